Source: an optimization exercise on an open RTL-to-GDS flow (aim: a short achievable clock period and few clock cycles per item). Production flows keep margins and buffers that such runs may drop.
Only simulation tests tie the RTL to the original design; equivalence was not proved.
The runs stand in the order in which they began. Some may have run side by side, so a run need not build on the results above it, and the first need not be the original design.
Not every run is shown, and edits may drop behaviour that the tests do not exercise.
No activity file was given, so power comes from the tool's default toggle rates.

**flow/run.sh**
```bash
#!/bin/bash
# synth_recipe.tcl (not shown) runs the flow's synth.tcl, then flattens the netlist and writes it again
# the make line also repeats each setting of config.mk as NAME=value (left out here)
make -C /OpenROAD-flow-scripts/flow DESIGN_CONFIG=/design/flow/config.mk WORK_HOME=/design/flow/orfs CLKGATE_MAP_FILE= SYNTH_SCRIPT=/design/flow/synth_recipe.tcl finish
```
**flow/config.mk**
```make
export PLATFORM = sky130hd
export DESIGN_NAME = cpu_alu_with_flags
export DESIGN_NICKNAME = cpu_alu_with_flags
export VERILOG_FILES = /design/flow/design.v
export SDC_FILE = /design/flow/constraint.sdc
export NUM_CORES = 4
export LEC_CHECK = 0
export CAP_MARGIN = 20
export CORE_MARGIN = 2
export CORE_UTILIZATION = 40
export SETUP_SLACK_MARGIN = 5
export SLEW_MARGIN = 20
export SYNTH_HIERARCHICAL = 1
export SYNTH_MINIMUM_KEEP_SIZE = 0
```
**flow/constraint.sdc**
```tcl
create_clock -name core_clock -period 9.0 [get_ports {aclk}]
set_input_delay 1.8000 -clock core_clock [delete_from_list [all_inputs] [get_ports {aclk}]]
set_output_delay 1.8000 -clock core_clock [all_outputs]
set_load 0.01 [all_outputs]
```
**flow/design.v**
```verilog
module cafl_add #(parameter int W = 16) (
    input  logic [W-1:0] a,
    input  logic [W-1:0] b,
    input  logic         cin,
    output logic [W-1:0] sum,
    output logic         cout
);
    logic [W-1:0] g, p, x;
    logic [W:0]   c;
    cafl_gp  #(.W(W)) u_gp (.a(a), .b(b), .g(g), .p(p));
    cafl_xor #(.W(W)) u_x  (.a(a), .b(b), .y(x));
    cafl_pfx #(.W(W)) u_pf (.g(g), .p(p), .cin(cin), .c(c));
    cafl_xor #(.W(W)) u_s  (.a(x), .b(c[W-1:0]), .y(sum));
    assign cout = c[W];
endmodule
module cafl_gp #(parameter int W = 16) (
    input  logic [W-1:0] a,
    input  logic [W-1:0] b,
    output logic [W-1:0] g,
    output logic [W-1:0] p
);
    assign g = a & b;
    assign p = a | b;
endmodule
module cafl_xor #(parameter int W = 16) (
    input  logic [W-1:0] a,
    input  logic [W-1:0] b,
    output logic [W-1:0] y
);
    assign y = a ^ b;
endmodule
module cafl_pfx #(parameter int W = 16) (
    input  logic [W-1:0] g,
    input  logic [W-1:0] p,
    input  logic         cin,
    output logic [W:0]   c
);
    logic [W-1:0] gg, pp;
    always_comb begin
        gg = {g[W-1:1], g[0] | (p[0] & cin)};
        pp = p;
        for (int l = 1; l < W; l = l * 2) begin
            gg = gg | (pp & (gg << l));
            pp = pp & (pp << l);
        end
    end
    assign c = {gg, cin};
endmodule
module cafl_oh (
    input  logic [4:0]  op,
    output logic [31:0] oh
);
    always_comb begin
        oh = 32'd0;
        oh[op] = 1'b1;
    end
endmodule
module cafl_sel_dec (
    input  logic [4:0]  op,
    input  logic        mc_done,
    input  logic        s_zero,
    input  logic        dneg,
    output logic [27:0] sel
);
    logic [31:0] oh;
    always_comb begin
        oh = 32'd0;
        oh[op] = 1'b1;
    end
    logic g, div;
    assign g   = !mc_done;
    assign div = oh[5] | oh[6] | oh[7] | oh[8];
    assign sel[0]  = g & oh[0];                     
    assign sel[1]  = g & oh[1];                     
    assign sel[2]  = g & oh[22];                    
    assign sel[3]  = g & oh[2];                     
    assign sel[4]  = g & oh[23];                    
    assign sel[5]  = g & oh[9];                     
    assign sel[6]  = g & oh[10];                    
    assign sel[7]  = g & oh[11];                    
    assign sel[8]  = g & oh[12];                    
    assign sel[9]  = g & oh[13];                    
    assign sel[10] = g & oh[14];                    
    assign sel[11] = g & oh[15];                    
    assign sel[12] = g & oh[16];                    
    assign sel[13] = g & oh[17];                    
    assign sel[14] = g & oh[18];                    
    assign sel[15] = g & oh[19];                    
    assign sel[16] = g & oh[20];                    
    assign sel[17] = g & oh[21];                    
    assign sel[18] = g & (oh[30] | oh[31]);         
    assign sel[19] = g & oh[30];                    
    assign sel[20] = g & oh[31];                    
    assign sel[21] = g & (oh[25] | oh[26] | oh[27] | oh[28] | oh[29]);    
    assign sel[22] = g & div & s_zero;              
    assign sel[23] = g & (oh[5] | oh[6]) & !s_zero;                      
    assign sel[24] = g & (oh[7] | (oh[8] & !dneg)) & !s_zero;            
    assign sel[25] = g & oh[8] & dneg & !s_zero;                         
    assign sel[26] = g & !(oh[21] | oh[30] | oh[31] | oh[25] | oh[26] | oh[27] | oh[28]
                          | oh[29] | (div & s_zero));                    
    assign sel[27] = g;
endmodule
module cafl_arith (
    input  logic [15:0] d,
    input  logic [15:0] s,
    input  logic        ci,
    output logic [16:0] add0,
    output logic [16:0] add1,
    output logic [16:0] sub0,
    output logic [16:0] sub1,
    output logic [15:0] r_inc,
    output logic [15:0] r_dec,
    output logic [15:0] r_neg,
    output logic [15:0] r_sm2,          
    output logic        z_add0,
    output logic        z_add1,
    output logic        z_sub1,
    output logic        z_sm2,
    output logic        s_lt            
);
    function automatic logic sum_zero(input logic [15:0] a, input logic [15:0] b,
                                      input logic cin);
        logic [15:0] x, o;
        x = a ^ b;
        o = a | b;
        sum_zero = (x == {o[14:0], cin});
    endfunction
    logic c_add0, c_add1, c_sub0, c_sub1;
    cafl_add #(.W(16)) u_add0 (.a(d), .b(s), .cin(1'b0), .sum(add0[15:0]), .cout(c_add0));
    cafl_add #(.W(16)) u_add1 (.a(d), .b(s), .cin(ci), .sum(add1[15:0]), .cout(c_add1));
    cafl_add #(.W(16)) u_sub0 (.a(d), .b(~s), .cin(1'b1), .sum(sub0[15:0]), .cout(c_sub0));
    cafl_add #(.W(16)) u_sub1 (.a(d), .b(~s), .cin(!ci), .sum(sub1[15:0]), .cout(c_sub1));
    assign add0[16] = c_add0;
    assign add1[16] = c_add1;
    assign sub0[16] = !c_sub0;          
    assign sub1[16] = !c_sub1;
    logic c_inc, c_dec, c_neg, c_sm2;
    cafl_add #(.W(16)) u_inc (.a(d), .b(16'd0), .cin(1'b1), .sum(r_inc), .cout(c_inc));
    cafl_add #(.W(16)) u_dec (.a(d), .b(16'hFFFF), .cin(1'b0), .sum(r_dec), .cout(c_dec));
    cafl_add #(.W(16)) u_neg (.a(~d), .b(16'd0), .cin(1'b1), .sum(r_neg), .cout(c_neg));
    cafl_add #(.W(16)) u_sm2 (.a(d), .b({s[14:0], 1'b0}), .cin(1'b0), .sum(r_sm2), .cout(c_sm2));
    assign z_add0 = sum_zero(d, s, 1'b0);
    assign z_add1 = sum_zero(d, s, ci);
    assign z_sub1 = sum_zero(d, ~s, !ci);
    assign z_sm2  = sum_zero(d, {s[14:0], 1'b0}, 1'b0);
    assign s_lt   = (d[15] ^ s[15]) ? d[15] : sub0[16];
endmodule
module cafl_shift (
    input  logic [15:0] d,
    input  logic [15:0] s,
    output logic [15:0] r_shl,
    output logic [15:0] r_shr,
    output logic [15:0] r_sar,
    output logic [15:0] r_rol,
    output logic [15:0] r_ror,
    output logic        z_shl,
    output logic        z_shr,
    output logic        z_sar,
    output logic        bit_clr             
);
    function automatic logic [15:0] rol16(input logic [15:0] x, input logic [3:0] n);
        logic [15:0] y;
        y = x;
        if (n[0]) y = {y[14:0], y[15]};
        if (n[1]) y = {y[13:0], y[15:14]};
        if (n[2]) y = {y[11:0], y[15:12]};
        if (n[3]) y = {y[7:0], y[15:8]};
        rol16 = y;
    endfunction
    function automatic logic [15:0] ror16(input logic [15:0] x, input logic [3:0] n);
        logic [15:0] y;
        y = x;
        if (n[0]) y = {y[0], y[15:1]};
        if (n[1]) y = {y[1:0], y[15:2]};
        if (n[2]) y = {y[3:0], y[15:4]};
        if (n[3]) y = {y[7:0], y[15:8]};
        ror16 = y;
    endfunction
    logic [3:0]  rot;
    logic        big;
    logic [15:0] keep_lo, keep_hi;      
    assign rot = s[3:0];
    assign big = |s[15:4];
    assign r_shl = big ? 16'd0 : (d << rot);
    assign r_shr = big ? 16'd0 : (d >> rot);
    assign r_sar = big ? {16{d[15]}} : 16'($signed(d) >>> rot);
    assign r_rol = rol16(d, rot);
    assign r_ror = ror16(d, rot);
    assign keep_lo = 16'hFFFF >> rot;
    assign keep_hi = 16'hFFFF << rot;
    assign z_shl = big | ((d & keep_lo) == 16'd0);
    assign z_shr = big | ((d & keep_hi) == 16'd0);
    assign z_sar = big ? !d[15] : ((d & keep_hi) == 16'd0);
    assign bit_clr = !d[rot];
endmodule
module cafl_sel (
    input  logic [27:0] sel,
    input  logic [15:0] d,
    input  logic [15:0] s,
    input  logic [16:0] add0,
    input  logic [16:0] add1,
    input  logic [16:0] sub0,
    input  logic [16:0] sub1,
    input  logic [15:0] r_inc,
    input  logic [15:0] r_dec,
    input  logic [15:0] r_neg,
    input  logic [15:0] r_sm2,
    input  logic        z_add0,
    input  logic        z_add1,
    input  logic        z_sub1,
    input  logic        z_sm2,
    input  logic        s_lt,
    input  logic [15:0] r_shl,
    input  logic [15:0] r_shr,
    input  logic [15:0] r_sar,
    input  logic [15:0] r_rol,
    input  logic [15:0] r_ror,
    input  logic        z_shl,
    input  logic        z_shr,
    input  logic        z_sar,
    input  logic        bit_clr,
    output logic [20:0] rec
);
    logic s_zero, d_zero, d_eq_s, d_ones, lt1, smod_k1;
    assign s_zero  = (s == 16'd0);
    assign d_zero  = (d == 16'd0);
    assign d_eq_s  = (d == s);
    assign d_ones  = &d;
    assign lt1     = sub0[16];
    assign smod_k1 = add0[16];
    logic [15:0] res;
    logic        cy, zf;
    always_comb begin
        res = ({16{sel[0]}}  & s)
            | ({16{sel[1]}}  & add0[15:0])
            | ({16{sel[2]}}  & add1[15:0])
            | ({16{sel[3]}}  & sub0[15:0])
            | ({16{sel[4]}}  & sub1[15:0])
            | ({16{sel[5]}}  & (d & s))
            | ({16{sel[6]}}  & (d | s))
            | ({16{sel[7]}}  & (d ^ s))
            | ({16{sel[8]}}  & ~d)
            | ({16{sel[9]}}  & r_neg)
            | ({16{sel[10]}} & r_inc)
            | ({16{sel[11]}} & r_dec)
            | ({16{sel[12]}} & r_shl)
            | ({16{sel[13]}} & r_shr)
            | ({16{sel[14]}} & r_sar)
            | ({16{sel[15]}} & r_rol)
            | ({16{sel[16]}} & r_ror)
            | ({16{sel[17] | sel[18] | sel[21] | sel[22]}} & d)
            | {15'd0, sel[23] & !lt1}
            | ({16{sel[24] & lt1}} & d)
            | ({16{sel[24] & !lt1}} & sub0[15:0])
            | ({16{sel[25] & smod_k1}} & add0[15:0])
            | ({16{sel[25] & !smod_k1}} & r_sm2);
        cy = (sel[1] & add0[16]) | (sel[2] & add1[16])
           | (sel[3] & sub0[16]) | (sel[4] & sub1[16])
           | (sel[10] & d_ones) | (sel[11] & d_zero)
           | (sel[12] & d[15])
           | (sel[19] & lt1)
           | (sel[20] & s_lt);
        zf = (sel[0] & s_zero)
           | (sel[1] & z_add0) | (sel[2] & z_add1)
           | (sel[3] & d_eq_s) | (sel[4] & z_sub1)
           | (sel[5] & ((d & s) == 16'd0))
           | (sel[6] & d_zero & s_zero)
           | (sel[7] & d_eq_s)
           | (sel[8] & d_ones)
           | (sel[9] & d_zero)
           | (sel[10] & d_ones)
           | (sel[11] & (d == 16'd1))
           | (sel[12] & z_shl) | (sel[13] & z_shr) | (sel[14] & z_sar)
           | ((sel[15] | sel[16] | sel[21] | sel[22]) & d_zero)
           | (sel[17] & (bit_clr | d_zero))
           | (sel[18] & d_eq_s)
           | (sel[23] & lt1)
           | (sel[24] & (lt1 ? d_zero : d_eq_s))
           | (sel[25] & (smod_k1 ? z_add0 : z_sm2));
    end
    assign rec = {sel[22], sel[21], sel[26], zf, cy, res};
endmodule
module cafl_alu (
    input  logic [39:0] s_tdata,
    input  logic        mc_done,
    output logic [20:0] rec             
);
    logic [4:0]  op;
    logic [15:0] d, s;
    logic        ci;
    assign op = s_tdata[4:0];
    assign d  = s_tdata[20:5];
    assign s  = s_tdata[36:21];
    assign ci = s_tdata[37];
    logic [27:0] sel;
    cafl_sel_dec u_sdec (
        .op      (op),
        .mc_done (mc_done),
        .s_zero  (s == 16'd0),
        .dneg    (d[15]),
        .sel     (sel)
    );
    logic [16:0] add0, add1, sub0, sub1;
    logic [15:0] r_inc, r_dec, r_neg, r_sm2;
    logic        z_add0, z_add1, z_sub1, z_sm2, s_lt;
    cafl_arith u_arith (
        .d (d), .s (s), .ci (ci),
        .add0 (add0), .add1 (add1), .sub0 (sub0), .sub1 (sub1),
        .r_inc (r_inc), .r_dec (r_dec), .r_neg (r_neg), .r_sm2 (r_sm2),
        .z_add0 (z_add0), .z_add1 (z_add1), .z_sub1 (z_sub1), .z_sm2 (z_sm2),
        .s_lt (s_lt)
    );
    logic [15:0] r_shl, r_shr, r_sar, r_rol, r_ror;
    logic        z_shl, z_shr, z_sar, bit_clr;
    cafl_shift u_shift (
        .d (d), .s (s),
        .r_shl (r_shl), .r_shr (r_shr), .r_sar (r_sar), .r_rol (r_rol), .r_ror (r_ror),
        .z_shl (z_shl), .z_shr (z_shr), .z_sar (z_sar), .bit_clr (bit_clr)
    );
    cafl_sel u_sel (
        .sel (sel), .d (d), .s (s),
        .add0 (add0), .add1 (add1), .sub0 (sub0), .sub1 (sub1),
        .r_inc (r_inc), .r_dec (r_dec), .r_neg (r_neg), .r_sm2 (r_sm2),
        .z_add0 (z_add0), .z_add1 (z_add1), .z_sub1 (z_sub1), .z_sm2 (z_sm2),
        .s_lt (s_lt),
        .r_shl (r_shl), .r_shr (r_shr), .r_sar (r_sar), .r_rol (r_rol), .r_ror (r_ror),
        .z_shl (z_shl), .z_shr (z_shr), .z_sar (z_sar), .bit_clr (bit_clr),
        .rec (rec)
    );
endmodule
module cafl_dec (
    input  logic [39:0] s_tdata,
    output logic        is_mul,
    output logic        is_mdiv
);
    logic [4:0]  op;
    logic [15:0] d, s;
    assign op = s_tdata[4:0];
    assign d  = s_tdata[20:5];
    assign s  = s_tdata[36:21];
    logic [31:0] oh;
    cafl_oh u_oh (.op(op), .oh(oh));
    logic [16:0] dif2, sum2;
    logic        c_dif2, c_sum2, lt2, k2;
    cafl_add #(.W(17)) u_dif2 (.a({1'b0, d}), .b(~{s, 1'b0}), .cin(1'b1),
                               .sum(dif2), .cout(c_dif2));
    cafl_add #(.W(17)) u_sum2 (.a({1'b0, d}), .b({s, 1'b0}), .cin(1'b0),
                               .sum(sum2), .cout(c_sum2));
    assign lt2 = !c_dif2;
    assign k2  = c_sum2 | sum2[16];
    logic q_ok;
    assign q_ok = ((oh[5] | oh[7] | (oh[8] & !d[15]) | (oh[6] & !d[15] & !s[15])) & lt2)
                | (oh[8] & d[15] & k2);
    assign is_mul  = oh[3] | oh[4] | oh[24];
    assign is_mdiv = (oh[5] | oh[6] | oh[7] | oh[8]) & (s != 16'd0) & !q_ok;
endmodule
module cafl_div_cap (
    input  logic [39:0] s_tdata,
    output logic [15:0] a,
    output logic [15:0] b,
    output logic        negq,
    output logic        negr,
    output logic [2:0]  grp             
);
    logic [4:0]  op;
    logic [15:0] d, s;
    assign op = s_tdata[4:0];
    assign d  = s_tdata[20:5];
    assign s  = s_tdata[36:21];
    function automatic logic [4:0] nbits(input logic [15:0] x);
        nbits = 5'd0;
        for (int i = 0; i < 16; i++) if (x[i]) nbits = 5'(i + 1);
    endfunction
    logic d_ng, s_ng;
    assign d_ng = (op == 5'd6 || op == 5'd8) && d[15];
    assign s_ng = (op == 5'd6) && s[15];
    logic [15:0] nd, ns;
    logic        c_nd, c_ns;
    cafl_add #(.W(16)) u_nd (.a(~d), .b(16'd0), .cin(1'b1), .sum(nd), .cout(c_nd));
    cafl_add #(.W(16)) u_ns (.a(~s), .b(16'd0), .cin(1'b1), .sum(ns), .cout(c_ns));
    assign a    = d_ng ? nd : d;
    assign b    = s_ng ? ns : s;
    assign negq = d[15] ^ s[15];
    assign negr = d[15];
    logic [4:0] la_e, lb_e;
    logic [5:0] pd_e;
    assign la_e = d_ng ? (nbits(~d) + 5'd1) : nbits(d);
    assign lb_e = s_ng ? nbits(~s) : nbits(s);
    assign pd_e = {1'b0, la_e} - {1'b0, lb_e};
    always_comb begin
        case (pd_e)
            6'd0, 6'd1, 6'd2:    grp = 3'd0;
            6'd3, 6'd4, 6'd5:    grp = 3'd1;
            6'd6, 6'd7, 6'd8:    grp = 3'd2;
            6'd9, 6'd10, 6'd11:  grp = 3'd3;
            6'd12, 6'd13, 6'd14: grp = 3'd4;
            default:             grp = 3'd5;
        endcase
    end
endmodule
module cafl_div_setup (
    input  logic [15:0]       a,
    input  logic [15:0]       b,
    input  logic [2:0]        grp,
    input  logic [1:0]        dop,      
    input  logic              negq,
    input  logic              negr,
    output logic              early,
    output logic [20:0]       early_rec,
    output logic [7:1][20:0]  mk
);
    logic [16:0] amb;
    logic [15:0] bma, tbma;
    logic        a_lt_b, a_eq_b, a_zero;
    logic c_amb, c_bma, c_tbma, c_e;
    logic [16:0] e17;
    cafl_add #(.W(16)) u_amb  (.a(a), .b(~b), .cin(1'b1), .sum(amb[15:0]), .cout(c_amb));
    cafl_add #(.W(16)) u_bma  (.a(b), .b(~a), .cin(1'b1), .sum(bma), .cout(c_bma));
    cafl_add #(.W(16)) u_tbma (.a({b[14:0], 1'b0}), .b(~a), .cin(1'b1), .sum(tbma),
                               .cout(c_tbma));
    cafl_add #(.W(17)) u_e    (.a({1'b0, a}), .b(~{b, 1'b0}), .cin(1'b1), .sum(e17),
                               .cout(c_e));
    assign amb[16] = !c_amb;
    assign a_lt_b  = !c_amb;
    assign early   = !c_e;
    assign a_eq_b = (a == b);
    assign a_zero = (a == 16'd0);
    logic [15:0] res;
    logic        zf;
    always_comb begin
        case (dop)
            2'd0: begin
                res = a_lt_b ? 16'd0 : 16'd1;
                zf  = a_lt_b;
            end
            2'd1: begin
                res = a_lt_b ? 16'd0 : (negq ? 16'hFFFF : 16'd1);
                zf  = a_lt_b;
            end
            2'd2: begin
                res = a_lt_b ? a : amb[15:0];
                zf  = a_lt_b ? a_zero : a_eq_b;
            end
            default: begin
                res = a_lt_b ? ((negr && !a_zero) ? bma : a)
                             : ((negr && !a_eq_b) ? tbma : amb[15:0]);
                zf  = a_lt_b ? a_zero : a_eq_b;
            end
        endcase
    end
    assign early_rec = {3'b001, zf, 1'b0, res};
    logic [7:1][17:0] bm;
    assign bm[1] = {2'b00, b};
    assign bm[2] = {1'b0, b, 1'b0};
    logic c3, c5, c7;
    cafl_add #(.W(18)) u_b3 (.a({2'b00, b}), .b({1'b0, b, 1'b0}), .cin(1'b0), .sum(bm[3]),
                             .cout(c3));
    assign bm[4] = {b, 2'b00};
    cafl_add #(.W(18)) u_b5 (.a({2'b00, b}), .b({b, 2'b00}), .cin(1'b0), .sum(bm[5]),
                             .cout(c5));
    assign bm[6] = {bm[3][16:0], 1'b0};
    logic [18:0] b7;
    cafl_add #(.W(19)) u_b7 (.a({b, 3'b000}), .b(~{3'b000, b}), .cin(1'b1), .sum(b7),
                             .cout(c7));
    assign bm[7] = b7[17:0];
    for (genvar k = 1; k <= 7; k++) begin : g_mk
        assign mk[k] = {3'b000, bm[k]} << (3 * grp);
    end
endmodule
module cafl_div_iter (
    input  logic [15:0]      rem,
    input  logic [7:1][20:0] mk,
    output logic [2:0]       dig,
    output logic [15:0]      rem_n
);
    logic [7:1][21:0] rdiff;
    for (genvar k = 1; k <= 7; k++) begin : g_rdiff
        logic [20:0] df;
        logic        cf;
        cafl_add #(.W(21)) u_df (.a({5'd0, rem}), .b(~mk[k]), .cin(1'b1), .sum(df),
                                 .cout(cf));
        assign rdiff[k] = {!cf, df};
    end
    always_comb begin
        if      (!rdiff[7][21]) begin dig = 3'd7; rem_n = rdiff[7][15:0]; end
        else if (!rdiff[6][21]) begin dig = 3'd6; rem_n = rdiff[6][15:0]; end
        else if (!rdiff[5][21]) begin dig = 3'd5; rem_n = rdiff[5][15:0]; end
        else if (!rdiff[4][21]) begin dig = 3'd4; rem_n = rdiff[4][15:0]; end
        else if (!rdiff[3][21]) begin dig = 3'd3; rem_n = rdiff[3][15:0]; end
        else if (!rdiff[2][21]) begin dig = 3'd2; rem_n = rdiff[2][15:0]; end
        else if (!rdiff[1][21]) begin dig = 3'd1; rem_n = rdiff[1][15:0]; end
        else                    begin dig = 3'd0; rem_n = rem;            end
    end
endmodule
module cafl_div_fix (
    input  logic [15:0] quo,
    input  logic [15:0] rem,
    input  logic [15:0] b,
    input  logic [1:0]  dop,
    input  logic        negq,
    input  logic        negr,
    output logic [20:0] rec
);
    logic [15:0] nquo, bmr;
    logic        c_nq, c_bmr;
    cafl_add #(.W(16)) u_nq  (.a(~quo), .b(16'd0), .cin(1'b1), .sum(nquo), .cout(c_nq));
    cafl_add #(.W(16)) u_bmr (.a(b), .b(~rem), .cin(1'b1), .sum(bmr), .cout(c_bmr));
    logic [15:0] res;
    logic        zf;
    always_comb begin
        case (dop)
            2'd0:    res = quo;
            2'd1:    res = negq ? nquo : quo;
            2'd2:    res = rem;
            default: res = (negr && rem != 16'd0) ? bmr : rem;
        endcase
        zf = dop[1] ? (rem == 16'd0) : (quo == 16'd0);
    end
    assign rec = {3'b001, zf, 1'b0, res};
endmodule
module cafl_booth (
    input  logic [39:0] s_tdata,
    output logic [31:0] ma,             
    output logic [8:0]  bneg,
    output logic [8:0]  bone,
    output logic [8:0]  btwo,
    output logic        mulc_ci
);
    logic [4:0]  op;
    logic [15:0] d, s;
    logic        sx;
    assign op = s_tdata[4:0];
    assign d  = s_tdata[20:5];
    assign s  = s_tdata[36:21];
    assign sx = (op == 5'd4);
    logic [18:0] mb;
    assign mb = {{2{sx & s[15]}}, s, 1'b0};
    for (genvar i = 0; i < 9; i++) begin : g_dig
        assign bneg[i] = mb[2*i+2] & !(mb[2*i+1] & mb[2*i]);
        assign bone[i] = mb[2*i+1] ^ mb[2*i];
        assign btwo[i] = (mb[2*i+2] & !mb[2*i+1] & !mb[2*i])
                       | (!mb[2*i+2] & mb[2*i+1] & mb[2*i]);
    end
    assign ma      = {{16{sx & d[15]}}, d};
    assign mulc_ci = (op == 5'd24) & s_tdata[37];
endmodule
module cafl_mul_tree (
    input  logic [31:0] ma,
    input  logic [8:0]  bneg,
    input  logic [8:0]  bone,
    input  logic [8:0]  btwo,
    input  logic        mulc_ci,
    output logic [31:0] ps,
    output logic [31:0] pc
);
    logic [8:0][31:0] pp, mag;
    for (genvar i = 0; i < 9; i++) begin : g_pp
        assign mag[i] = (({32{bone[i]}} & ma) | ({32{btwo[i]}} & {ma[30:0], 1'b0}))
                      ^ {32{bneg[i]}};
        if (i == 0) begin : g_first
            assign pp[i] = mag[i];
        end else begin : g_rest
            assign pp[i] = (mag[i] << (2 * i)) | (32'(bneg[i-1]) << (2 * i - 2));
        end
    end
    function automatic logic [63:0] csa(input logic [31:0] a, input logic [31:0] b,
                                        input logic [31:0] c);
        logic [31:0] sv, cv;
        sv = a ^ b ^ c;
        cv = ((a & b) | (a & c) | (b & c)) << 1;
        csa = {cv, sv};
    endfunction
    logic [63:0] l1a, l1b, l1c, l2a, l2b, l3a, l4a;
    assign l1a = csa(pp[0], pp[1], pp[2]);
    assign l1b = csa(pp[3], pp[4], pp[5]);
    assign l1c = csa(pp[6], pp[7], pp[8]);
    assign l2a = csa(l1a[31:0], l1a[63:32], l1b[31:0]);
    assign l2b = csa(l1b[63:32], l1c[31:0], l1c[63:32]);
    assign l3a = csa(l2a[31:0], l2a[63:32], l2b[31:0]);
    assign l4a = csa(l3a[31:0], l3a[63:32], l2b[63:32]);
    assign ps = l4a[31:0];
    assign pc = {l4a[63:33], mulc_ci};
endmodule
module cafl_mul_fin (
    input  logic [31:0] ps,
    input  logic [31:0] pc,
    input  logic        smul,
    output logic [20:0] rec
);
    logic [31:0] prod;
    logic        c_prod;
    cafl_add #(.W(32)) u_cpa (.a(ps), .b(pc), .cin(1'b0), .sum(prod), .cout(c_prod));
    logic [15:0] x, o;
    logic        zf, cy;
    assign x  = ps[15:0] ^ pc[15:0];
    assign o  = ps[15:0] | pc[15:0];
    assign zf = (x == {o[14:0], 1'b0});
    assign cy = smul ? (!prod[31] && (prod[30:15] != 16'd0)) : (prod[31:16] != 16'd0);
    assign rec = {3'b001, zf, cy, prod[15:0]};
endmodule
module cpu_alu_with_flags (
    input  logic        aclk,
    input  logic        aresetn,
    input  logic        s_tvalid,
    output logic        s_tready,
    input  logic [39:0] s_tdata,
    output logic        m_tvalid,
    input  logic        m_tready,
    output logic [23:0] m_tdata
);
    logic        mc_done;
    logic [20:0] mc_rec;
    logic [20:0] alu_rec, p_rec;
    logic        is_mul, is_mdiv;
    cafl_alu u_alu (
        .s_tdata (s_tdata),
        .mc_done (mc_done),
        .rec     (alu_rec)
    );
    assign p_rec = alu_rec | ({21{mc_done}} & mc_rec);
    cafl_dec u_dec (
        .s_tdata (s_tdata),
        .is_mul  (is_mul),
        .is_mdiv (is_mdiv)
    );
    logic        rdy_r, ov_r, wp_r, rp_r;
    logic [1:0]  cnt_r;
    logic [20:0] q0_r, q1_r;
    logic        accept, take, p_v;
    logic [1:0]  cnt_n;
    logic        busy_n;
    assign s_tready = rdy_r;
    assign accept   = s_tvalid & rdy_r;
    assign take     = ov_r & m_tready;
    assign p_v      = (accept & !is_mul & !is_mdiv) | mc_done;
    assign cnt_n    = cnt_r + {1'b0, p_v} - {1'b0, take};
    always_ff @(posedge aclk) begin
        if (!aresetn) begin
            cnt_r <= 2'd0;
            ov_r  <= 1'b0;
            wp_r  <= 1'b0;
            rp_r  <= 1'b0;
            rdy_r <= 1'b1;
        end else begin
            cnt_r <= cnt_n;
            ov_r  <= (cnt_n != 2'd0);
            wp_r  <= wp_r ^ p_v;
            rp_r  <= rp_r ^ take;
            rdy_r <= (cnt_n != 2'd2) & !busy_n;
        end
    end
    always_ff @(posedge aclk) begin
        if (!wp_r && cnt_r != 2'd2) q0_r <= p_rec;
        if (wp_r && cnt_r != 2'd2)  q1_r <= p_rec;
    end
    assign m_tvalid = ov_r;
    assign m_tdata  = {3'b000, rp_r ? q1_r : q0_r};
    logic        st_m1, st_m2, st_s, st_it, st_f;
    logic        st_m1_n, st_m2_n, st_s_n, st_it_n, st_f_n;
    logic        early;
    logic [2:0]  cnt_it_r;
    assign st_m1_n = accept & is_mul;
    assign st_m2_n = st_m1;
    assign st_s_n  = accept & is_mdiv;
    assign st_it_n = (st_s & !early) | (st_it & (cnt_it_r != 3'd0));
    assign st_f_n  = st_it & (cnt_it_r == 3'd0);
    assign busy_n  = st_m1_n | st_m2_n | st_s_n | st_it_n | st_f_n;
    assign mc_done = st_m2 | (st_s & early) | st_f;
    always_ff @(posedge aclk) begin
        if (!aresetn) begin
            st_m1 <= 1'b0;
            st_m2 <= 1'b0;
            st_s  <= 1'b0;
            st_it <= 1'b0;
            st_f  <= 1'b0;
        end else begin
            st_m1 <= st_m1_n;
            st_m2 <= st_m2_n;
            st_s  <= st_s_n;
            st_it <= st_it_n;
            st_f  <= st_f_n;
        end
    end
    logic [31:0] ma, ma_r;
    logic [8:0]  bneg, bone, btwo, bneg_r, bone_r, btwo_r;
    logic        mulc_ci, mulc_ci_r, smul_r;
    logic [15:0] a, b, a_r, b_r;
    logic        negq, negr, negq_r, negr_r;
    logic [2:0]  grp, grp_r;
    logic [1:0]  dop_r;
    cafl_booth u_booth (
        .s_tdata (s_tdata),
        .ma      (ma),
        .bneg    (bneg),
        .bone    (bone),
        .btwo    (btwo),
        .mulc_ci (mulc_ci)
    );
    cafl_div_cap u_dcap (
        .s_tdata (s_tdata),
        .a       (a),
        .b       (b),
        .negq    (negq),
        .negr    (negr),
        .grp     (grp)
    );
    always_ff @(posedge aclk) begin
        if (accept) begin
            ma_r      <= ma;
            bneg_r    <= bneg;
            bone_r    <= bone;
            btwo_r    <= btwo;
            mulc_ci_r <= mulc_ci;
            smul_r    <= (s_tdata[4:0] == 5'd4);
            a_r       <= a;
            b_r       <= b;
            negq_r    <= negq;
            negr_r    <= negr;
            grp_r     <= grp;
            dop_r     <= 2'(s_tdata[4:0] - 5'd5);
        end
    end
    logic [31:0] ps, pc, ps_r, pc_r;
    logic [20:0] mul_rec;
    cafl_mul_tree u_mtree (
        .ma      (ma_r),
        .bneg    (bneg_r),
        .bone    (bone_r),
        .btwo    (btwo_r),
        .mulc_ci (mulc_ci_r),
        .ps      (ps),
        .pc      (pc)
    );
    always_ff @(posedge aclk) begin
        if (st_m1) begin
            ps_r <= ps;
            pc_r <= pc;
        end
    end
    cafl_mul_fin u_mfin (
        .ps   (ps_r),
        .pc   (pc_r),
        .smul (smul_r),
        .rec  (mul_rec)
    );
    logic [20:0]      early_rec, fix_rec;
    logic [7:1][20:0] mk, mk_r, mk_sh;
    logic [15:0]      rem_r, quo_r, rem_n;
    logic [2:0]       dig;
    cafl_div_setup u_dset (
        .a         (a_r),
        .b         (b_r),
        .grp       (grp_r),
        .dop       (dop_r),
        .negq      (negq_r),
        .negr      (negr_r),
        .early     (early),
        .early_rec (early_rec),
        .mk        (mk)
    );
    cafl_div_iter u_dit (
        .rem   (rem_r),
        .mk    (mk_r),
        .dig   (dig),
        .rem_n (rem_n)
    );
    cafl_div_fix u_dfix (
        .quo  (quo_r),
        .rem  (rem_r),
        .b    (b_r),
        .dop  (dop_r),
        .negq (negq_r),
        .negr (negr_r),
        .rec  (fix_rec)
    );
    for (genvar k = 1; k <= 7; k++) begin : g_mksh
        assign mk_sh[k] = mk_r[k] >> 3;
    end
    always_ff @(posedge aclk) begin
        if (st_s) begin
            rem_r    <= a_r;
            quo_r    <= 16'd0;
            cnt_it_r <= grp_r;
            mk_r     <= mk;
        end
        if (st_it) begin
            rem_r    <= rem_n;
            quo_r    <= {quo_r[12:0], dig};
            cnt_it_r <= cnt_it_r - 3'd1;
            mk_r     <= mk_sh;
        end
    end
    assign mc_rec = st_m2 ? mul_rec : (st_s ? early_rec : fix_rec);
endmodule
```
==> key figures, run 1 <==
STA
  – Tmin final: 4.79 ns
  – Setup TNS: 0 ns
  – Slew Viols, Final: 0
  – RSZ-0062 raised after global routing: yes
  – Worst Max-Slew Pin Slew: 1.17 ns
  – Slew HR: 22.3%
  – Clk_skew: 0.0488 ns
  – Final Cycle Share: 53.2%
  – Max Freq: 209 MHz
  – Final setup viols: 0
  – Hold violation count in the final report: 0

Clocking
  – Clock latency (worst-skew pair): 0.67 ns
  – CTS tree: built
  – Clk buf depth: 3
  – Clock-pin slew on the worst setup and hold paths: 0.06 ns
  – TritonCTS buffer count: 48
  – CTS root buffer: clkbuf_16
  – Clock Sink Count: 399
  – H-tree depth: 2

Detailed routing
  – Post-route ant nets: 0
  – Routed WL: 259 mm
  – Detail Route met2 WL: 117 mm
  – Vias/cell: 5.83
  – DRC viols: 0
  – Drt wl/cell: 24.3 um
  – Initial DRC count: 6,662
  – Via count: 62,000
  – Uppermost routed layer: met5
  – DRT Pass-1 Iters: 8
  – Met1 wire length: 102 mm
  – WL met3: 19.7 mm

Finish
  – Share of cells above drive strength 1: 21.8%
  – Final nets: 8,736
  – Fin cells: 10,600
  – P&R area growth vs syn: 17.8%

Setup path
  – Worst path slowest cell: a2111o_1
  – Largest delay share family, worst path: compound AO/OA/AOI/OAI gates
  – Crit path max fanout: 8
  – Setup crit start kind: input pin
  – Kind of end point of the critical path: register
  – Crit path kind: in2reg
  – CP cell instances: buf_16 > buf_16 > or2_4 > a21o_1 > a31o_4 > o21a_1 > a2111o_1 > a31o_4 > mux2_4 > a22oi_2 > nand4_1 > a211o_1 > o21bai_4
  – WP data required: 9.37 ns
  – WP data arrival: 5.15 ns
  – Largest stage delay, worst path: 0.43 ns
  – Crit path buf inv count: 2

Global routing
  – GR Overflow Total: 0
  – Vias in the first global route: 58,900
  – First-pass GRT wire length: 374 mm
  – Largest net degree at the start of global routing: 100
  – Initial antenna violation count: 7
  – Overall Global Routing Usage: 29.1%

Logic synthesis
  – Mapped cell area: 0.0663 mm2
  – Syn Area/Cell: 8.46 um2
  – Yosys warns: 23
  – Mapped Cells: 7,837

Floorplanning
  – Rows: 149
  – Die Y: 411 um
  – Die area: 0.169 mm2
  – Core ar.: 0.165 mm2
  – Initial Utilization: 40.2%
  – I/O pin cnt: 70
  – DIE WIDTH: 411 um

Power
  – NetSw: 8.77 mW
  – Pint: 9.57 mW
  – Clk pwr share: 11.4%
  – Power density over the cells: 235 mW/mm2
  – Maximum vdd drop: 0.403 mV
  – Comb pwr share: 70.7%
  – Sequential Power Share: 17.9%
  – Leak: 33.7 nW
  – Switching part of the total: 47.8%

Placement
  – Routability Congestion: 1.03
  – Cells after DPL: 10,200
  – Post-DP HPWL: 175 mm
  – IO Port Bufs: 64

Run
  – # Max-Cap Violations: 0

Status
  – Status: timing/DRC/antenna clean

Hold path
  – Tightest Hold Check Type: reg2reg
## flip-flops by register name, summed over array words and instances, names as in the netlist, 2 cells and up
name	flops
mk_r	147
ma_r	32
pc_r	32
ps_r	32
q0_r	21
q1_r	21
a_r	16
b_r	16
quo_r	16
rem_r	16
bneg_r	9
bone_r	9
btwo_r	9
cnt_it_r	3
grp_r	3
cnt_r	2
dop_r	2
## routing by layer
layer,up-vias,GRT usage [%]
li1,28300,-
met1,29900,36.2
met2,2966,47.2
met3,816,4.14
met4,8,18.5
met5,-,0
## area by class of cell
| cell class | instances | area [um2] |
|---|---|---|
| sequential | 399 | 11700 |
| inverter | 639 | 2510 |
| timing repair inverter | 2 | 12.5 |
| timing repair buffer | 554 | 6780 |
| antenna | 4 | 10.0 |
| clock buffer | 53 | 1250 |
| tap | 2189 | 2740 |
| clock inverter | 37 | 435 |
| multi-input combinational | 6753 | 52700 |
| fill | 15800 | 86700 |
## repair_timing
item / in CTS / in global routing
resized for setup: 581 / 145
pin swaps: 116 / 96
cloned: 44 / 5
endpoints found under the hold margin: 0 / 0
setup endpoints to repair: 146 / 92
setup buffers: 212 / 89
hold buffers: 0 / 0
## power by group through the flow
stage	Combinational [mW]	Clock, mW	Sequential, mW
finish	13.0	2.10	3.28
global route	14.4	2.21	3.31
CTS	12.5	2.15	3.33
detailed placement	11.9	0	3.41
global placement	11.7	0	3.40
floorplan	8.57	0	3.20
## through the flow
| step | power (mW) | setup slack (ns) | utilization (%) | instance area, um2 | hold slack (ns) |
|---|---|---|---|---|---|
| 4_1_cts | 18.0 | 4.45 | 46.4 | 76500 | 0.430 |
| 3_5_place_dp | 15.3 | 2.25 | 42.3 | 69700 | 0.416 |
| 3_3_place_gp | 15.1 | 2.32 | 42.3 | 69700 | 0.408 |
| 6_report | 18.3 | 4.21 | 47.4 | 78100 | 0.427 |
| 5_1_grt | 19.9 | 4.26 | 47.4 | 78100 | 0.438 |
| 2_1_floorplan | 11.8 | 4.30 | - | 68200 | 0.455 |
## layout by cell type, fill, tap and decap left out, types with 61 or more instances in the layout
master and n:
nand4_1 68, or2_1 484, xnor2_1 165, buf_12 65, xor2_1 1016, nand3_1 71, edfxtp_1 367, o21ai_0 239
a21oi_1 300, fa_1 148, a22oi_1 276, nor2b_1 76, ha_1 138, inv_1 574, and2_2 508, conb_1 471
a22o_1 160, mux2_2 99, nand2_1 333, nor2_1 317, a211oi_1 71, buf_4 322, mux2i_1 152, o21a_1 61
a21o_1 257
## worst paths after layout
kind,cells past startpoint,start,to,slack [ns]
max,13,s_tdata[23],q1_r[14]$_DFFE_PP_,4.21
min,0,mulc_ci_r$_DFFE_PN_,pc_r[0]$_DFFE_PP_,0.43
max reg2reg,19,b_r[1]$_DFFE_PN_,q1_r[7]$_DFFE_PP_,4.54
min reg2reg,0,mulc_ci_r$_DFFE_PN_,pc_r[0]$_DFFE_PP_,0.43
Testbench counts, summed over its fixed seeds: cycles 10,351, items 8,000.
==> run 2: changes to the inputs <==
--- a/flow/design.v
+++ b/flow/design.v
@@ -156,7 +156,7 @@
     output logic        z_shl,
     output logic        z_shr,
     output logic        z_sar,
-    output logic        bit_clr             
+    output logic        z_btst              
 );
     function automatic logic [15:0] rol16(input logic [15:0] x, input logic [3:0] n);
         logic [15:0] y;
@@ -191,55 +191,94 @@
     assign z_shl = big | ((d & keep_lo) == 16'd0);
     assign z_shr = big | ((d & keep_hi) == 16'd0);
     assign z_sar = big ? !d[15] : ((d & keep_hi) == 16'd0);
-    assign bit_clr = !d[rot];
+    assign z_btst = !d[rot] | (d == 16'd0);
+endmodule
+module cafl_misc (
+    input  logic [15:0] d,
+    input  logic [15:0] s,
+    output logic [15:0] r_and,
+    output logic [15:0] r_or,
+    output logic [15:0] r_xor,
+    output logic [15:0] r_not,
+    output logic        s_zero,
+    output logic        d_zero,
+    output logic        d_eq_s,
+    output logic        d_ones,
+    output logic        d_one,
+    output logic        z_and,
+    output logic        z_or
+);
+    assign r_and  = d & s;
+    assign r_or   = d | s;
+    assign r_xor  = d ^ s;
+    assign r_not  = ~d;
+    assign s_zero = (s == 16'd0);
+    assign d_zero = (d == 16'd0);
+    assign d_eq_s = (d == s);
+    assign d_ones = &d;
+    assign d_one  = (d == 16'd1);
+    assign z_and  = ((d & s) == 16'd0);
+    assign z_or   = ((d | s) == 16'd0);
 endmodule
 module cafl_sel (
     input  logic [27:0] sel,
+    input  logic        mc_done,
+    input  logic [20:0] mc_rec,
     input  logic [15:0] d,
     input  logic [15:0] s,
-    input  logic [16:0] add0,
-    input  logic [16:0] add1,
-    input  logic [16:0] sub0,
-    input  logic [16:0] sub1,
+    input  logic [15:0] add0,
+    input  logic [15:0] add1,
+    input  logic [15:0] sub0,
+    input  logic [15:0] sub1,
     input  logic [15:0] r_inc,
     input  logic [15:0] r_dec,
     input  logic [15:0] r_neg,
     input  logic [15:0] r_sm2,
-    input  logic        z_add0,
-    input  logic        z_add1,
-    input  logic        z_sub1,
-    input  logic        z_sm2,
-    input  logic        s_lt,
+    input  logic [15:0] r_and,
+    input  logic [15:0] r_or,
+    input  logic [15:0] r_xor,
+    input  logic [15:0] r_not,
     input  logic [15:0] r_shl,
     input  logic [15:0] r_shr,
     input  logic [15:0] r_sar,
     input  logic [15:0] r_rol,
     input  logic [15:0] r_ror,
+    input  logic        c_add0,
+    input  logic        c_add1,
+    input  logic        lt1,
+    input  logic        bor1,
+    input  logic        s_lt,
+    input  logic        z_add0,
+    input  logic        z_add1,
+    input  logic        z_sub1,
+    input  logic        z_sm2,
+    input  logic        s_zero,
+    input  logic        d_zero,
+    input  logic        d_eq_s,
+    input  logic        d_ones,
+    input  logic        d_one,
+    input  logic        z_and,
+    input  logic        z_or,
     input  logic        z_shl,
     input  logic        z_shr,
     input  logic        z_sar,
-    input  logic        bit_clr,
+    input  logic        z_btst,
     output logic [20:0] rec
 );
-    logic s_zero, d_zero, d_eq_s, d_ones, lt1, smod_k1;
-    assign s_zero  = (s == 16'd0);
-    assign d_zero  = (d == 16'd0);
-    assign d_eq_s  = (d == s);
-    assign d_ones  = &d;
-    assign lt1     = sub0[16];
-    assign smod_k1 = add0[16];
+    logic        k1;
     logic [15:0] res;
     logic        cy, zf;
+    assign k1 = c_add0;
     always_comb begin
         res = ({16{sel[0]}}  & s)
-            | ({16{sel[1]}}  & add0[15:0])
-            | ({16{sel[2]}}  & add1[15:0])
-            | ({16{sel[3]}}  & sub0[15:0])
-            | ({16{sel[4]}}  & sub1[15:0])
-            | ({16{sel[5]}}  & (d & s))
-            | ({16{sel[6]}}  & (d | s))
-            | ({16{sel[7]}}  & (d ^ s))
-            | ({16{sel[8]}}  & ~d)
+            | ({16{sel[1]}}  & add0)
+            | ({16{sel[2]}}  & add1)
+            | ({16{sel[3]}}  & sub0)
+            | ({16{sel[4]}}  & sub1)
+            | ({16{sel[5]}}  & r_and)
+            | ({16{sel[6]}}  & r_or)
+            | ({16{sel[7]}}  & r_xor)
+            | ({16{sel[8]}}  & r_not)
             | ({16{sel[9]}}  & r_neg)
             | ({16{sel[10]}} & r_inc)
             | ({16{sel[11]}} & r_dec)
@@ -251,39 +290,45 @@
             | ({16{sel[17] | sel[18] | sel[21] | sel[22]}} & d)
             | {15'd0, sel[23] & !lt1}
             | ({16{sel[24] & lt1}} & d)
-            | ({16{sel[24] & !lt1}} & sub0[15:0])
-            | ({16{sel[25] & smod_k1}} & add0[15:0])
-            | ({16{sel[25] & !smod_k1}} & r_sm2);
-        cy = (sel[1] & add0[16]) | (sel[2] & add1[16])
-           | (sel[3] & sub0[16]) | (sel[4] & sub1[16])
+            | ({16{sel[24] & !lt1}} & sub0)
+            | ({16{sel[25] & k1}} & add0)
+            | ({16{sel[25] & !k1}} & r_sm2)
+            | ({16{mc_done}} & mc_rec[15:0]);
+        cy = (sel[1] & c_add0) | (sel[2] & c_add1)
+           | (sel[3] & lt1) | (sel[4] & bor1)
            | (sel[10] & d_ones) | (sel[11] & d_zero)
            | (sel[12] & d[15])
            | (sel[19] & lt1)
-           | (sel[20] & s_lt);
+           | (sel[20] & s_lt)
+           | (mc_done & mc_rec[16]);
         zf = (sel[0] & s_zero)
            | (sel[1] & z_add0) | (sel[2] & z_add1)
            | (sel[3] & d_eq_s) | (sel[4] & z_sub1)
-           | (sel[5] & ((d & s) == 16'd0))
-           | (sel[6] & d_zero & s_zero)
+           | (sel[5] & z_and)
+           | (sel[6] & z_or)
            | (sel[7] & d_eq_s)
            | (sel[8] & d_ones)
            | (sel[9] & d_zero)
            | (sel[10] & d_ones)
-           | (sel[11] & (d == 16'd1))
+           | (sel[11] & d_one)
            | (sel[12] & z_shl) | (sel[13] & z_shr) | (sel[14] & z_sar)
            | ((sel[15] | sel[16] | sel[21] | sel[22]) & d_zero)
-           | (sel[17] & (bit_clr | d_zero))
+           | (sel[17] & z_btst)
            | (sel[18] & d_eq_s)
            | (sel[23] & lt1)
-           | (sel[24] & (lt1 ? d_zero : d_eq_s))
-           | (sel[25] & (smod_k1 ? z_add0 : z_sm2));
+           | (sel[24] & lt1 & d_zero)
+           | (sel[24] & !lt1 & d_eq_s)
+           | (sel[25] & k1 & z_add0)
+           | (sel[25] & !k1 & z_sm2)
+           | (mc_done & mc_rec[17]);
     end
-    assign rec = {sel[22], sel[21], sel[26], zf, cy, res};
+    assign rec = {sel[22], sel[21], sel[26] | mc_done, zf, cy, res};
 endmodule
 module cafl_alu (
     input  logic [39:0] s_tdata,
     input  logic        mc_done,
-    output logic [20:0] rec             
+    input  logic [20:0] mc_rec,
+    output logic [20:0] rec
 );
     logic [4:0]  op;
     logic [15:0] d, s;
@@ -292,11 +337,19 @@
     assign d  = s_tdata[20:5];
     assign s  = s_tdata[36:21];
     assign ci = s_tdata[37];
+    logic [15:0] r_and, r_or, r_xor, r_not;
+    logic        s_zero, d_zero, d_eq_s, d_ones, d_one, z_and, z_or;
+    cafl_misc u_misc (
+        .d (d), .s (s),
+        .r_and (r_and), .r_or (r_or), .r_xor (r_xor), .r_not (r_not),
+        .s_zero (s_zero), .d_zero (d_zero), .d_eq_s (d_eq_s), .d_ones (d_ones),
+        .d_one (d_one), .z_and (z_and), .z_or (z_or)
+    );
     logic [27:0] sel;
     cafl_sel_dec u_sdec (
         .op      (op),
         .mc_done (mc_done),
-        .s_zero  (s == 16'd0),
+        .s_zero  (s_zero),
         .dneg    (d[15]),
         .sel     (sel)
     );
@@ -311,20 +364,24 @@
         .s_lt (s_lt)
     );
     logic [15:0] r_shl, r_shr, r_sar, r_rol, r_ror;
-    logic        z_shl, z_shr, z_sar, bit_clr;
+    logic        z_shl, z_shr, z_sar, z_btst;
     cafl_shift u_shift (
         .d (d), .s (s),
         .r_shl (r_shl), .r_shr (r_shr), .r_sar (r_sar), .r_rol (r_rol), .r_ror (r_ror),
-        .z_shl (z_shl), .z_shr (z_shr), .z_sar (z_sar), .bit_clr (bit_clr)
+        .z_shl (z_shl), .z_shr (z_shr), .z_sar (z_sar), .z_btst (z_btst)
     );
     cafl_sel u_sel (
-        .sel (sel), .d (d), .s (s),
-        .add0 (add0), .add1 (add1), .sub0 (sub0), .sub1 (sub1),
+        .sel (sel), .mc_done (mc_done), .mc_rec (mc_rec), .d (d), .s (s),
+        .add0 (add0[15:0]), .add1 (add1[15:0]), .sub0 (sub0[15:0]), .sub1 (sub1[15:0]),
         .r_inc (r_inc), .r_dec (r_dec), .r_neg (r_neg), .r_sm2 (r_sm2),
-        .z_add0 (z_add0), .z_add1 (z_add1), .z_sub1 (z_sub1), .z_sm2 (z_sm2),
-        .s_lt (s_lt),
+        .r_and (r_and), .r_or (r_or), .r_xor (r_xor), .r_not (r_not),
         .r_shl (r_shl), .r_shr (r_shr), .r_sar (r_sar), .r_rol (r_rol), .r_ror (r_ror),
-        .z_shl (z_shl), .z_shr (z_shr), .z_sar (z_sar), .bit_clr (bit_clr),
+        .c_add0 (add0[16]), .c_add1 (add1[16]), .lt1 (sub0[16]), .bor1 (sub1[16]),
+        .s_lt (s_lt),
+        .z_add0 (z_add0), .z_add1 (z_add1), .z_sub1 (z_sub1), .z_sm2 (z_sm2),
+        .s_zero (s_zero), .d_zero (d_zero), .d_eq_s (d_eq_s), .d_ones (d_ones),
+        .d_one (d_one), .z_and (z_and), .z_or (z_or),
+        .z_shl (z_shl), .z_shr (z_shr), .z_sar (z_sar), .z_btst (z_btst),
         .rec (rec)
     );
 endmodule
@@ -402,53 +459,20 @@
     input  logic [15:0]       a,
     input  logic [15:0]       b,
     input  logic [2:0]        grp,
-    input  logic [1:0]        dop,      
-    input  logic              negq,
-    input  logic              negr,
-    output logic              early,
-    output logic [20:0]       early_rec,
+    output logic              early,    
+    output logic [15:0]       quo0,     
+    output logic [15:0]       rem0,
     output logic [7:1][20:0]  mk
 );
-    logic [16:0] amb;
-    logic [15:0] bma, tbma;
-    logic        a_lt_b, a_eq_b, a_zero;
-    logic c_amb, c_bma, c_tbma, c_e;
+    logic [15:0] amb;
     logic [16:0] e17;
-    cafl_add #(.W(16)) u_amb  (.a(a), .b(~b), .cin(1'b1), .sum(amb[15:0]), .cout(c_amb));
-    cafl_add #(.W(16)) u_bma  (.a(b), .b(~a), .cin(1'b1), .sum(bma), .cout(c_bma));
-    cafl_add #(.W(16)) u_tbma (.a({b[14:0], 1'b0}), .b(~a), .cin(1'b1), .sum(tbma),
-                               .cout(c_tbma));
+    logic        c_amb, c_e;
+    cafl_add #(.W(16)) u_amb  (.a(a), .b(~b), .cin(1'b1), .sum(amb), .cout(c_amb));
     cafl_add #(.W(17)) u_e    (.a({1'b0, a}), .b(~{b, 1'b0}), .cin(1'b1), .sum(e17),
                                .cout(c_e));
-    assign amb[16] = !c_amb;
-    assign a_lt_b  = !c_amb;
-    assign early   = !c_e;
-    assign a_eq_b = (a == b);
-    assign a_zero = (a == 16'd0);
-    logic [15:0] res;
-    logic        zf;
-    always_comb begin
-        case (dop)
-            2'd0: begin
-                res = a_lt_b ? 16'd0 : 16'd1;
-                zf  = a_lt_b;
-            end
-            2'd1: begin
-                res = a_lt_b ? 16'd0 : (negq ? 16'hFFFF : 16'd1);
-                zf  = a_lt_b;
-            end
-            2'd2: begin
-                res = a_lt_b ? a : amb[15:0];
-                zf  = a_lt_b ? a_zero : a_eq_b;
-            end
-            default: begin
-                res = a_lt_b ? ((negr && !a_zero) ? bma : a)
-                             : ((negr && !a_eq_b) ? tbma : amb[15:0]);
-                zf  = a_lt_b ? a_zero : a_eq_b;
-            end
-        endcase
-    end
-    assign early_rec = {3'b001, zf, 1'b0, res};
+    assign early = !c_e;
+    assign quo0  = {15'd0, c_amb};
+    assign rem0  = c_amb ? amb : a;
     logic [7:1][17:0] bm;
     assign bm[1] = {2'b00, b};
     assign bm[2] = {1'b0, b, 1'b0};
@@ -610,14 +634,15 @@
 );
     logic        mc_done;
     logic [20:0] mc_rec;
-    logic [20:0] alu_rec, p_rec;
+    logic        busy0;             
+    logic [20:0] p_rec;
     logic        is_mul, is_mdiv;
     cafl_alu u_alu (
         .s_tdata (s_tdata),
         .mc_done (mc_done),
-        .rec     (alu_rec)
+        .mc_rec  (mc_rec),
+        .rec     (p_rec)
     );
-    assign p_rec = alu_rec | ({21{mc_done}} & mc_rec);
     cafl_dec u_dec (
         .s_tdata (s_tdata),
         .is_mul  (is_mul),
@@ -626,14 +651,27 @@
     logic        rdy_r, ov_r, wp_r, rp_r;
     logic [1:0]  cnt_r;
     logic [20:0] q0_r, q1_r;
-    logic        accept, take, p_v;
-    logic [1:0]  cnt_n;
-    logic        busy_n;
+    logic        accept, take, multi;
+    logic [1:0]  cnt0, cnt1;        
+    logic [4:0]  nxt_m0, nxt_m1, nxt_na, nxt;
     assign s_tready = rdy_r;
     assign accept   = s_tvalid & rdy_r;
     assign take     = ov_r & m_tready;
-    assign p_v      = (accept & !is_mul & !is_mdiv) | mc_done;
-    assign cnt_n    = cnt_r + {1'b0, p_v} - {1'b0, take};
+    assign multi    = is_mul | is_mdiv;
+    assign cnt0     = cnt_r - {1'b0, take};
+    assign cnt1     = cnt_r + {1'b0, !take};
+    assign nxt_m0 = {cnt1, 1'b1, !wp_r, cnt1 != 2'd2};
+    assign nxt_m1 = {cnt0, cnt0 != 2'd0, wp_r, 1'b0};
+    assign nxt_na = mc_done ? {cnt1, 1'b1, !wp_r, !busy0 & (cnt1 != 2'd2)}
+                            : {cnt0, cnt0 != 2'd0, wp_r, !busy0 & (cnt0 != 2'd2)};
+    cafl_late u_late (
+        .a   (accept),
+        .m   (multi),
+        .xm0 (nxt_m0),
+        .xm1 (nxt_m1),
+        .xna (nxt_na),
+        .y   (nxt)
+    );
     always_ff @(posedge aclk) begin
         if (!aresetn) begin
             cnt_r <= 2'd0;
@@ -642,11 +680,8 @@
             rp_r  <= 1'b0;
             rdy_r <= 1'b1;
         end else begin
-            cnt_r <= cnt_n;
-            ov_r  <= (cnt_n != 2'd0);
-            wp_r  <= wp_r ^ p_v;
-            rp_r  <= rp_r ^ take;
-            rdy_r <= (cnt_n != 2'd2) & !busy_n;
+            {cnt_r, ov_r, wp_r, rdy_r} <= nxt;
+            rp_r <= rp_r ^ take;
         end
     end
     always_ff @(posedge aclk) begin
@@ -663,9 +698,9 @@
     assign st_m2_n = st_m1;
     assign st_s_n  = accept & is_mdiv;
     assign st_it_n = (st_s & !early) | (st_it & (cnt_it_r != 3'd0));
-    assign st_f_n  = st_it & (cnt_it_r == 3'd0);
-    assign busy_n  = st_m1_n | st_m2_n | st_s_n | st_it_n | st_f_n;
-    assign mc_done = st_m2 | (st_s & early) | st_f;
+    assign st_f_n  = (st_s & early) | (st_it & (cnt_it_r == 3'd0));
+    assign busy0   = st_m1 | st_s | st_it;
+    assign mc_done = st_m2 | st_f;
     always_ff @(posedge aclk) begin
         if (!aresetn) begin
             st_m1 <= 1'b0;
@@ -743,7 +778,8 @@
         .smul (smul_r),
         .rec  (mul_rec)
     );
-    logic [20:0]      early_rec, fix_rec;
+    logic [20:0]      fix_rec;
+    logic [15:0]      quo0, rem0;
     logic [7:1][20:0] mk, mk_r, mk_sh;
     logic [15:0]      rem_r, quo_r, rem_n;
     logic [2:0]       dig;
@@ -751,11 +787,9 @@
         .a         (a_r),
         .b         (b_r),
         .grp       (grp_r),
-        .dop       (dop_r),
-        .negq      (negq_r),
-        .negr      (negr_r),
         .early     (early),
-        .early_rec (early_rec),
+        .quo0      (quo0),
+        .rem0      (rem0),
         .mk        (mk)
     );
     cafl_div_iter u_dit (
@@ -778,8 +812,8 @@
     end
     always_ff @(posedge aclk) begin
         if (st_s) begin
-            rem_r    <= a_r;
-            quo_r    <= 16'd0;
+            rem_r    <= early ? rem0 : a_r;
+            quo_r    <= early ? quo0 : 16'd0;
             cnt_it_r <= grp_r;
             mk_r     <= mk;
         end
@@ -790,5 +824,15 @@
             mk_r     <= mk_sh;
         end
     end
-    assign mc_rec = st_m2 ? mul_rec : (st_s ? early_rec : fix_rec);
+    assign mc_rec = st_m2 ? mul_rec : fix_rec;
+endmodule
+module cafl_late (
+    input  logic       a,
+    input  logic       m,
+    input  logic [4:0] xm0,
+    input  logic [4:0] xm1,
+    input  logic [4:0] xna,
+    output logic [4:0] y
+);
+    assign y = a ? (m ? xm1 : xm0) : xna;
 endmodule
==> flow/flow/run.sh (new file) <==
#!/bin/bash
# The standard layout (standard.sh, standard synthesis included) with two
# changes to placement and timing repair: the input and output port buffers are
# sky130_fd_sc_hd__buf_4 cells instead of the slow delay buffer the platform
# picks, and timing repair may resize a cell to any drive strength, not only to
# cells of the same footprint. The make output goes to standard_flow.log; each
# ORFS step keeps its own log under orfs/logs.
set -euo pipefail
bash standard.sh MATCH_CELL_FOOTPRINT=0 \
    "BUFFER_PORTS_ARGS=-buffer_cell sky130_fd_sc_hd__buf_4" finish > standard_flow.log 2>&1
==> flow/standard.sh (new file) <==
#!/bin/bash
# synth_recipe.tcl (not shown) runs the flow's synth.tcl, then flattens the netlist and writes it again
# the make line also repeats each setting of config.mk as NAME=value (left out here)
make -C /OpenROAD-flow-scripts/flow DESIGN_CONFIG=/design/flow/config.mk WORK_HOME=/design/flow/orfs CLKGATE_MAP_FILE= SYNTH_SCRIPT=/design/flow/synth_recipe.tcl "${@:-finish}"
removed: flow/run.sh
==> run 2 against run 1 <==
  * Clock power rose by 5%
  * Routed wire length is 7.5% lower
  * Sequential power fell by 17%
  * Sequential share of layout area grew 0.94 points
  * Global-route usage down 0.93 points
  * Synthesized cell count down 4.6%
  * Critical path depth grew 2
  * Setup slack gained 0.52 ns
  * Cell count is 5.6% lower
  * Critical path type unchanged
  * Critical endpoint is now q0_r[15]$_DFFE_PP_
==> key figures, run 2 <==
Status
  – Status: timing/DRC/antenna clean

Finish
  – Most common cell after layout, fill and taps aside: xor2_1
  – Largest reg by FF count: mk_r
  – Final nets: 8,257 (-5.5%)
  – P&R area growth vs syn: 14.9%
  – Share of cells above drive strength 1: 21.1% (-0.67 points)
  – Largest register FFs: 147 (unchanged)
  – Most frequent cells in the layout: xor2_1 (958), inv_1 (586), and2_2 (482), conb_1 (471), or2_1 (462)

Placement
  – Post-DP HPWL: 161 mm (-7.9%)
  – Routability Congestion: 0.974 (-5.1%)
  – IO Port Bufs: 64 (unchanged)

Clocking
  – H-tree depth: 2 (unchanged)
  – CTS tree: built
  – Clk buf depth: 3 (unchanged)
  – TritonCTS buffer count: 51 (+6.3%)
  – Clock Sink Count: 399 (unchanged)
  – Clock latency (worst-skew pair): 0.70 ns (+0.03 ns)
  – Clock-pin slew on the worst setup and hold paths: 0.06 ns (about the same)
  – CTS root buffer: clkbuf_16

Detailed routing
  – Initial DRC count: 6,695 (+0.50%)
  – Vias/cell: 5.82 (-0.18%)
  – Via count: 58,500 (-5.7%)
  – DRC viols: 0 (unchanged)
  – Drt wl/cell: 23.8 um (-2.1%)
  – Post-route ant nets: 0 (unchanged)
  – DRT Pass-1 Iters: 7 (-1)
  – Routed WL: 239 mm (-7.5%)

STA
  – Hold violation count in the final report: 0 (unchanged)
  – Max Freq: 234 MHz (+12%)
  – Slew HR: 17.1% (-5.2 points)
  – RSZ-0062 raised after global routing: yes
  – Slew Viols, Final: 0 (unchanged)
  – Tmin final: 4.27 ns (-0.519 ns)
  – Clk_skew: 0.0916 ns (+0.0428 ns)
  – Hold slack: 0.420 ns (-0.00740 ns)
  – Final Cycle Share: 47.4% (-5.8 points)
  – Setup TNS: 0 ns (unchanged)
  – Worst Max-Slew Pin Slew: 1.24 ns (+0.0735 ns)
  – Final setup viols: 0 (unchanged)

Global routing
  – Initial antenna violation count: 12 (+5)
  – GR Overflow Total: 0 (unchanged)
  – First-pass GRT wire length: 352 mm (-5.9%)
  – Largest net degree at the start of global routing: 84 (-16%)
  – Vias in the first global route: 55,800 (-5.1%)
  – Overall Global Routing Usage: 28.2% (-0.93 points)

Setup path
  – Kind of end point of the critical path: register
  – WP data required: 9.39 ns (+0.02 ns)
  – CP Launch Point: s_tdata[7]
  – Crit path kind: in2reg
  – Reg2reg start: pc_r[2]$_DFFE_PP_
  – FF-to-FF path depth: 17 (-2)
  – Setup crit start kind: input pin
  – WP data arrival: 4.66 ns (-0.49 ns)
  – Flop2flop setup slack: 4.80 ns (+0.26 ns)
  – Crit path max fanout: 6 (-2)
  – Reg-to-reg endpoint: q0_r[16]$_DFFE_PP_

Power
  – Leak: 31.5 nW (-6.5%)
  – Power density over the cells: 175 mW/mm2 (-26%)
  – Maximum vdd drop: 0.249 mV (-38%)
  – Tot Pwr: 12.8 mW (-30%)

Floorplanning
  – Initial Utilization: 40.3% (+0.058 points)
  – Die Y: 404 um (-1.8%)
  – Die area: 0.163 mm2 (-3.6%)
  – Rows: 146 (-2.0%)
  – I/O pin cnt: 70 (unchanged)
  – Core ar.: 0.159 mm2 (-3.8%)
  – DIE WIDTH: 404 um (-1.8%)

Hold path
  – Tightest Hold Check Type: reg2reg
  – Hold Path Cell Cnt: 0 (unchanged)
  – WHS Endpoint: pc_r[0]$_DFFE_PP_
  – Hold_sp: mulc_ci_r$_DFFE_PN_

Run
  – # Max-Cap Violations: 0 (unchanged)

Logic synthesis
  – Mapped Cells: 7,480 (-4.6%)
  – Yosys warns: 22 (-4.3%)
  – Mapped cell area: 0.0639 mm2 (-3.6%)
  – Syn Area/Cell: 8.54 um2 (+0.95%)
-- run 2: per-stage QoR --
step	cells	cell area, um2	setup WS (ns)	util (%)
after global routing	10000	73400	4.68	46.3
final	10000	73400	4.73	46.3
after floorplan	7934	65700	4.49	-
after global placement	9678	66700	3.13	42.1
after detailed placement	9679	66800	3.11	42.1
after CTS	9962	72200	4.77	45.5
-- run 2: power by group --
part           leakage [nW]  internal [mW]  switching, mW
combinational          27.0           3.25           4.67
sequential             3.73           2.55          0.178
clock                 0.836           1.24          0.954
total                  31.5           7.04           5.80
-- run 2: layout make-up --
cell class / count / area, um2
fill: 15200 / 85100
multi-input combinational: 6408 / 50200
sequential: 399 / 11700
timing repair buffer: 420 / 4710
tap: 2072 / 2590
inverter: 634 / 2500
clock buffer: 58 / 1310
clock inverter: 37 / 458
timing repair inverter: 3 / 20.0
antenna: 8 / 20.0
-- run 2: what timing repair did --
action,4_1_cts,5_1_grt
pin swaps,89,55
hold buffers,0,0
resized for setup,373,151
gates cloned,29,1
setup buffers,159,68
setup endpoints to repair,152,80
-- run 2: how the worst max path moves through the flow --
stage                               to  slack [ns]  cells past startpoint
floorplan           q0_r[14]$_DFFE_PP_        4.49                     12
global placement     q0_r[2]$_DFFE_PP_        3.13                     13
detailed placement   q1_r[2]$_DFFE_PP_        3.11                     13
CTS                 q0_r[16]$_DFFE_PP_        4.77                     17
global route           wp_r$_SDFF_PN0_        4.68                     17
finish              q0_r[15]$_DFFE_PP_        4.73                     15
-- run 2: critical path, stage by stage --
cell and delay, ns:
buf_16 0.10, buf_16 0.14, buf_12 0.14, buf_6 0.11, clkinvlp_4 0.07, or2_4 0.25
a31o_4 0.26, o21a_1 0.21, a2111o_1 0.41, a21o_2 0.23, xor2_2 0.20, a22oi_2 0.21
nand4_1 0.15, a21oi_2 0.20, nand3_2 0.16
-- run 2: layer usage --
metal | track usage (%) | share of wire [%] | up-vias
met5 | 0 | 0.015 | -
met4 | 14.4 | 6.1 | 6
met3 | 4.71 | 8.9 | 700
met2 | 43.4 | 43 | 2763
met1 | 37.9 | 42 | 28200
li1 | - | - | 26800
Testbench counts for the RTL of run 2, summed over its fixed seeds: cycles 10,488, items 8,000.
==> run 3: changes to the inputs <==
--- a/flow/design.v
+++ b/flow/design.v
@@ -3,10 +3,10 @@
     input  logic [W-1:0] b,
     input  logic         cin,
     output logic [W-1:0] sum,
-    output logic         cout
+    output logic         cout,
+    output logic [W:0]   c              
 );
     logic [W-1:0] g, p, x;
-    logic [W:0]   c;
     cafl_gp  #(.W(W)) u_gp (.a(a), .b(b), .g(g), .p(p));
     cafl_xor #(.W(W)) u_x  (.a(a), .b(b), .y(x));
     cafl_pfx #(.W(W)) u_pf (.g(g), .p(p), .cin(cin), .c(c));
@@ -222,8 +222,10 @@
 endmodule
 module cafl_sel (
     input  logic [27:0] sel,
-    input  logic        mc_done,
-    input  logic [20:0] mc_rec,
+    input  logic        m_done,
+    input  logic [20:0] m_rec,
+    input  logic        f_done,
+    input  logic [20:0] f_rec,
     input  logic [15:0] d,
     input  logic [15:0] s,
     input  logic [15:0] add0,
@@ -293,14 +295,15 @@
             | ({16{sel[24] & !lt1}} & sub0)
             | ({16{sel[25] & k1}} & add0)
             | ({16{sel[25] & !k1}} & r_sm2)
-            | ({16{mc_done}} & mc_rec[15:0]);
+            | ({16{m_done}} & m_rec[15:0])
+            | ({16{f_done}} & f_rec[15:0]);
         cy = (sel[1] & c_add0) | (sel[2] & c_add1)
            | (sel[3] & lt1) | (sel[4] & bor1)
            | (sel[10] & d_ones) | (sel[11] & d_zero)
            | (sel[12] & d[15])
            | (sel[19] & lt1)
            | (sel[20] & s_lt)
-           | (mc_done & mc_rec[16]);
+           | (m_done & m_rec[16]);
         zf = (sel[0] & s_zero)
            | (sel[1] & z_add0) | (sel[2] & z_add1)
            | (sel[3] & d_eq_s) | (sel[4] & z_sub1)
@@ -320,14 +323,17 @@
            | (sel[24] & !lt1 & d_eq_s)
            | (sel[25] & k1 & z_add0)
            | (sel[25] & !k1 & z_sm2)
-           | (mc_done & mc_rec[17]);
+           | (m_done & m_rec[17])
+           | (f_done & f_rec[17]);
     end
-    assign rec = {sel[22], sel[21], sel[26] | mc_done, zf, cy, res};
+    assign rec = {sel[22], sel[21], sel[26] | m_done | f_done, zf, cy, res};
 endmodule
 module cafl_alu (
     input  logic [39:0] s_tdata,
-    input  logic        mc_done,
-    input  logic [20:0] mc_rec,
+    input  logic        m_done,         
+    input  logic [20:0] m_rec,
+    input  logic        f_done,         
+    input  logic [20:0] f_rec,
     output logic [20:0] rec
 );
     logic [4:0]  op;
@@ -348,7 +354,7 @@
     logic [27:0] sel;
     cafl_sel_dec u_sdec (
         .op      (op),
-        .mc_done (mc_done),
+        .mc_done (m_done | f_done),
         .s_zero  (s_zero),
         .dneg    (d[15]),
         .sel     (sel)
@@ -371,7 +377,8 @@
         .z_shl (z_shl), .z_shr (z_shr), .z_sar (z_sar), .z_btst (z_btst)
     );
     cafl_sel u_sel (
-        .sel (sel), .mc_done (mc_done), .mc_rec (mc_rec), .d (d), .s (s),
+        .sel (sel), .m_done (m_done), .m_rec (m_rec), .f_done (f_done), .f_rec (f_rec),
+        .d (d), .s (s),
         .add0 (add0[15:0]), .add1 (add1[15:0]), .sub0 (sub0[15:0]), .sub1 (sub1[15:0]),
         .r_inc (r_inc), .r_dec (r_dec), .r_neg (r_neg), .r_sm2 (r_sm2),
         .r_and (r_and), .r_or (r_or), .r_xor (r_xor), .r_not (r_not),
@@ -542,40 +549,32 @@
     end
     assign rec = {3'b001, zf, 1'b0, res};
 endmodule
-module cafl_booth (
-    input  logic [39:0] s_tdata,
+module cafl_booth #(parameter bit SX = 1'b0) (
+    input  logic [15:0] d,
+    input  logic [15:0] s,
     output logic [31:0] ma,             
     output logic [8:0]  bneg,
     output logic [8:0]  bone,
-    output logic [8:0]  btwo,
-    output logic        mulc_ci
+    output logic [8:0]  btwo
 );
-    logic [4:0]  op;
-    logic [15:0] d, s;
-    logic        sx;
-    assign op = s_tdata[4:0];
-    assign d  = s_tdata[20:5];
-    assign s  = s_tdata[36:21];
-    assign sx = (op == 5'd4);
     logic [18:0] mb;
-    assign mb = {{2{sx & s[15]}}, s, 1'b0};
+    assign mb = {{2{SX & s[15]}}, s, 1'b0};
     for (genvar i = 0; i < 9; i++) begin : g_dig
         assign bneg[i] = mb[2*i+2] & !(mb[2*i+1] & mb[2*i]);
         assign bone[i] = mb[2*i+1] ^ mb[2*i];
         assign btwo[i] = (mb[2*i+2] & !mb[2*i+1] & !mb[2*i])
                        | (!mb[2*i+2] & mb[2*i+1] & mb[2*i]);
     end
-    assign ma      = {{16{sx & d[15]}}, d};
-    assign mulc_ci = (op == 5'd24) & s_tdata[37];
+    assign ma = {{16{SX & d[15]}}, d};
 endmodule
 module cafl_mul_tree (
     input  logic [31:0] ma,
     input  logic [8:0]  bneg,
     input  logic [8:0]  bone,
     input  logic [8:0]  btwo,
-    input  logic        mulc_ci,
-    output logic [31:0] ps,
-    output logic [31:0] pc
+    output logic [31:0] r0,
+    output logic [31:0] r1,
+    output logic [31:0] r2
 );
     logic [8:0][31:0] pp, mag;
     for (genvar i = 0; i < 9; i++) begin : g_pp
@@ -587,39 +586,63 @@
             assign pp[i] = (mag[i] << (2 * i)) | (32'(bneg[i-1]) << (2 * i - 2));
         end
     end
-    function automatic logic [63:0] csa(input logic [31:0] a, input logic [31:0] b,
-                                        input logic [31:0] c);
+    function automatic logic [63:0] cafl_csa(input logic [31:0] a, input logic [31:0] b,
+                                             input logic [31:0] c);
         logic [31:0] sv, cv;
         sv = a ^ b ^ c;
         cv = ((a & b) | (a & c) | (b & c)) << 1;
-        csa = {cv, sv};
+        cafl_csa = {cv, sv};
     endfunction
-    logic [63:0] l1a, l1b, l1c, l2a, l2b, l3a, l4a;
-    assign l1a = csa(pp[0], pp[1], pp[2]);
-    assign l1b = csa(pp[3], pp[4], pp[5]);
-    assign l1c = csa(pp[6], pp[7], pp[8]);
-    assign l2a = csa(l1a[31:0], l1a[63:32], l1b[31:0]);
-    assign l2b = csa(l1b[63:32], l1c[31:0], l1c[63:32]);
-    assign l3a = csa(l2a[31:0], l2a[63:32], l2b[31:0]);
-    assign l4a = csa(l3a[31:0], l3a[63:32], l2b[63:32]);
-    assign ps = l4a[31:0];
-    assign pc = {l4a[63:33], mulc_ci};
-endmodule
-module cafl_mul_fin (
-    input  logic [31:0] ps,
-    input  logic [31:0] pc,
-    input  logic        smul,
+    logic [63:0] l1a, l1b, l1c, l2a, l2b, l3a;
+    assign l1a = cafl_csa(pp[0], pp[1], pp[2]);
+    assign l1b = cafl_csa(pp[3], pp[4], pp[5]);
+    assign l1c = cafl_csa(pp[6], pp[7], pp[8]);
+    assign l2a = cafl_csa(l1a[31:0], l1a[63:32], l1b[31:0]);
+    assign l2b = cafl_csa(l1b[63:32], l1c[31:0], l1c[63:32]);
+    assign l3a = cafl_csa(l2a[31:0], l2a[63:32], l2b[31:0]);
+    assign r0 = l3a[31:0];
+    assign r1 = l3a[63:32];
+    assign r2 = l2b[63:32];
+endmodule
+module cafl_mul_fin #(parameter bit SX = 1'b0) (
+    input  logic [31:0] r0,
+    input  logic [31:0] r1,
+    input  logic [31:0] r2,
+    input  logic        mulc_ci,
     output logic [20:0] rec
 );
+    function automatic logic [63:0] cafl_csa(input logic [31:0] a, input logic [31:0] b,
+                                             input logic [31:0] c);
+        logic [31:0] sv, cv;
+        sv = a ^ b ^ c;
+        cv = ((a & b) | (a & c) | (b & c)) << 1;
+        cafl_csa = {cv, sv};
+    endfunction
+    function automatic logic sum_zero(input logic [15:0] a, input logic [15:0] b,
+                                      input logic cin);
+        logic [15:0] x, o;
+        x = a ^ b;
+        o = a | b;
+        sum_zero = (x == {o[14:0], cin});
+    endfunction
+    logic [63:0] l4;
+    logic [31:0] ps, pc;
+    assign l4 = cafl_csa(r0, r1, r2);
+    assign ps = l4[31:0];
+    assign pc = {l4[63:33], SX ? 1'b0 : mulc_ci};
     logic [31:0] prod;
     logic        c_prod;
-    cafl_add #(.W(32)) u_cpa (.a(ps), .b(pc), .cin(1'b0), .sum(prod), .cout(c_prod));
-    logic [15:0] x, o;
-    logic        zf, cy;
-    assign x  = ps[15:0] ^ pc[15:0];
-    assign o  = ps[15:0] | pc[15:0];
-    assign zf = (x == {o[14:0], 1'b0});
-    assign cy = smul ? (!prod[31] && (prod[30:15] != 16'd0)) : (prod[31:16] != 16'd0);
+    logic [32:0] c;
+    cafl_add #(.W(32)) u_cpa (.a(ps), .b(pc), .cin(1'b0), .sum(prod), .cout(c_prod), .c(c));
+    logic zf, cy;
+    assign zf = sum_zero(ps[15:0], pc[15:0], 1'b0);
+    if (SX) begin : g_s
+        logic p31;
+        assign p31 = ps[31] ^ pc[31] ^ c[31];
+        assign cy  = !p31 && !sum_zero(ps[30:15], pc[30:15], c[15]);
+    end else begin : g_u
+        assign cy  = !sum_zero(ps[31:16], pc[31:16], c[16]);
+    end
     assign rec = {3'b001, zf, cy, prod[15:0]};
 endmodule
 module cpu_alu_with_flags (
@@ -633,14 +656,17 @@
     output logic [23:0] m_tdata
 );
     logic        mc_done;
-    logic [20:0] mc_rec;
+    logic        st_m1, st_f;
+    logic [20:0] mul_rec, fix_rec;
     logic        busy0;             
     logic [20:0] p_rec;
     logic        is_mul, is_mdiv;
     cafl_alu u_alu (
         .s_tdata (s_tdata),
-        .mc_done (mc_done),
-        .mc_rec  (mc_rec),
+        .m_done  (st_m1),
+        .m_rec   (mul_rec),
+        .f_done  (st_f),
+        .f_rec   (fix_rec),
         .rec     (p_rec)
     );
     cafl_dec u_dec (
@@ -690,46 +716,53 @@
     end
     assign m_tvalid = ov_r;
     assign m_tdata  = {3'b000, rp_r ? q1_r : q0_r};
-    logic        st_m1, st_m2, st_s, st_it, st_f;
-    logic        st_m1_n, st_m2_n, st_s_n, st_it_n, st_f_n;
+    logic        st_s, st_it;
+    logic        st_m1_n, st_s_n, st_it_n, st_f_n;
     logic        early;
     logic [2:0]  cnt_it_r;
     assign st_m1_n = accept & is_mul;
-    assign st_m2_n = st_m1;
     assign st_s_n  = accept & is_mdiv;
     assign st_it_n = (st_s & !early) | (st_it & (cnt_it_r != 3'd0));
     assign st_f_n  = (st_s & early) | (st_it & (cnt_it_r == 3'd0));
-    assign busy0   = st_m1 | st_s | st_it;
-    assign mc_done = st_m2 | st_f;
+    assign busy0   = st_s | st_it;
+    assign mc_done = st_m1 | st_f;
     always_ff @(posedge aclk) begin
         if (!aresetn) begin
             st_m1 <= 1'b0;
-            st_m2 <= 1'b0;
             st_s  <= 1'b0;
             st_it <= 1'b0;
             st_f  <= 1'b0;
         end else begin
             st_m1 <= st_m1_n;
-            st_m2 <= st_m2_n;
             st_s  <= st_s_n;
             st_it <= st_it_n;
             st_f  <= st_f_n;
         end
     end
-    logic [31:0] ma, ma_r;
-    logic [8:0]  bneg, bone, btwo, bneg_r, bone_r, btwo_r;
-    logic        mulc_ci, mulc_ci_r, smul_r;
+    logic [31:0] ma_u, ma_s;
+    logic [8:0]  bneg_u, bone_u, btwo_u, bneg_s, bone_s, btwo_s;
+    logic [31:0] mu0, mu1, mu2, mu0_r, mu1_r, mu2_r;
+    logic [31:0] ms0, ms1, ms2, ms0_r, ms1_r, ms2_r;
+    logic        mulc_ci_r, smul_r;
     logic [15:0] a, b, a_r, b_r;
     logic        negq, negr, negq_r, negr_r;
     logic [2:0]  grp, grp_r;
     logic [1:0]  dop_r;
-    cafl_booth u_booth (
-        .s_tdata (s_tdata),
-        .ma      (ma),
-        .bneg    (bneg),
-        .bone    (bone),
-        .btwo    (btwo),
-        .mulc_ci (mulc_ci)
+    cafl_booth #(.SX(1'b0)) u_booth_u (
+        .d    (s_tdata[20:5]),
+        .s    (s_tdata[36:21]),
+        .ma   (ma_u),
+        .bneg (bneg_u),
+        .bone (bone_u),
+        .btwo (btwo_u)
+    );
+    cafl_booth #(.SX(1'b1)) u_booth_s (
+        .d    (s_tdata[20:5]),
+        .s    (s_tdata[36:21]),
+        .ma   (ma_s),
+        .bneg (bneg_s),
+        .bone (bone_s),
+        .btwo (btwo_s)
     );
     cafl_div_cap u_dcap (
         .s_tdata (s_tdata),
@@ -741,11 +774,13 @@
     );
     always_ff @(posedge aclk) begin
         if (accept) begin
-            ma_r      <= ma;
-            bneg_r    <= bneg;
-            bone_r    <= bone;
-            btwo_r    <= btwo;
-            mulc_ci_r <= mulc_ci;
+            mu0_r     <= mu0;
+            mu1_r     <= mu1;
+            mu2_r     <= mu2;
+            ms0_r     <= ms0;
+            ms1_r     <= ms1;
+            ms2_r     <= ms2;
+            mulc_ci_r <= (s_tdata[4:0] == 5'd24) & s_tdata[37];
             smul_r    <= (s_tdata[4:0] == 5'd4);
             a_r       <= a;
             b_r       <= b;
@@ -755,30 +790,22 @@
             dop_r     <= 2'(s_tdata[4:0] - 5'd5);
         end
     end
-    logic [31:0] ps, pc, ps_r, pc_r;
-    logic [20:0] mul_rec;
-    cafl_mul_tree u_mtree (
-        .ma      (ma_r),
-        .bneg    (bneg_r),
-        .bone    (bone_r),
-        .btwo    (btwo_r),
-        .mulc_ci (mulc_ci_r),
-        .ps      (ps),
-        .pc      (pc)
+    cafl_mul_tree u_mtree_u (
+        .ma (ma_u), .bneg (bneg_u), .bone (bone_u), .btwo (btwo_u),
+        .r0 (mu0), .r1 (mu1), .r2 (mu2)
+    );
+    cafl_mul_tree u_mtree_s (
+        .ma (ma_s), .bneg (bneg_s), .bone (bone_s), .btwo (btwo_s),
+        .r0 (ms0), .r1 (ms1), .r2 (ms2)
+    );
+    logic [20:0] mul_u_rec, mul_s_rec;
+    cafl_mul_fin #(.SX(1'b0)) u_mfin_u (
+        .r0 (mu0_r), .r1 (mu1_r), .r2 (mu2_r), .mulc_ci (mulc_ci_r), .rec (mul_u_rec)
     );
-    always_ff @(posedge aclk) begin
-        if (st_m1) begin
-            ps_r <= ps;
-            pc_r <= pc;
-        end
-    end
-    cafl_mul_fin u_mfin (
-        .ps   (ps_r),
-        .pc   (pc_r),
-        .smul (smul_r),
-        .rec  (mul_rec)
+    cafl_mul_fin #(.SX(1'b1)) u_mfin_s (
+        .r0 (ms0_r), .r1 (ms1_r), .r2 (ms2_r), .mulc_ci (1'b0), .rec (mul_s_rec)
     );
-    logic [20:0]      fix_rec;
+    assign mul_rec = smul_r ? mul_s_rec : mul_u_rec;
     logic [15:0]      quo0, rem0;
     logic [7:1][20:0] mk, mk_r, mk_sh;
     logic [15:0]      rem_r, quo_r, rem_n;
@@ -824,7 +851,6 @@
             mk_r     <= mk_sh;
         end
     end
-    assign mc_rec = st_m2 ? mul_rec : fix_rec;
 endmodule
 module cafl_late (
     input  logic       a,
==> run 3 against run 2 <==
  * Clock power is 19% higher
  * Sequential share of layout area fell by 1.4 points
  * Routed wire length grew 30%
  * Maximum frequency shrank 2.8%
  * Clock skew down 0.030 ns
  * Combinational power increased by 67%
  * Largest cell class unchanged
  * Global-route usage is 1.2 points higher
==> key figures, run 3 <==
Hold path
  – WHS Endpoint: mk_r[40]$_SDFFE_PP0P_
  – Hold_sp: mk_r[40]$_SDFFE_PP0P_
  – Hold Path Cell Cnt: 2 (+2)
  – Tightest Hold Check Type: reg2reg

Global routing
  – GR Overflow Total: 0 (unchanged)
  – Initial antenna violation count: 17 (+5)
  – Vias in the first global route: 67,100 (+20%)
  – Largest net degree at the start of global routing: 158 (+88%)
  – First-pass GRT wire length: 438 mm (+24%)
  – Overall Global Routing Usage: 29.3% (+1.2 points)

Detailed routing
  – Drt wl/cell: 25.6 um (+7.6%)
  – Via count: 70,500 (+21%)
  – DRC viols: 0 (unchanged)
  – Routed WL: 310 mm (+30%)
  – Post-route ant nets: 0 (unchanged)
  – Vias/cell: 5.84 (+0.21%)
  – DRT Pass-1 Iters: 6 (-1)
  – Initial DRC count: 7,722 (+15%)

Clocking
  – Clock-pin slew on the worst setup and hold paths: 0.06 ns (about the same)
  – Clock Sink Count: 467 (+17%)
  – Clock latency (worst-skew pair): 0.75 ns (+0.05 ns)
  – CTS root buffer: clkbuf_16
  – Clk buf depth: 3 (unchanged)
  – TritonCTS buffer count: 60 (+18%)
  – H-tree depth: 2 (unchanged)
  – CTS tree: built
  – Hold_buf cts: 0 (unchanged)

Floorplanning
  – Die Y: 444 um (+10%)
  – I/O pin cnt: 70 (unchanged)
  – DIE WIDTH: 444 um (+10%)
  – Rows: 161 (+10%)
  – Initial Utilization: 40.2% (-0.075 points)
  – Die area: 0.197 mm2 (+21%)
  – Core ar.: 0.193 mm2 (+21%)

Logic synthesis
  – Mapped Cells: 8,911 (+19%)
  – Mapped cell area: 0.0775 mm2 (+21%)
  – Syn Area/Cell: 8.69 um2 (+1.8%)
  – Yosys warns: 24 (+9.1%)

STA
  – Slew HR: 24.7% (+7.6 points)
  – Hold violation count in the final report: 0 (unchanged)
  – Tmin final: 4.40 ns (+0.125 ns)
  – Worst setup margin: 4.60 ns (-0.125 ns)
  – Hold slack: 0.527 ns (+0.107 ns)
  – Max Freq: 228 MHz (-2.8%)
  – Setup TNS: 0 ns (unchanged)
  – Worst Max-Slew Pin Slew: 1.12 ns (-0.119 ns)
  – Slew Viols, Final: 0 (unchanged)
  – Clk_skew: 0.0612 ns (-0.0304 ns)
  – RSZ-0062 raised after global routing: yes
  – Final setup viols: 0 (unchanged)
  – Final Cycle Share: 48.8% (+1.4 points)

Setup path
  – Reg-to-reg endpoint: q0_r[16]$_DFFE_PP_
  – Crit path kind: in2reg
  – WP data arrival: 4.86 ns (+0.20 ns)
  – Flop2flop setup slack: 4.60 ns (-0.20 ns)
  – Reg2reg start: mu0_r[0]$_DFFE_PN_
  – Setup crit start kind: input pin
  – FF-to-FF path depth: 14 (-3)
  – WP data required: 9.47 ns (+0.08 ns)
  – Crit path max fanout: 20 (+14)
  – Kind of end point of the critical path: register

Finish
  – Final nets: 10,100 (+22%)
  – Finished Core Util: 49.1% (+2.8 points)
  – Share of cells above drive strength 1: 26.7% (+5.6 points)
  – P&R area growth vs syn: 22.1%
  – Fin cells: 12,100 (+20%)
  – Post-route cell area: 0.0946 mm2 (+29%)
  – Largest register FFs: 147 (unchanged)
  – Most frequent cells in the layout: xor2_1 (1,052), inv_1 (878), conb_1 (522), and2_2 (491), or2_1 (474)
  – Most common cell after layout, fill and taps aside: xor2_1
  – Largest reg by FF count: mk_r

Placement
  – Routability Congestion: 0.985 (+1.1%)
  – Cells after DPL: 11,400 (+18%)
  – Placed instance area: 0.0820 mm2 (+23%)
  – IO Port Bufs: 64 (unchanged)
  – Post-DP HPWL: 191 mm (+19%)
  – Pre-CTS setup slack: 2.93 ns (-0.175 ns)

Power
  – Leak: 40.8 nW (+29%)
  – Maximum vdd drop: 0.256 mV (+2.6%)
  – Power density over the cells: 203 mW/mm2 (+16%)
  – Tot Pwr: 19.2 mW (+49%)

Status
  – Status: timing/DRC/antenna clean

Run
  – # Max-Cap Violations: 0 (unchanged)
[run 3: worst max-delay path by stage]
stage                           to                start  slack (ns)  depth (start not counted)
5_1_grt         q0_r[16]$_DFFE_PP_  ms0_r[15]$_DFFE_PN_        4.50                         16
3_5_place_dp   cnt_r[1]$_SDFF_PN0_          s_tdata[22]        2.93                         16
2_1_floorplan    q0_r[0]$_DFFE_PP_          s_tdata[23]        4.38                         13
6_report         q1_r[0]$_DFFE_PP_           s_tdata[1]        4.60                         11
3_3_place_gp       ov_r$_SDFF_PN0_          s_tdata[22]        2.97                         16
4_1_cts            ov_r$_SDFF_PN0_          s_tdata[22]        4.62                         16
[run 3: per-layer routing]
metal / GRT usage [%] / wire length (um) / vias to the layer above / part of all wire [%]
met3: 5.10 / 26800 / 1077 / 8.7
li1: - / - / 31500 / -
met5: 0.171 / 87 / - / 0.028
met1: 36.9 / 121000 / 34300 / 39
met2: 46.6 / 138000 / 3650 / 45
met4: 18.5 / 24300 / 10 / 7.8
[run 3: layout make-up]
type                            count  area (um2)
Antenna cell                       16        40.0
Clock buffer                       65        1520
Clock inverter                     48         553
Fill cell                       17800       98000
Inverter                         1005        3920
Multi-Input combinational cell   7251       62400
Sequential cell                   467       13700
Tap cell                         2526        3160
Timing Repair Buffer              705        9260
Timing Repair inverter              1        5.00
[run 3: worst max-delay path: stages]
cell	delay [ns]
buf_4	0.25
inv_2	0.09
ha_4	0.20
xnor2_2	0.53
nor3_1	0.08
and4_1	0.23
buf_4	0.25
a22o_1	0.26
a221oi_2	0.40
o21ai_1	0.14
or4_4	0.60
[run 3: where the power goes]
group	switching (mW)	internal [mW]
Sequential	0.189	3.18
Combinational	7.70	5.52
Clock	1.13	1.49
Total	9.01	10.2
[run 3: repair_timing]
action,in CTS,in global routing
setup buffers,258,173
endpoints found under the setup margin,343,185
pin swaps,250,337
cloned,66,18
resized for setup,616,408
Testbench counts for the RTL of run 3, summed over its fixed seeds: cycles 9,730, items 8,000.
==> run 4: changes to the inputs <==
--- a/flow/design.v
+++ b/flow/design.v
@@ -93,12 +93,12 @@
     assign sel[20] = g & oh[31];                    
     assign sel[21] = g & (oh[25] | oh[26] | oh[27] | oh[28] | oh[29]);    
     assign sel[22] = g & div & s_zero;              
-    assign sel[23] = g & (oh[5] | oh[6]) & !s_zero;                      
+    assign sel[23] = g & oh[5] & !s_zero;                                
     assign sel[24] = g & (oh[7] | (oh[8] & !dneg)) & !s_zero;            
     assign sel[25] = g & oh[8] & dneg & !s_zero;                         
     assign sel[26] = g & !(oh[21] | oh[30] | oh[31] | oh[25] | oh[26] | oh[27] | oh[28]
                           | oh[29] | (div & s_zero));                    
-    assign sel[27] = g;
+    assign sel[27] = g & oh[6] & !s_zero;                                
 endmodule
 module cafl_arith (
     input  logic [15:0] d,
@@ -116,7 +116,8 @@
     output logic        z_add1,
     output logic        z_sub1,
     output logic        z_sm2,
-    output logic        s_lt            
+    output logic        s_lt,           
+    output logic        a_lt            
 );
     function automatic logic sum_zero(input logic [15:0] a, input logic [15:0] b,
                                       input logic cin);
@@ -144,6 +145,14 @@
     assign z_sub1 = sum_zero(d, ~s, !ci);
     assign z_sm2  = sum_zero(d, {s[14:0], 1'b0}, 1'b0);
     assign s_lt   = (d[15] ^ s[15]) ? d[15] : sub0[16];
+    always_comb begin
+        case ({d[15], s[15]})
+            2'b00:   a_lt = sub0[16];
+            2'b01:   a_lt = !c_add0;
+            2'b10:   a_lt = c_add0 & !z_add0;
+            default: a_lt = !sub0[16] & (d != s);
+        endcase
+    end
 endmodule
 module cafl_shift (
     input  logic [15:0] d,
@@ -222,8 +231,10 @@
 endmodule
 module cafl_sel (
     input  logic [27:0] sel,
-    input  logic        m_done,
-    input  logic [20:0] m_rec,
+    input  logic        mu_done,
+    input  logic [20:0] mu_rec,
+    input  logic        ms_done,
+    input  logic [20:0] ms_rec,
     input  logic        f_done,
     input  logic [20:0] f_rec,
     input  logic [15:0] d,
@@ -250,6 +261,7 @@
     input  logic        lt1,
     input  logic        bor1,
     input  logic        s_lt,
+    input  logic        a_lt,
     input  logic        z_add0,
     input  logic        z_add1,
     input  logic        z_sub1,
@@ -265,76 +277,94 @@
     input  logic        z_shr,
     input  logic        z_sar,
     input  logic        z_btst,
-    output logic [20:0] rec
+    output logic [20:0] rec_a,
+    output logic [20:0] rec_b
 );
     logic        k1;
-    logic [15:0] res;
-    logic        cy, zf;
+    logic [15:0] res_a, res_b;
+    logic        sdiv_p1, sdiv_n1;
+    assign sdiv_p1 = (sel[27] & !d[15] & !s[15] & !lt1)
+                   | (sel[27] &  d[15] &  s[15] & (lt1 | d_eq_s));
+    assign sdiv_n1 = (sel[27] & !d[15] &  s[15] & c_add0)
+                   | (sel[27] &  d[15] & !s[15] & (!c_add0 | z_add0));
+    logic        cy_a, cy_b, zf_a, zf_b;
     assign k1 = c_add0;
     always_comb begin
-        res = ({16{sel[0]}}  & s)
-            | ({16{sel[1]}}  & add0)
-            | ({16{sel[2]}}  & add1)
-            | ({16{sel[3]}}  & sub0)
-            | ({16{sel[4]}}  & sub1)
-            | ({16{sel[5]}}  & r_and)
-            | ({16{sel[6]}}  & r_or)
-            | ({16{sel[7]}}  & r_xor)
-            | ({16{sel[8]}}  & r_not)
-            | ({16{sel[9]}}  & r_neg)
-            | ({16{sel[10]}} & r_inc)
-            | ({16{sel[11]}} & r_dec)
-            | ({16{sel[12]}} & r_shl)
-            | ({16{sel[13]}} & r_shr)
-            | ({16{sel[14]}} & r_sar)
-            | ({16{sel[15]}} & r_rol)
-            | ({16{sel[16]}} & r_ror)
-            | ({16{sel[17] | sel[18] | sel[21] | sel[22]}} & d)
-            | {15'd0, sel[23] & !lt1}
-            | ({16{sel[24] & lt1}} & d)
-            | ({16{sel[24] & !lt1}} & sub0)
-            | ({16{sel[25] & k1}} & add0)
-            | ({16{sel[25] & !k1}} & r_sm2)
-            | ({16{m_done}} & m_rec[15:0])
-            | ({16{f_done}} & f_rec[15:0]);
-        cy = (sel[1] & c_add0) | (sel[2] & c_add1)
-           | (sel[3] & lt1) | (sel[4] & bor1)
-           | (sel[10] & d_ones) | (sel[11] & d_zero)
-           | (sel[12] & d[15])
-           | (sel[19] & lt1)
-           | (sel[20] & s_lt)
-           | (m_done & m_rec[16]);
-        zf = (sel[0] & s_zero)
-           | (sel[1] & z_add0) | (sel[2] & z_add1)
-           | (sel[3] & d_eq_s) | (sel[4] & z_sub1)
-           | (sel[5] & z_and)
-           | (sel[6] & z_or)
-           | (sel[7] & d_eq_s)
-           | (sel[8] & d_ones)
-           | (sel[9] & d_zero)
-           | (sel[10] & d_ones)
-           | (sel[11] & d_one)
-           | (sel[12] & z_shl) | (sel[13] & z_shr) | (sel[14] & z_sar)
-           | ((sel[15] | sel[16] | sel[21] | sel[22]) & d_zero)
-           | (sel[17] & z_btst)
-           | (sel[18] & d_eq_s)
-           | (sel[23] & lt1)
-           | (sel[24] & lt1 & d_zero)
-           | (sel[24] & !lt1 & d_eq_s)
-           | (sel[25] & k1 & z_add0)
-           | (sel[25] & !k1 & z_sm2)
-           | (m_done & m_rec[17])
-           | (f_done & f_rec[17]);
+        res_a = ({16{sel[1]}}  & add0)
+              | ({16{sel[2]}}  & add1)
+              | ({16{sel[3]}}  & sub0)
+              | ({16{sel[4]}}  & sub1)
+              | ({16{sel[9]}}  & r_neg)
+              | ({16{sel[10]}} & r_inc)
+              | ({16{sel[11]}} & r_dec)
+              | {15'd0, sel[23] & !lt1}
+              | {{15{sdiv_n1}}, sdiv_p1 | sdiv_n1}
+              | ({16{sel[24] & lt1}} & d)
+              | ({16{sel[24] & !lt1}} & sub0)
+              | ({16{sel[25] & k1}} & add0)
+              | ({16{sel[25] & !k1}} & r_sm2);
+        res_b = ({16{sel[0]}}  & s)
+              | ({16{sel[5]}}  & r_and)
+              | ({16{sel[6]}}  & r_or)
+              | ({16{sel[7]}}  & r_xor)
+              | ({16{sel[8]}}  & r_not)
+              | ({16{sel[12]}} & r_shl)
+              | ({16{sel[13]}} & r_shr)
+              | ({16{sel[14]}} & r_sar)
+              | ({16{sel[15]}} & r_rol)
+              | ({16{sel[16]}} & r_ror)
+              | ({16{sel[17] | sel[18] | sel[21] | sel[22]}} & d)
+              | ({16{mu_done}} & mu_rec[15:0])
+              | ({16{ms_done}} & ms_rec[15:0])
+              | ({16{f_done}} & f_rec[15:0]);
+        cy_a = (sel[1] & c_add0) | (sel[2] & c_add1)
+             | (sel[3] & lt1) | (sel[4] & bor1)
+             | (sel[19] & lt1)
+             | (sel[20] & s_lt);
+        cy_b = (sel[10] & d_ones) | (sel[11] & d_zero)
+             | (sel[12] & d[15])
+             | (mu_done & mu_rec[16])
+             | (ms_done & ms_rec[16]);
+        zf_a = (sel[1] & z_add0) | (sel[2] & z_add1)
+             | (sel[3] & d_eq_s) | (sel[4] & z_sub1)
+             | (sel[9] & d_zero)
+             | (sel[10] & d_ones)
+             | (sel[11] & d_one)
+             | (sel[23] & lt1)
+             | (sel[27] & !d[15] & !s[15] & lt1)
+             | (sel[27] & !d[15] &  s[15] & !c_add0)
+             | (sel[27] &  d[15] & !s[15] & c_add0 & !z_add0)
+             | (sel[27] &  d[15] &  s[15] & !lt1 & !d_eq_s)
+             | (sel[24] & lt1 & d_zero)
+             | (sel[24] & !lt1 & d_eq_s)
+             | (sel[25] & k1 & z_add0)
+             | (sel[25] & !k1 & z_sm2);
+        zf_b = (sel[0] & s_zero)
+             | (sel[5] & z_and)
+             | (sel[6] & z_or)
+             | (sel[7] & d_eq_s)
+             | (sel[8] & d_ones)
+             | (sel[12] & z_shl) | (sel[13] & z_shr) | (sel[14] & z_sar)
+             | ((sel[15] | sel[16] | sel[21] | sel[22]) & d_zero)
+             | (sel[17] & z_btst)
+             | (sel[18] & d_eq_s)
+             | (mu_done & mu_rec[17])
+             | (ms_done & ms_rec[17])
+             | (f_done & f_rec[17]);
     end
-    assign rec = {sel[22], sel[21], sel[26] | m_done | f_done, zf, cy, res};
+    assign rec_a = {3'b000, zf_a, cy_a, res_a};
+    assign rec_b = {sel[22], sel[21], sel[26] | mu_done | ms_done | f_done, zf_b, cy_b, res_b};
 endmodule
 module cafl_alu (
     input  logic [39:0] s_tdata,
-    input  logic        m_done,         
-    input  logic [20:0] m_rec,
+    input  logic        mu_done,        
+    input  logic [20:0] mu_rec,
+    input  logic        ms_done,        
+    input  logic [20:0] ms_rec,
     input  logic        f_done,         
     input  logic [20:0] f_rec,
-    output logic [20:0] rec
+    output logic [20:0] rec_a,          
+    output logic [20:0] rec_b
 );
     logic [4:0]  op;
     logic [15:0] d, s;
@@ -354,20 +384,20 @@
     logic [27:0] sel;
     cafl_sel_dec u_sdec (
         .op      (op),
-        .mc_done (m_done | f_done),
+        .mc_done (mu_done | ms_done | f_done),
         .s_zero  (s_zero),
         .dneg    (d[15]),
         .sel     (sel)
     );
     logic [16:0] add0, add1, sub0, sub1;
     logic [15:0] r_inc, r_dec, r_neg, r_sm2;
-    logic        z_add0, z_add1, z_sub1, z_sm2, s_lt;
+    logic        z_add0, z_add1, z_sub1, z_sm2, s_lt, a_lt;
     cafl_arith u_arith (
         .d (d), .s (s), .ci (ci),
         .add0 (add0), .add1 (add1), .sub0 (sub0), .sub1 (sub1),
         .r_inc (r_inc), .r_dec (r_dec), .r_neg (r_neg), .r_sm2 (r_sm2),
         .z_add0 (z_add0), .z_add1 (z_add1), .z_sub1 (z_sub1), .z_sm2 (z_sm2),
-        .s_lt (s_lt)
+        .s_lt (s_lt), .a_lt (a_lt)
     );
     logic [15:0] r_shl, r_shr, r_sar, r_rol, r_ror;
     logic        z_shl, z_shr, z_sar, z_btst;
@@ -377,19 +407,20 @@
         .z_shl (z_shl), .z_shr (z_shr), .z_sar (z_sar), .z_btst (z_btst)
     );
     cafl_sel u_sel (
-        .sel (sel), .m_done (m_done), .m_rec (m_rec), .f_done (f_done), .f_rec (f_rec),
+        .sel (sel), .mu_done (mu_done), .mu_rec (mu_rec), .ms_done (ms_done),
+        .ms_rec (ms_rec), .f_done (f_done), .f_rec (f_rec),
         .d (d), .s (s),
         .add0 (add0[15:0]), .add1 (add1[15:0]), .sub0 (sub0[15:0]), .sub1 (sub1[15:0]),
         .r_inc (r_inc), .r_dec (r_dec), .r_neg (r_neg), .r_sm2 (r_sm2),
         .r_and (r_and), .r_or (r_or), .r_xor (r_xor), .r_not (r_not),
         .r_shl (r_shl), .r_shr (r_shr), .r_sar (r_sar), .r_rol (r_rol), .r_ror (r_ror),
         .c_add0 (add0[16]), .c_add1 (add1[16]), .lt1 (sub0[16]), .bor1 (sub1[16]),
-        .s_lt (s_lt),
+        .s_lt (s_lt), .a_lt (a_lt),
         .z_add0 (z_add0), .z_add1 (z_add1), .z_sub1 (z_sub1), .z_sm2 (z_sm2),
         .s_zero (s_zero), .d_zero (d_zero), .d_eq_s (d_eq_s), .d_ones (d_ones),
         .d_one (d_one), .z_and (z_and), .z_or (z_or),
         .z_shl (z_shl), .z_shr (z_shr), .z_sar (z_sar), .z_btst (z_btst),
-        .rec (rec)
+        .rec_a (rec_a), .rec_b (rec_b)
     );
 endmodule
 module cafl_dec (
@@ -412,8 +443,20 @@
                                .sum(sum2), .cout(c_sum2));
     assign lt2 = !c_dif2;
     assign k2  = c_sum2 | sum2[16];
+    logic [16:0] dif3;
+    logic        c_dif3, z2;
+    logic [15:0] x2, o2;
+    assign x2 = d ^ {s[14:0], 1'b0};
+    assign o2 = d | {s[14:0], 1'b0};
+    assign z2 = (x2 == {o2[14:0], 1'b0});
+    cafl_add #(.W(17)) u_dif3 (.a({s, 1'b0}), .b(~{1'b1, d}), .cin(1'b1),
+                               .sum(dif3), .cout(c_dif3));
     logic q_ok;
     assign q_ok = ((oh[5] | oh[7] | (oh[8] & !d[15]) | (oh[6] & !d[15] & !s[15])) & lt2)
+                | (oh[6] & !d[15] &  s[15] & !c_sum2)
+                | (oh[6] &  d[15] & !s[15] & c_sum2)
+                | (oh[6] &  d[15] & !s[15] & sum2[16] & !z2)
+                | (oh[6] &  d[15] &  s[15] & !c_dif3)
                 | (oh[8] & d[15] & k2);
     assign is_mul  = oh[3] | oh[4] | oh[24];
     assign is_mdiv = (oh[5] | oh[6] | oh[7] | oh[8]) & (s != 16'd0) & !q_ok;
@@ -657,17 +700,21 @@
 );
     logic        mc_done;
     logic        st_m1, st_f;
-    logic [20:0] mul_rec, fix_rec;
+    logic        smul_r;
+    logic [20:0] mul_u_rec, mul_s_rec, fix_rec;
     logic        busy0;             
-    logic [20:0] p_rec;
+    logic [20:0] p_rec_a, p_rec_b;
     logic        is_mul, is_mdiv;
     cafl_alu u_alu (
         .s_tdata (s_tdata),
-        .m_done  (st_m1),
-        .m_rec   (mul_rec),
+        .mu_done (st_m1 & !smul_r),
+        .mu_rec  (mul_u_rec),
+        .ms_done (st_m1 & smul_r),
+        .ms_rec  (mul_s_rec),
         .f_done  (st_f),
         .f_rec   (fix_rec),
-        .rec     (p_rec)
+        .rec_a   (p_rec_a),
+        .rec_b   (p_rec_b)
     );
     cafl_dec u_dec (
         .s_tdata (s_tdata),
@@ -676,46 +723,45 @@
     );
     logic        rdy_r, ov_r, wp_r, rp_r;
     logic [1:0]  cnt_r;
-    logic [20:0] q0_r, q1_r;
-    logic        accept, take, multi;
+    logic [20:0] q0a_r, q0b_r, q1a_r, q1b_r;
+    logic        accept, take;
     logic [1:0]  cnt0, cnt1;        
     logic [4:0]  nxt_m0, nxt_m1, nxt_na, nxt;
     assign s_tready = rdy_r;
-    assign accept   = s_tvalid & rdy_r;
+    assign accept   = s_tvalid & rdy_r & aresetn;
     assign take     = ov_r & m_tready;
-    assign multi    = is_mul | is_mdiv;
     assign cnt0     = cnt_r - {1'b0, take};
     assign cnt1     = cnt_r + {1'b0, !take};
     assign nxt_m0 = {cnt1, 1'b1, !wp_r, cnt1 != 2'd2};
     assign nxt_m1 = {cnt0, cnt0 != 2'd0, wp_r, 1'b0};
-    assign nxt_na = mc_done ? {cnt1, 1'b1, !wp_r, !busy0 & (cnt1 != 2'd2)}
-                            : {cnt0, cnt0 != 2'd0, wp_r, !busy0 & (cnt0 != 2'd2)};
+    assign nxt_na = !aresetn ? {2'd0, 1'b0, 1'b0, 1'b1}
+                  : mc_done  ? {cnt1, 1'b1, !wp_r, !busy0 & (cnt1 != 2'd2)}
+                             : {cnt0, cnt0 != 2'd0, wp_r, !busy0 & (cnt0 != 2'd2)};
     cafl_late u_late (
         .a   (accept),
-        .m   (multi),
-        .xm0 (nxt_m0),
+        .m   (is_mdiv),
+        .xm0 (is_mul ? nxt_m1 : nxt_m0),
         .xm1 (nxt_m1),
         .xna (nxt_na),
         .y   (nxt)
     );
     always_ff @(posedge aclk) begin
-        if (!aresetn) begin
-            cnt_r <= 2'd0;
-            ov_r  <= 1'b0;
-            wp_r  <= 1'b0;
-            rp_r  <= 1'b0;
-            rdy_r <= 1'b1;
-        end else begin
-            {cnt_r, ov_r, wp_r, rdy_r} <= nxt;
-            rp_r <= rp_r ^ take;
-        end
+        {cnt_r, ov_r, wp_r, rdy_r} <= nxt;
+        if (!aresetn) rp_r <= 1'b0;
+        else          rp_r <= rp_r ^ take;
     end
     always_ff @(posedge aclk) begin
-        if (!wp_r && cnt_r != 2'd2) q0_r <= p_rec;
-        if (wp_r && cnt_r != 2'd2)  q1_r <= p_rec;
+        if (!wp_r && cnt_r != 2'd2) begin
+            q0a_r <= p_rec_a;
+            q0b_r <= p_rec_b;
+        end
+        if (wp_r && cnt_r != 2'd2) begin
+            q1a_r <= p_rec_a;
+            q1b_r <= p_rec_b;
+        end
     end
     assign m_tvalid = ov_r;
-    assign m_tdata  = {3'b000, rp_r ? q1_r : q0_r};
+    assign m_tdata  = {3'b000, rp_r ? (q1a_r | q1b_r) : (q0a_r | q0b_r)};
     logic        st_s, st_it;
     logic        st_m1_n, st_s_n, st_it_n, st_f_n;
     logic        early;
@@ -727,23 +773,16 @@
     assign busy0   = st_s | st_it;
     assign mc_done = st_m1 | st_f;
     always_ff @(posedge aclk) begin
-        if (!aresetn) begin
-            st_m1 <= 1'b0;
-            st_s  <= 1'b0;
-            st_it <= 1'b0;
-            st_f  <= 1'b0;
-        end else begin
-            st_m1 <= st_m1_n;
-            st_s  <= st_s_n;
-            st_it <= st_it_n;
-            st_f  <= st_f_n;
-        end
+        st_m1 <= st_m1_n;
+        st_s  <= st_s_n;
+        st_it <= aresetn & st_it_n;
+        st_f  <= aresetn & st_f_n;
     end
     logic [31:0] ma_u, ma_s;
     logic [8:0]  bneg_u, bone_u, btwo_u, bneg_s, bone_s, btwo_s;
     logic [31:0] mu0, mu1, mu2, mu0_r, mu1_r, mu2_r;
     logic [31:0] ms0, ms1, ms2, ms0_r, ms1_r, ms2_r;
-    logic        mulc_ci_r, smul_r;
+    logic        mulc_ci_r;
     logic [15:0] a, b, a_r, b_r;
     logic        negq, negr, negq_r, negr_r;
     logic [2:0]  grp, grp_r;
@@ -798,14 +837,12 @@
         .ma (ma_s), .bneg (bneg_s), .bone (bone_s), .btwo (btwo_s),
         .r0 (ms0), .r1 (ms1), .r2 (ms2)
     );
-    logic [20:0] mul_u_rec, mul_s_rec;
     cafl_mul_fin #(.SX(1'b0)) u_mfin_u (
         .r0 (mu0_r), .r1 (mu1_r), .r2 (mu2_r), .mulc_ci (mulc_ci_r), .rec (mul_u_rec)
     );
     cafl_mul_fin #(.SX(1'b1)) u_mfin_s (
         .r0 (ms0_r), .r1 (ms1_r), .r2 (ms2_r), .mulc_ci (1'b0), .rec (mul_s_rec)
     );
-    assign mul_rec = smul_r ? mul_s_rec : mul_u_rec;
     logic [15:0]      quo0, rem0;
     logic [7:1][20:0] mk, mk_r, mk_sh;
     logic [15:0]      rem_r, quo_r, rem_n;
==> run 4 against run 3 <==
  * Via count increased by 2.8%
  * Core utilization about the same
  * Design area increased by 2.7%
  * Sequential share of layout area increased by 0.92 points
  * Combinational power decreased by 14%
  * Non-clock buffer count increased by 45
  * Clock skew decreased by 0.022 ns
  * Critical path depth increased by 3
  * Critical path type unchanged
==> key figures, run 4 <==
Status
  – Status: timing/DRC/antenna clean

Floorplanning
  – Initial Utilization: 40.3% (+0.11 points)
  – Die Y: 450 um (+1.4%)
  – I/O pin cnt: 70 (unchanged)
  – DIE WIDTH: 450 um (+1.4%)
  – Rows: 163 (+1.2%)
  – Die area: 0.203 mm2 (+2.9%)
  – Core ar.: 0.198 mm2 (+2.6%)

Power
  – Pint: 9.99 mW (-1.9%)
  – Power density over the cells: 186 mW/mm2 (-8.2%)
  – Comb pwr share: 62.9% (-5.9 points)
  – Sequential Power Share: 20.1% (+2.6 points)
  – Clk pwr share: 17.0% (+3.4 points)
  – Leak: 41.9 nW (+2.7%)
  – NetSw: 8.10 mW (-10%)
  – Maximum vdd drop: 0.247 mV (-3.7%)
  – Tot Pwr: 18.1 mW (-5.8%)
  – Switching part of the total: 44.8% (-2.2 points)

Global routing
  – Vias in the first global route: 70,700 (+5.5%)
  – Overall Global Routing Usage: 28.3% (-1.1 points)
  – First-pass GRT wire length: 440 mm (+0.49%)
  – Largest net degree at the start of global routing: 138 (-13%)
  – Global route hottest layer: met2
  – GR Util met2: 45.7% (-0.85 points)
  – GR Overflow Total: 0 (unchanged)
  – M1 GR Usage: 34.0% (-2.9 points)
  – Grt met3 use: 6.05% (+0.95 points)
  – Initial antenna violation count: 15 (-2)

Finish
  – Fin cells: 12,500 (+3.1%)
  – Most frequent cells in the layout: xor2_1 (1,077), inv_1 (903), conb_1 (529), and2_2 (511), or2_1 (501)
  – Largest register FFs: 147 (unchanged)
  – Post-route cell area: 0.0971 mm2 (+2.7%)
  – Largest reg by FF count: mk_r
  – Most common cell after layout, fill and taps aside: xor2_1
  – Final nets: 10,400 (+2.9%)
  – P&R area growth vs syn: 21.8%
  – Share of cells above drive strength 1: 25.8% (-0.90 points)
  – Fillers: 18,100 (+1.6%)

Clocking
  – CTS tree: built
  – Clock Sink Count: 509 (+9.0%)
  – CTS root buffer: clkbuf_16
  – Clk buf depth: 3 (unchanged)
  – Clock latency (worst-skew pair): 0.70 ns (-0.05 ns)
  – H-tree depth: 3 (+1)
  – Hold_buf cts: 0 (unchanged)
  – Clock-pin slew on the worst setup and hold paths: 0.06 ns (about the same)
  – TritonCTS buffer count: 70 (+17%)

STA
  – Setup TNS: 0 ns (unchanged)
  – Tmin final: 4.45 ns (+0.0533 ns)
  – Final setup viols: 0 (unchanged)
  – Hold violation count in the final report: 0 (unchanged)
  – Max Freq: 225 MHz (-1.2%)
  – Slew HR: 22.8% (-1.8 points)
  – Worst setup margin: 4.55 ns (-0.0533 ns)
  – Slew Viols, Final: 0 (unchanged)
  – RSZ-0062 raised after global routing: yes
  – Final Cycle Share: 49.4% (+0.59 points)
  – Worst Max-Slew Pin Slew: 1.16 ns (+0.0353 ns)
  – Clk_skew: 0.0394 ns (-0.0218 ns)

Detailed routing
  – Vias/cell: 5.82 (-0.31%)
  – Initial DRC count: 8,580 (+11%)
  – DRC viols: 0 (unchanged)
  – Via count: 72,500 (+2.8%)
  – Drt wl/cell: 24.3 um (-5.0%)
  – DRT Pass-1 Iters: 9 (+3)
  – Post-route ant nets: 0 (unchanged)
  – Routed WL: 303 mm (-2.1%)

Logic synthesis
  – Syn Area/Cell: 8.73 um2 (+0.41%)
  – Mapped cell area: 0.0797 mm2 (+2.9%)
  – Yosys warns: 24 (unchanged)
  – Mapped Cells: 9,133 (+2.5%)

Placement
  – Post-DP HPWL: 189 mm (-1.4%)
  – IO Port Bufs: 64 (unchanged)
  – Cells after DPL: 11,800 (+3.1%)
  – Placed instance area: 0.0844 mm2 (+2.9%)
  – Routability Congestion: 0.964 (-2.1%)
  – Pre-CTS setup slack: 2.85 ns (-0.0807 ns)

Setup path
  – WP data required: 9.43 ns (-0.04 ns)
  – Crit path kind: in2reg
  – WP data arrival: 4.88 ns (+0.02 ns)
  – Kind of end point of the critical path: register
  – Setup crit start kind: input pin
  – Crit path max fanout: 5 (-75%)

Run
  – # Max-Cap Violations: 0 (unchanged)

Hold path
  – Tightest Hold Check Type: reg2reg
-- run 4: critical path: stages --
cell        delay, ns
buf_16           0.12
clkinvlp_4       0.14
or2_1            0.24
a21o_1           0.18
a31o_4           0.23
o21a_1           0.21
a2111o_1         0.44
a21o_2           0.21
xor2_1           0.18
a222oi_1         0.34
inv_1            0.18
a221oi_4         0.25
nand4_1          0.15
buf_4            0.19
-- run 4: cell type report --
| class | count | area [um2] | area share, % |
|---|---|---|---|
| multi-input cells | 7405 | 62500 | 64.4 |
| flip-flops and latches | 509 | 15000 | 15.4 |
| repair buffers | 750 | 9760 | 10.1 |
| inverters | 1027 | 3990 | 4.11 |
| well taps | 2640 | 3300 | 3.40 |
| clock buffers | 83 | 1880 | 1.94 |
| clock inverters | 45 | 619 | 0.638 |
| diodes | 5 | 12.5 | 0.0129 |
-- run 4: metrics by stage --
step	hold WS, ns	utilization, %
floorplan	0.484	-
global placement	0.512	42.7
detailed placement	0.522	42.7
CTS	0.536	47.3
global route	0.566	49.1
finish	0.524	49.1
-- run 4: power groups by stage --
stage | registers (mW) | logic [mW] | clock network, mW
2_1_floorplan | 3.65 | 7.40 | 0
3_3_place_gp | 3.67 | 9.92 | 0
3_5_place_dp | 3.68 | 10.1 | 0
4_1_cts | 3.63 | 10.8 | 3.13
5_1_grt | 3.68 | 12.4 | 3.21
6_report | 3.63 | 11.4 | 3.08
-- run 4: metal layers --
metal | wire length (um) | vias to the layer above
met1 | 114000 | 35000
li1 | - | 32300
met3 | 29200 | 1252
met4 | 24800 | 10
met5 | 65 | -
met2 | 136000 | 3959
-- run 4: repair_timing --
action | in CTS | in global routing
endpoints found under the setup margin | 326 | 223
gates resized for setup | 573 | 400
pin swaps | 194 | 299
setup buffers | 280 | 164
cloned | 71 | 23
-- run 4: final timing paths --
path / startpoint / endpoint / slack (ns) / cells past startpoint
setup / recovery: s_tdata[5] / q0a_r[15]$_DFFE_PP_ / 4.55 / 14
hold / removal: mk_r[146]$_SDFFE_PP0P_ / mk_r[146]$_SDFFE_PP0P_ / 0.52 / 2
setup reg to reg: mu2_r[2]$_DFFE_PN_ / q0b_r[16]$_DFFE_PP_ / 4.66 / 15
hold reg to reg: mk_r[146]$_SDFFE_PP0P_ / mk_r[146]$_SDFFE_PP0P_ / 0.52 / 2
Testbench counts for the RTL of run 4, summed over its fixed seeds: cycles 9,456, items 8,000.
==> run 5: changes to the inputs <==
--- a/flow/design.v
+++ b/flow/design.v
@@ -93,12 +93,12 @@
     assign sel[20] = g & oh[31];                    
     assign sel[21] = g & (oh[25] | oh[26] | oh[27] | oh[28] | oh[29]);    
     assign sel[22] = g & div & s_zero;              
-    assign sel[23] = g & oh[5] & !s_zero;                                
+    assign sel[23] = g & (oh[5] | oh[6]) & !s_zero;                      
     assign sel[24] = g & (oh[7] | (oh[8] & !dneg)) & !s_zero;            
     assign sel[25] = g & oh[8] & dneg & !s_zero;                         
     assign sel[26] = g & !(oh[21] | oh[30] | oh[31] | oh[25] | oh[26] | oh[27] | oh[28]
                           | oh[29] | (div & s_zero));                    
-    assign sel[27] = g & oh[6] & !s_zero;                                
+    assign sel[27] = g;
 endmodule
 module cafl_arith (
     input  logic [15:0] d,
@@ -116,8 +116,7 @@
     output logic        z_add1,
     output logic        z_sub1,
     output logic        z_sm2,
-    output logic        s_lt,           
-    output logic        a_lt            
+    output logic        s_lt            
 );
     function automatic logic sum_zero(input logic [15:0] a, input logic [15:0] b,
                                       input logic cin);
@@ -145,14 +144,6 @@
     assign z_sub1 = sum_zero(d, ~s, !ci);
     assign z_sm2  = sum_zero(d, {s[14:0], 1'b0}, 1'b0);
     assign s_lt   = (d[15] ^ s[15]) ? d[15] : sub0[16];
-    always_comb begin
-        case ({d[15], s[15]})
-            2'b00:   a_lt = sub0[16];
-            2'b01:   a_lt = !c_add0;
-            2'b10:   a_lt = c_add0 & !z_add0;
-            default: a_lt = !sub0[16] & (d != s);
-        endcase
-    end
 endmodule
 module cafl_shift (
     input  logic [15:0] d,
@@ -261,7 +252,6 @@
     input  logic        lt1,
     input  logic        bor1,
     input  logic        s_lt,
-    input  logic        a_lt,
     input  logic        z_add0,
     input  logic        z_add1,
     input  logic        z_sub1,
@@ -282,11 +272,6 @@
 );
     logic        k1;
     logic [15:0] res_a, res_b;
-    logic        sdiv_p1, sdiv_n1;
-    assign sdiv_p1 = (sel[27] & !d[15] & !s[15] & !lt1)
-                   | (sel[27] &  d[15] &  s[15] & (lt1 | d_eq_s));
-    assign sdiv_n1 = (sel[27] & !d[15] &  s[15] & c_add0)
-                   | (sel[27] &  d[15] & !s[15] & (!c_add0 | z_add0));
     logic        cy_a, cy_b, zf_a, zf_b;
     assign k1 = c_add0;
     always_comb begin
@@ -298,7 +283,6 @@
               | ({16{sel[10]}} & r_inc)
               | ({16{sel[11]}} & r_dec)
               | {15'd0, sel[23] & !lt1}
-              | {{15{sdiv_n1}}, sdiv_p1 | sdiv_n1}
               | ({16{sel[24] & lt1}} & d)
               | ({16{sel[24] & !lt1}} & sub0)
               | ({16{sel[25] & k1}} & add0)
@@ -331,10 +315,6 @@
              | (sel[10] & d_ones)
              | (sel[11] & d_one)
              | (sel[23] & lt1)
-             | (sel[27] & !d[15] & !s[15] & lt1)
-             | (sel[27] & !d[15] &  s[15] & !c_add0)
-             | (sel[27] &  d[15] & !s[15] & c_add0 & !z_add0)
-             | (sel[27] &  d[15] &  s[15] & !lt1 & !d_eq_s)
              | (sel[24] & lt1 & d_zero)
              | (sel[24] & !lt1 & d_eq_s)
              | (sel[25] & k1 & z_add0)
@@ -391,13 +371,13 @@
     );
     logic [16:0] add0, add1, sub0, sub1;
     logic [15:0] r_inc, r_dec, r_neg, r_sm2;
-    logic        z_add0, z_add1, z_sub1, z_sm2, s_lt, a_lt;
+    logic        z_add0, z_add1, z_sub1, z_sm2, s_lt;
     cafl_arith u_arith (
         .d (d), .s (s), .ci (ci),
         .add0 (add0), .add1 (add1), .sub0 (sub0), .sub1 (sub1),
         .r_inc (r_inc), .r_dec (r_dec), .r_neg (r_neg), .r_sm2 (r_sm2),
         .z_add0 (z_add0), .z_add1 (z_add1), .z_sub1 (z_sub1), .z_sm2 (z_sm2),
-        .s_lt (s_lt), .a_lt (a_lt)
+        .s_lt (s_lt)
     );
     logic [15:0] r_shl, r_shr, r_sar, r_rol, r_ror;
     logic        z_shl, z_shr, z_sar, z_btst;
@@ -415,7 +395,7 @@
         .r_and (r_and), .r_or (r_or), .r_xor (r_xor), .r_not (r_not),
         .r_shl (r_shl), .r_shr (r_shr), .r_sar (r_sar), .r_rol (r_rol), .r_ror (r_ror),
         .c_add0 (add0[16]), .c_add1 (add1[16]), .lt1 (sub0[16]), .bor1 (sub1[16]),
-        .s_lt (s_lt), .a_lt (a_lt),
+        .s_lt (s_lt),
         .z_add0 (z_add0), .z_add1 (z_add1), .z_sub1 (z_sub1), .z_sm2 (z_sm2),
         .s_zero (s_zero), .d_zero (d_zero), .d_eq_s (d_eq_s), .d_ones (d_ones),
         .d_one (d_one), .z_and (z_and), .z_or (z_or),
@@ -426,7 +406,8 @@
 module cafl_dec (
     input  logic [39:0] s_tdata,
     output logic        is_mul,
-    output logic        is_mdiv
+    output logic        is_mdiv,
+    output logic        multi           
 );
     logic [4:0]  op;
     logic [15:0] d, s;
@@ -443,23 +424,12 @@
                                .sum(sum2), .cout(c_sum2));
     assign lt2 = !c_dif2;
     assign k2  = c_sum2 | sum2[16];
-    logic [16:0] dif3;
-    logic        c_dif3, z2;
-    logic [15:0] x2, o2;
-    assign x2 = d ^ {s[14:0], 1'b0};
-    assign o2 = d | {s[14:0], 1'b0};
-    assign z2 = (x2 == {o2[14:0], 1'b0});
-    cafl_add #(.W(17)) u_dif3 (.a({s, 1'b0}), .b(~{1'b1, d}), .cin(1'b1),
-                               .sum(dif3), .cout(c_dif3));
     logic q_ok;
     assign q_ok = ((oh[5] | oh[7] | (oh[8] & !d[15]) | (oh[6] & !d[15] & !s[15])) & lt2)
-                | (oh[6] & !d[15] &  s[15] & !c_sum2)
-                | (oh[6] &  d[15] & !s[15] & c_sum2)
-                | (oh[6] &  d[15] & !s[15] & sum2[16] & !z2)
-                | (oh[6] &  d[15] &  s[15] & !c_dif3)
                 | (oh[8] & d[15] & k2);
     assign is_mul  = oh[3] | oh[4] | oh[24];
     assign is_mdiv = (oh[5] | oh[6] | oh[7] | oh[8]) & (s != 16'd0) & !q_ok;
+    assign multi   = is_mul | is_mdiv;
 endmodule
 module cafl_div_cap (
     input  logic [39:0] s_tdata,
@@ -704,7 +674,7 @@
     logic [20:0] mul_u_rec, mul_s_rec, fix_rec;
     logic        busy0;             
     logic [20:0] p_rec_a, p_rec_b;
-    logic        is_mul, is_mdiv;
+    logic        is_mul, is_mdiv, multi;
     cafl_alu u_alu (
         .s_tdata (s_tdata),
         .mu_done (st_m1 & !smul_r),
@@ -719,7 +689,8 @@
     cafl_dec u_dec (
         .s_tdata (s_tdata),
         .is_mul  (is_mul),
-        .is_mdiv (is_mdiv)
+        .is_mdiv (is_mdiv),
+        .multi   (multi)
     );
     logic        rdy_r, ov_r, wp_r, rp_r;
     logic [1:0]  cnt_r;
@@ -739,8 +710,8 @@
                              : {cnt0, cnt0 != 2'd0, wp_r, !busy0 & (cnt0 != 2'd2)};
     cafl_late u_late (
         .a   (accept),
-        .m   (is_mdiv),
-        .xm0 (is_mul ? nxt_m1 : nxt_m0),
+        .m   (multi),
+        .xm0 (nxt_m0),
         .xm1 (nxt_m1),
         .xna (nxt_na),
         .y   (nxt)
==> run 5 against run 4 <==
  * Largest cell class unchanged
  * Count of clock-buffer cells in the layout down 3
  * Critical path depth down 3
  * Non-clock buffer count fell by 66
  * Highest routed layer unchanged
  * Still clean
  * Register-to-register slack improved by 0.38 ns
  * Clock skew up 0.055 ns
  * First-iteration DRC count decreased by 8.3%
==> key figures, run 5 <==
STA
  – Final setup viols: 0 (unchanged)
  – Max Freq: 231 MHz (+2.7%)
  – RSZ-0062 raised after global routing: yes
  – Slew HR: 23.9% (+1.1 points)
  – Setup TNS: 0 ns (unchanged)
  – Hold violation count in the final report: 0 (unchanged)
  – Worst Max-Slew Pin Slew: 1.14 ns (-0.0142 ns)
  – Slew Viols, Final: 0 (unchanged)
  – Clk_skew: 0.0948 ns (+0.0554 ns)
  – Tmin final: 4.33 ns (-0.115 ns)
  – Final Cycle Share: 48.1% (-1.3 points)

Placement
  – Post-DP HPWL: 187 mm (-1.1%)
  – IO Port Bufs: 64 (unchanged)
  – Routability Congestion: 0.957 (-0.74%)

Logic synthesis
  – Mapped Cells: 8,990 (-1.6%)
  – Mapped cell area: 0.0786 mm2 (-1.5%)
  – Yosys warns: 24 (unchanged)
  – Syn Area/Cell: 8.74 um2 (+0.10%)

Clocking
  – CTS root buffer: clkbuf_16
  – Clock latency (worst-skew pair): 0.75 ns (+0.05 ns)
  – Clock Sink Count: 509 (unchanged)
  – Clock-pin slew on the worst setup and hold paths: 0.06 ns (about the same)
  – TritonCTS buffer count: 69 (-1.4%)
  – Clk buf depth: 3 (unchanged)
  – CTS tree: built
  – H-tree depth: 3 (unchanged)

Global routing
  – Initial antenna violation count: 11 (-4)
  – First-pass GRT wire length: 437 mm (-0.86%)
  – Vias in the first global route: 68,300 (-3.4%)
  – Overall Global Routing Usage: 29.0% (+0.71 points)
  – GR Overflow Total: 0 (unchanged)
  – Largest net degree at the start of global routing: 156 (+13%)

Floorplanning
  – Die Y: 447 um (-0.73%)
  – Rows: 162 (-0.61%)
  – DIE WIDTH: 447 um (-0.73%)
  – Die area: 0.200 mm2 (-1.5%)
  – Initial Utilization: 40.3% (-0.055 points)
  – I/O pin cnt: 70 (unchanged)
  – Core ar.: 0.195 mm2 (-1.3%)

Finish
  – Final nets: 10,100 (-2.1%)
  – Most frequent cells in the layout: xor2_1 (1,056), inv_1 (883), conb_1 (525), and2_2 (497), or2_1 (484)
  – Largest reg by FF count: mk_r
  – Share of cells above drive strength 1: 25.4% (-0.42 points)
  – Most common cell after layout, fill and taps aside: xor2_1
  – Largest register FFs: 147 (unchanged)
  – Fillers: 18,200 (+0.58%)
  – Finished Core Util: 48.9% (-0.18 points)
  – P&R area growth vs syn: 21.5%

Setup path
  – CP Launch Point: s_tdata[7]
  – Reg2reg start: mu0_r[5]$_DFFE_PN_
  – WP data arrival: 4.78 ns (-0.10 ns)
  – Crit path max fanout: 29 (+24)
  – Crit path kind: in2reg
  – Setup crit start kind: input pin
  – WP data required: 9.45 ns (+0.02 ns)
  – Kind of end point of the critical path: register

Detailed routing
  – DRT Pass-1 Iters: 12 (+3)
  – Routed WL: 309 mm (+1.8%)
  – Detail Route met2 WL: 140 mm (+3.1%)
  – Via count: 71,000 (-2.1%)
  – Initial DRC count: 7,869 (-8.3%)
  – Post-route ant nets: 0 (unchanged)
  – Met1 wire length: 117 mm (+3.1%)
  – Drt wl/cell: 25.2 um (+3.6%)
  – Vias/cell: 5.80 (-0.32%)
  – WL met3: 27.2 mm (-6.8%)
  – Uppermost routed layer: met5
  – DRC viols: 0 (unchanged)

Hold path
  – Hold_sp: mk_r[82]$_SDFFE_PP0P_
  – Tightest Hold Check Type: reg2reg

Power
  – Leak: 40.9 nW (-2.2%)
  – NetSw: 8.04 mW (-0.75%)
  – Sequential Power Share: 20.5% (+0.4 points)
  – Tot Pwr: 17.6 mW (-2.7%)
  – Maximum vdd drop: 0.161 mV (-35%)
  – Clk pwr share: 16.1% (-0.9 points)
  – Power density over the cells: 184 mW/mm2 (-1.0%)
  – Pint: 9.56 mW (-4.3%)
  – Comb pwr share: 63.4% (+0.5 points)
  – Switching part of the total: 45.7% (+0.89 points)

Run
  – # Max-Cap Violations: 0 (unchanged)

Status
  – Status: timing/DRC/antenna clean
run 5: worst max-delay path: stages:
cell and delay (ns):
buf_16 0.18, clkinvlp_4 0.15, or2_1 0.26, a31o_4 0.27, o21a_1 0.22, a2111o_1 0.42
a21o_2 0.21, xor2_1 0.16, a222oi_1 0.65, nand4_1 0.17, buf_4 0.20
run 5: worst paths after layout:
| check | endpoint | slack (ns) | cells after the start |
|---|---|---|---|
| worst max-delay path | q0a_r[15]$_DFFE_PP_ | 4.67 | 11 |
| worst min-delay path | mk_r[82]$_SDFFE_PP0P_ | 0.53 | 2 |
| worst max register to register | q1b_r[16]$_DFFE_PP_ | 5.04 | 14 |
| worst min register to register | mk_r[82]$_SDFFE_PP0P_ | 0.53 | 2 |
run 5: timing repair:
item                       4_1_cts  5_1_grt
setup buffers                  253      135
setup endpoints to repair      294      198
cloned                          76       32
resized for setup              540      391
hold buffers                     0        0
pin swaps                      137      290
run 5: layout make-up:
type / instances / area, um2 / area share [%]
Antenna cell: 12 / 30.0 / 0.0315
Clock buffer: 80 / 1810 / 1.89
Clock inverter: 45 / 472 / 0.494
Inverter: 1003 / 3910 / 4.09
Multi-Input combinational cell: 7288 / 61400 / 64.4
Sequential cell: 509 / 15000 / 15.7
Tap cell: 2624 / 3280 / 3.44
Timing Repair Buffer: 684 / 9510 / 9.97
Timing Repair inverter: 2 / 10.0 / 0.0105
run 5: power by group through the flow:
stage | Combinational [mW] | Clock [mW] | Sequential [mW]
detailed placement | 9.93 | 0 | 3.66
global placement | 9.75 | 0 | 3.65
finish | 11.2 | 2.83 | 3.61
floorplan | 7.27 | 0 | 3.63
global route | 12.1 | 2.97 | 3.66
CTS | 10.6 | 2.88 | 3.61
run 5: per-stage QoR:
step           cell area, um2  instances  hold slack [ns]  setup WS [ns]
2_1_floorplan           83200       9494            0.484           4.52
3_3_place_gp            83200      11600            0.502           2.77
3_5_place_dp            83200      11600            0.517           2.70
4_1_cts                 91800      12100            0.531           4.79
5_1_grt                 95400      12200            0.553           4.71
6_report                95400      12200            0.530           4.67
run 5: layer usage:
metal,global-route usage (%),vias up
met5,0,-
met4,18.4,6
met3,5.09,1029
met2,47.2,3668
met1,35.4,34600
li1,-,31700
Testbench counts for the RTL of run 5, summed over its fixed seeds: cycles 9,730, items 8,000.

what the ideal ports hide:
The results above use ideal ports. As a check the final layouts listed here were re-extracted and re-timed, cells and wires unchanged. Step 1 (the two cells are an assumption about what drives the block):
set clk [get_ports {aclk}]
set_driving_cell -lib_cell sky130_fd_sc_hd__clkbuf_16 $clk
set_driving_cell -lib_cell sky130_fd_sc_hd__buf_2 [delete_from_list [all_inputs] $clk]
Step 2 moves the port delays by t, midway between the first and last clock arrival at a register: inputs arrive t later, outputs are due t later. That takes back most of the time a late clock gives input paths. a / b / c = no drivers / after step 1 / after step 2; a / b = the first two.
run	shift t [ns]	setup slack, ns	hold WS [ns]	latest minus earliest clock arrival (ns)	slew at the worst register clock pin (ns)
run 1	0.738	4.211 / 4.125 / 3.387	0.427 / 0.427 / 0.427	0.052 / 0.052	0.08 / 0.08
run 2	0.726	4.730 / 4.540 / 3.814	0.420 / 0.420 / 0.420	0.095 / 0.094	0.07 / 0.07
run 3	0.812	4.605 / 4.372 / 3.560	0.527 / 0.527 / 0.527	0.067 / 0.066	0.07 / 0.07
run 4	0.771	4.552 / 4.350 / 3.579	0.524 / 0.524 / 0.524	0.040 / 0.040	0.07 / 0.07
run 5	0.795	4.667 / 4.412 / 3.617	0.530 / 0.530 / 0.530	0.098 / 0.099	0.07 / 0.07
After both steps setup and hold are still met in every run listed. The setup slack of run 5, which loses most, moves by -0.255 ns with the drivers and by -1.050 ns with both steps.
